Source: an optimization exercise on an open RTL-to-GDS flow (aim: small area, a short achievable clock period and few clock cycles per item). Production flows keep margins and buffers that such runs may drop. Only simulation tests tie the RTL to the original design; equivalence was not proved. Runs are listed by start time; runs that overlapped did not see each other's results, and the first one shown may already differ from the original design. Not every run is shown, and edits may drop behaviour that the tests do not exercise.

==> design.v <==
package kfade_pkg;
    localparam int ENTRIES = 32;
    localparam int IDX_W   = (ENTRIES > 1) ? $clog2(ENTRIES) : 1;
    localparam int CNT_W   = $clog2(ENTRIES + 1);
    localparam int QDEPTH  = 2;
    localparam int QPTR_W  = 1;
    localparam int QCNT_W  = 2;
    localparam int IN_TDATA_W  = 40;
    localparam int OUT_TDATA_W = 24;
    localparam int ITEM_W      = 41;    
    localparam logic ACT_SET  = 1'b0;
    localparam logic ACT_TICK = 1'b1;
    localparam logic KIND_ANSWER = 1'b0;
    localparam logic KIND_UPDATE = 1'b1;
    localparam logic [7:0]  LEVEL_OFF   = 8'h00;
    localparam logic [15:0] ELAPSED_MAX = 16'hFFFF;
    typedef struct packed {
        logic        action;
        logic [7:0]  key;
        logic [7:0]  intensity;
        logic [7:0]  decrement;
        logic [15:0] step_ticks;
    } t_item;
    typedef struct packed {
        logic       kind;
        logic       accepted;
        logic [7:0] led_key;
        logic [7:0] led_intensity;
        logic       last;
    } t_result;
    typedef struct packed {
        logic [CNT_W-1:0] used;
        logic             busy;
    } t_stat;
endpackage
module kfade_front (
    input  logic                          i_clk,
    input  logic                          i_rst_n,
    input  logic                          i_valid,
    output logic                          o_ready,
    input  logic [kfade_pkg::IN_TDATA_W-1:0] i_data,
    input  logic                          i_user,
    output logic                          o_q_valid,
    output kfade_pkg::t_item              o_q_item,
    input  logic                          i_q_pop
);
    logic [kfade_pkg::ITEM_W-1:0]  r_mem [kfade_pkg::QDEPTH];
    logic [kfade_pkg::QPTR_W-1:0]  r_wptr;
    logic [kfade_pkg::QPTR_W-1:0]  r_rptr;
    logic [kfade_pkg::QCNT_W-1:0]  r_cnt;
    kfade_pkg::t_item              w_item;
    logic                          w_push;
    logic                          w_pop;
    always_comb begin
        w_item.action     = (i_user == kfade_pkg::ACT_TICK) ? kfade_pkg::ACT_TICK
                                                            : kfade_pkg::ACT_SET;
        w_item.key        = i_data[7:0];
        w_item.intensity  = i_data[15:8];
        w_item.decrement  = i_data[23:16];
        w_item.step_ticks = i_data[39:24];
    end
    assign o_ready   = (r_cnt != kfade_pkg::QCNT_W'(kfade_pkg::QDEPTH));
    assign o_q_valid = (r_cnt != '0);
    assign o_q_item  = r_mem[r_rptr];
    assign w_push    = i_valid && o_ready;
    assign w_pop     = i_q_pop && o_q_valid;
    always_ff @(posedge i_clk) begin
        if (!i_rst_n) begin
            r_wptr <= '0;
            r_rptr <= '0;
            r_cnt  <= '0;
        end else begin
            if (w_push) begin
                r_wptr <= r_wptr + 1'b1;
            end
            if (w_pop) begin
                r_rptr <= r_rptr + 1'b1;
            end
            if (w_push && !w_pop) begin
                r_cnt <= r_cnt + 1'b1;
            end else if (w_pop && !w_push) begin
                r_cnt <= r_cnt - 1'b1;
            end
        end
    end
    always_ff @(posedge i_clk) begin
        if (w_push) begin
            r_mem[r_wptr] <= w_item;
        end
    end
endmodule
module kfade_back (
    input  logic                 i_clk,
    input  logic                 i_rst_n,
    input  logic                 i_q_valid,
    input  kfade_pkg::t_item     i_q_item,
    output logic                 o_q_pop,
    output logic                 o_out_valid,
    input  logic                 i_out_ready,
    output kfade_pkg::t_result   o_out,
    output kfade_pkg::t_stat     o_stat
);
    typedef enum logic [4:0] {
        ST_IDLE      = 5'b00001,
        ST_SET_SCAN  = 5'b00010,
        ST_SET_DONE  = 5'b00100,
        ST_TICK_SCAN = 5'b01000,
        ST_TICK_END  = 5'b10000
    } t_state;
    logic [7:0]  r_key    [kfade_pkg::ENTRIES];
    logic [7:0]  r_level  [kfade_pkg::ENTRIES];
    logic [7:0]  r_dec    [kfade_pkg::ENTRIES];
    logic [15:0] r_period [kfade_pkg::ENTRIES];
    logic [15:0] r_elap   [kfade_pkg::ENTRIES];
    logic [kfade_pkg::ENTRIES-1:0] r_active;
    t_state                       r_state, n_state;
    logic [kfade_pkg::CNT_W-1:0]  r_idx, n_idx;
    logic [kfade_pkg::CNT_W-1:0]  r_used, n_used;
    logic [kfade_pkg::IDX_W-1:0]  r_pick, n_pick;
    logic                         r_pick_ok, n_pick_ok;
    kfade_pkg::t_item             r_item, n_item;
    logic                         r_hold_valid, n_hold_valid;
    logic [7:0]                   r_hold_key, n_hold_key;
    logic [7:0]                   r_hold_lvl, n_hold_lvl;
    logic                         r_out_valid, n_out_valid;
    kfade_pkg::t_result           r_out, n_out;
    logic [kfade_pkg::IDX_W-1:0]  w_idx;
    logic [7:0]                   e_key, e_level, e_dec;
    logic [15:0]                  e_period, e_elap, e_elap_inc;
    logic                         e_act, e_fires, w_scan_end, w_can_push;
    logic [7:0]                   e_level_next;
    logic                         wr_cfg, wr_dyn, act_set, act_clr;
    logic [kfade_pkg::IDX_W-1:0]  wr_idx;
    logic [7:0]                   wr_lvl;
    logic [15:0]                  wr_el;
    assign w_idx        = r_idx[kfade_pkg::IDX_W-1:0];
    assign e_key        = r_key[w_idx];
    assign e_level      = r_level[w_idx];
    assign e_dec        = r_dec[w_idx];
    assign e_period     = r_period[w_idx];
    assign e_elap       = r_elap[w_idx];
    assign e_act        = r_active[w_idx];
    assign e_elap_inc   = (e_elap == kfade_pkg::ELAPSED_MAX) ? e_elap : e_elap + 16'd1;
    assign e_fires      = (e_elap_inc >= e_period);
    assign e_level_next = (e_level <= e_dec) ? kfade_pkg::LEVEL_OFF : e_level - e_dec;
    assign w_scan_end   = (r_idx == r_used);
    assign w_can_push   = !r_out_valid || i_out_ready;
    always_comb begin
        n_state      = r_state;
        n_idx        = r_idx;
        n_used       = r_used;
        n_pick       = r_pick;
        n_pick_ok    = r_pick_ok;
        n_item       = r_item;
        n_hold_valid = r_hold_valid;
        n_hold_key   = r_hold_key;
        n_hold_lvl   = r_hold_lvl;
        n_out_valid  = r_out_valid && !i_out_ready;
        n_out        = r_out;
        o_q_pop      = 1'b0;
        wr_cfg       = 1'b0;
        wr_dyn       = 1'b0;
        act_set      = 1'b0;
        act_clr      = 1'b0;
        wr_idx       = w_idx;
        wr_lvl       = e_level;
        wr_el        = e_elap_inc;
        case (r_state)
            ST_IDLE: begin
                if (i_q_valid) begin
                    o_q_pop   = 1'b1;
                    n_item    = i_q_item;
                    n_idx     = '0;
                    n_pick_ok = 1'b0;
                    n_state   = (i_q_item.action == kfade_pkg::ACT_TICK) ? ST_TICK_SCAN
                                                                         : ST_SET_SCAN;
                end
            end
            ST_SET_SCAN: begin
                if (w_scan_end) begin
                    n_state = ST_SET_DONE;
                end else if (e_key == r_item.key) begin
                    n_pick    = w_idx;
                    n_pick_ok = 1'b1;
                    n_state   = ST_SET_DONE;
                end else begin
                    if (!e_act) begin
                        n_pick    = w_idx;
                        n_pick_ok = 1'b1;
                    end
                    n_idx = r_idx + 1'b1;
                end
            end
            ST_SET_DONE: begin
                if (w_can_push) begin
                    n_out_valid         = 1'b1;
                    n_out.kind          = kfade_pkg::KIND_ANSWER;
                    n_out.accepted      = 1'b0;
                    n_out.led_key       = '0;
                    n_out.led_intensity = kfade_pkg::LEVEL_OFF;
                    n_out.last          = 1'b1;
                    wr_lvl              = r_item.intensity;
                    wr_el               = r_item.step_ticks;
                    if (r_pick_ok) begin
                        wr_idx         = r_pick;
                        wr_cfg         = 1'b1;
                        wr_dyn         = 1'b1;
                        act_set        = 1'b1;
                        n_out.accepted = 1'b1;
                    end else if (r_used < kfade_pkg::CNT_W'(kfade_pkg::ENTRIES)) begin
                        wr_idx         = r_used[kfade_pkg::IDX_W-1:0];
                        wr_cfg         = 1'b1;
                        wr_dyn         = 1'b1;
                        act_set        = 1'b1;
                        n_used         = r_used + 1'b1;
                        n_out.accepted = 1'b1;
                    end
                    n_state = ST_IDLE;
                end
            end
            ST_TICK_SCAN: begin
                if (w_scan_end) begin
                    n_state = ST_TICK_END;
                end else if (!e_act) begin
                    n_idx = r_idx + 1'b1;
                end else if (!e_fires) begin
                    wr_dyn = 1'b1;
                    n_idx  = r_idx + 1'b1;
                end else if (!r_hold_valid || w_can_push) begin
                    if (r_hold_valid) begin
                        n_out_valid         = 1'b1;
                        n_out.kind          = kfade_pkg::KIND_UPDATE;
                        n_out.accepted      = 1'b0;
                        n_out.led_key       = r_hold_key;
                        n_out.led_intensity = r_hold_lvl;
                        n_out.last          = 1'b0;
                    end
                    n_hold_valid = 1'b1;
                    n_hold_key   = e_key;
                    n_hold_lvl   = e_level;
                    wr_dyn       = 1'b1;
                    if (e_level == kfade_pkg::LEVEL_OFF) begin
                        act_clr = 1'b1;
                    end else begin
                        wr_lvl = e_level_next;
                        wr_el  = '0;
                    end
                    n_idx = r_idx + 1'b1;
                end
            end
            ST_TICK_END: begin
                if (!r_hold_valid) begin
                    n_state = ST_IDLE;
                end else if (w_can_push) begin
                    n_out_valid         = 1'b1;
                    n_out.kind          = kfade_pkg::KIND_UPDATE;
                    n_out.accepted      = 1'b0;
                    n_out.led_key       = r_hold_key;
                    n_out.led_intensity = r_hold_lvl;
                    n_out.last          = 1'b1;
                    n_hold_valid        = 1'b0;
                    n_state             = ST_IDLE;
                end
            end
            default: begin
                n_state = ST_IDLE;
            end
        endcase
    end
    always_ff @(posedge i_clk) begin
        if (!i_rst_n) begin
            r_state      <= ST_IDLE;
            r_used       <= '0;
            r_hold_valid <= 1'b0;
            r_out_valid  <= 1'b0;
            r_active     <= '0;
        end else begin
            r_state      <= n_state;
            r_used       <= n_used;
            r_hold_valid <= n_hold_valid;
            r_out_valid  <= n_out_valid;
            if (act_set) begin
                r_active[wr_idx] <= 1'b1;
            end else if (act_clr) begin
                r_active[wr_idx] <= 1'b0;
            end
        end
    end
    always_ff @(posedge i_clk) begin
        r_idx      <= n_idx;
        r_pick     <= n_pick;
        r_pick_ok  <= n_pick_ok;
        r_item     <= n_item;
        r_hold_key <= n_hold_key;
        r_hold_lvl <= n_hold_lvl;
        r_out      <= n_out;
        if (wr_cfg) begin
            r_key[wr_idx]    <= r_item.key;
            r_dec[wr_idx]    <= r_item.decrement;
            r_period[wr_idx] <= r_item.step_ticks;
        end
        if (wr_dyn) begin
            r_level[wr_idx] <= wr_lvl;
            r_elap[wr_idx]  <= wr_el;
        end
    end
    assign o_out_valid = r_out_valid;
    assign o_out       = r_out;
    assign o_stat.used = r_used;
    assign o_stat.busy = (r_state != ST_IDLE);
endmodule
module key_led_fade_table (
    input  logic                                i_clk,
    input  logic                                i_rst_n,
    input  logic                                s_axis_tvalid,
    output logic                                s_axis_tready,
    input  logic [kfade_pkg::IN_TDATA_W-1:0]    s_axis_tdata,    
    input  logic                                s_axis_tuser,    
    output logic                                m_axis_tvalid,
    input  logic                                m_axis_tready,
    output logic [kfade_pkg::OUT_TDATA_W-1:0]   m_axis_tdata,    
    output logic                                m_axis_tuser,    
    output logic                                m_axis_tlast     
);
    logic                 w_q_valid;
    logic                 w_q_pop;
    kfade_pkg::t_item     w_q_item;
    kfade_pkg::t_result   w_out;
    kfade_pkg::t_stat     w_stat;
    kfade_front u_front (
        .i_clk     (i_clk),
        .i_rst_n   (i_rst_n),
        .i_valid   (s_axis_tvalid),
        .o_ready   (s_axis_tready),
        .i_data    (s_axis_tdata),
        .i_user    (s_axis_tuser),
        .o_q_valid (w_q_valid),
        .o_q_item  (w_q_item),
        .i_q_pop   (w_q_pop)
    );
    kfade_back u_back (
        .i_clk       (i_clk),
        .i_rst_n     (i_rst_n),
        .i_q_valid   (w_q_valid),
        .i_q_item    (w_q_item),
        .o_q_pop     (w_q_pop),
        .o_out_valid (m_axis_tvalid),
        .i_out_ready (m_axis_tready),
        .o_out       (w_out),
        .o_stat      (w_stat)
    );
    assign m_axis_tdata = {7'b0, w_out.led_intensity, w_out.led_key, w_out.accepted};
    assign m_axis_tuser = w_out.kind;
    assign m_axis_tlast = w_out.last;
endmodule
==> run.sh <==
#!/bin/bash
# synth_recipe.tcl (not shown) runs the flow's synth.tcl, then flattens the netlist and writes it again
# the make line also repeats each setting of config.mk as NAME=value (left out here)
make -C /OpenROAD-flow-scripts/flow DESIGN_CONFIG=/design/flow/config.mk WORK_HOME=/design/flow/orfs CLKGATE_MAP_FILE= SYNTH_SCRIPT=/design/flow/synth_recipe.tcl finish
==> config.mk <==
export PLATFORM = sky130hd
export DESIGN_NAME = key_led_fade_table
export DESIGN_NICKNAME = key_led_fade_table
export VERILOG_FILES = /design/flow/design.v
export SDC_FILE = /design/flow/constraint.sdc
export NUM_CORES = 4
export LEC_CHECK = 0
export CAP_MARGIN = 20
export CORE_MARGIN = 2
export CORE_UTILIZATION = 40
export SLEW_MARGIN = 20
==> constraint.sdc <==
create_clock -name core_clock -period 8.0 [get_ports {i_clk}]
set_input_delay 1.6000 -clock core_clock [delete_from_list [all_inputs] [get_ports {i_clk}]]
set_output_delay 1.6000 -clock core_clock [all_outputs]
set_load 0.01 [all_outputs]
==> summary.txt, run 1 <==
Run status:
- The run finished with no timing, DRC or antenna violations.

STA:
- The final total negative setup slack is 0 ns.
- The max-slew violation count is 0.
- Based on the critical path, the design can be clocked at up to 135.6 MHz.
- Setup repair after global routing left no endpoint under its margin.
- Setup violations remaining at the end of the flow were counted as 0.
- The transition time at the pin with the least slew margin is 1.147 ns.
- After layout, the minimum clock period comes to 7.372 ns.
- The number of hold-slack violations in the final timing report was 0.
- The final hold slack is 0.4955 ns.
- Headroom to the max-slew limit came out at 23.32%.
- The final period utilization is 92.15%.
- Between clock sinks in the finished design, the worst skew comes to 0.04175 ns.
- The setup slack of the critical path after layout is 0.6279 ns.

CTS:
- In this run, post-CTS hold repair placed 0 buffers.
- Clock-pin slew was measured on the worst setup and hold paths at 0.06 ns.
- The clock drives 2016 sinks.
- The clock insertion delay at the later pin of the skew report is 0.84 ns.
- The H-tree generated during clock tree synthesis spans 4 levels.
- TritonCTS built the clock tree.
- The number of setup buffers added after CTS is 0.
- Clock tree synthesis inserted a total of 195 buffers.
- The cell sitting at the root of the clock tree is a clkbuf_16.
- In this run the deepest clock path goes through 3 buffers.
- The number of gates given a new drive strength after cts is 0.

Yosys:
- Of the synthesized area, sequential elements account for 76.04%.
- The post-synthesis cell type with the largest combined area is edfxtp_1.
- In the synthesized netlist the dominant register cell turns out to be edfxtp_1.
- The per-instance average area after synthesis is 21.57 um^2.
- The count of different cell masters after synthesis is 85.
- In the synthesized netlist, the number of instances is 3658.
- The count of state elements after synthesis is 2016.
- By area the synthesized netlist is led by edfxtp_1 (75%), mux4_2 (13%), mux2i_1 (1.7%).
- Yosys printed 2 warnings.
- Summed over its instances, the top area cell type makes up 74.64% of the synthesized netlist area.
- Counting flops with a built-in enable in the synthesized netlist gives 1961.
- Summing every instance area after synthesis gives 78890 um^2.
- For this run, asynchronously set or reset flops after synthesis account for 0%.

Cells and area:
- The post-layout net count is 4006.
- The ratio of cells with drive above 1 in the final layout is 26.86%.
- In the final layout, flip-flops and latches occupy 60000 um^2.
- In the final layout, the multi-input gates occupy 18260 um^2.
- Fill cells in the final layout number 16282.
- Relative to the synthesized area, the layout overhead comes to 14.76%.
- The finished layout holds 6732 standard cells, fillers aside.

Min path:
- The path category of the worst min-delay check is flip-flop to flip-flop.

Worst setup path:
- In this design, the stage delay of the slowest critical-path cell is 0.88 ns.
- The critical-path cell with the highest stage delay is a22o_1.
- The critical-path maximum fanout is 33.
- The cell repeated most along the worst path is buf_4.
- At the worst endpoint, the required time is 8.47 ns.
- The worst setup path is launched from a flip-flop.
- At the worst endpoint, the arrival time is 7.84 ns.
- The category of the critical setup timing path is flip-flop to flip-flop.
- The signal on the critical path passes through buf_4 -> buf_4 -> mux4_2 -> a22o_1 -> a221oi_1 -> nand3_1 -> nand4_1 -> nand2b_1 -> xnor2_1 -> ha_1 -> nand2b_1 -> a211oi_1 -> o21ai_0 -> a221oi_1 -> o31ai_1 -> buf_4 -> and3_1 -> nand2_1 -> o21a_1 -> buf_12 -> a22o_1.
- The slack of the worst reg-to-reg path is 0.63 ns.
- The endpoint kind of the worst setup timing path is a flip-flop.

Routing:
- The count of nets left with antenna violations after detail routing is 0.
- The total wirelength of the detailed-routed design is 202.6 mm.
- The mean number of vias per cell is 5.755.
- In the routed design, unresolved DRC markers number 0.
- For this run, the detailed router's first-pass iteration total came to 5.
- Dividing the detail-routed wire length by the instance count gives 30.09 um.
- The vias after detailed routing is 38742.
- The number of DRC markers after the initial detailed-route iteration is 4683.

GRT:
- The initial antenna violation count is 5.
- Across every metal layer, demand over resource in global routing totals 20.17%.
- The number of global-route vias before repair was 38683.
- The pin count of the biggest net entering global routing is 115.
- The leftover overflow at the end of global routing is 0.
- The first-pass GRT wire length is 288.1 mm.

Place:
- Counting tap cells, the placed design contains a total of 6363 instances.
- The global placer's final weighted congestion is 0.8201.
- The worst setup slack before clock tree synthesis is 0.5804 ns.
- The HPWL after detailed placement is 116.6 mm.
- The number of port buffers is 65.

Die:
- The die footprint is 200800 um^2.
- The die boundary height is 448.1 um.
- In this run the count of I/O pins placed on the die edge is 73.
- The number of rows in the core area is 163.
- The die boundary width is 448.1 um.
- The placeable core region is 196600 um^2.
- For this configuration, the core starts out at a cell density of 40.13%.

Flow run:
- Max-cap violations in this run came to 0.
## cells in the final DEF, fill, tap and decap left out, drive strengths merged, types with 53 or more instances in the layout
cell type and count:
buf 188, clkinv 90, a22oi 56, mux2 53, nor2 125, mux4 478, clkbuf 237, mux2i 133
clkdlybuf4s50 65, dfxtp 55, edfxtp 1961, o21ai 61, nand2 87
## critical path: cells and delay by family, from the launching register on
| family | cells | cell delay [ns] |
|---|---|---|
| compound gates | 8 | 2.53 |
| simple gates | 6 | 1.56 |
| buf+inv | 4 | 1.16 |
| flops | 1 | 0.74 |
| mux | 1 | 0.36 |
| fa+ha+maj | 1 | 0.31 |
| xor+xnor | 1 | 0.27 |
## worst paths after layout
check             from                              to  cells past startpoint
max          flip-flop  u_back.r_elap[19][4]$_DFFE_PP_                     21
max reg2reg  flip-flop  u_back.r_elap[19][4]$_DFFE_PP_                     21
min          flip-flop                       flip-flop                      2
min reg2reg  flip-flop                       flip-flop                      2
## cells in the mapped netlist (34+ instances only)
master and count:
mux2i_1 132, mux2_2 52, clkbuf_1 73, edfxtp_1 1961
nand2_1 87, o21ai_0 60, buf_2 48, o22ai_1 34
nor2_1 125, nand3_1 40, a21oi_1 35, dfxtp_1 55
a22oi_1 54, mux4_2 455
## sequential cells by signal (all words and copies together) (netlist names), 19 cells and up, named ones only
| register | count |
|---|---|
| u_back.r_elap | 512 |
| u_back.r_period | 512 |
| u_back.r_dec | 256 |
| u_back.r_key | 256 |
| u_back.r_level | 256 |
| u_front.r_mem | 82 |
| u_back.r_item | 40 |
| u_back.r_out | 19 |
## cells by family (layout without fill, tap and decap cells)
| family | count (synthesis) | in the layout | share of synthesized area, % |
|---|---|---|---|
| AO/OA/AOI/OAI | 298 | 298 | 2.637 |
| XOR/XNOR | 43 | 43 | 0.4869 |
| adder cells (fa/ha/maj) | 33 | 33 | 0.5329 |
| buffers and inverters | 208 | 635 | 1.575 |
| flip-flops | 2016 | 2016 | 76.04 |
| multiplexers | 664 | 664 | 16.20 |
| other | 1 | 8 | 0.004753 |
| AND/OR/NAND/NOR | 395 | 395 | 2.523 |
## per-stage QoR
stage	utilization (%)	instance area, um^2
global placement	42.71	83960
CTS	45.98	90390
detailed placement	42.72	84000
floorplan	-	78920
finish	46.05	90530
global route	46.05	90530
## metal layers
layer	share of wire, %	GRT usage (%)
met1	43	29.11
met4	2.1	4.853
met5	0	0
met3	7.4	3.494
met2	48	32.04
## final cells by class
type | instances | share of cell area, %
Antenna cell | 1 | 0.002764
Clock buffer | 237 | 5.704
Clock inverter | 123 | 1.361
Inverter | 22 | 0.09951
Multi-Input combinational cell | 1440 | 20.17
Sequential cell | 2016 | 66.27
Tap cell | 2640 | 3.649
Timing Repair Buffer | 253 | 2.739
Testbench counts, summed over its fixed seeds: cycles 85,277, items 4,800.
Power of run 1 is not shown: the default activity estimate is doubtful for this run.
==> inputs of run 2 (changes only) <==
==> design.v (replaced) <==
package kfade_pkg;
    localparam int ENTRIES = 32;
    localparam int IDX_W   = (ENTRIES > 1) ? $clog2(ENTRIES) : 1;
    localparam int CNT_W   = $clog2(ENTRIES + 1);
    localparam int QDEPTH  = 2;
    localparam int QPTR_W  = 1;
    localparam int QCNT_W  = 2;
    localparam int IN_TDATA_W  = 40;
    localparam int OUT_TDATA_W = 24;
    localparam int ITEM_W      = 41;    
    localparam logic ACT_SET  = 1'b0;
    localparam logic ACT_TICK = 1'b1;
    localparam logic KIND_ANSWER = 1'b0;
    localparam logic KIND_UPDATE = 1'b1;
    localparam logic [7:0]  LEVEL_OFF   = 8'h00;
    localparam logic [15:0] ELAPSED_MAX = 16'hFFFF;
    typedef struct packed {
        logic        action;
        logic [7:0]  key;
        logic [7:0]  intensity;
        logic [7:0]  decrement;
        logic [15:0] step_ticks;
    } t_item;
    typedef struct packed {
        logic       kind;
        logic       accepted;
        logic [7:0] led_key;
        logic [7:0] led_intensity;
        logic       last;
    } t_result;
    typedef struct packed {
        logic [CNT_W-1:0] used;
        logic             busy;
    } t_stat;
endpackage
module kfade_front (
    input  logic                          i_clk,
    input  logic                          i_rst_n,
    input  logic                          i_valid,
    output logic                          o_ready,
    input  logic [kfade_pkg::IN_TDATA_W-1:0] i_data,
    input  logic                          i_user,
    output logic                          o_q_valid,
    output kfade_pkg::t_item              o_q_item,
    input  logic                          i_q_pop
);
    logic [kfade_pkg::ITEM_W-1:0]  r_head;
    logic [kfade_pkg::ITEM_W-1:0]  r_skid;
    logic                          r_head_v;
    logic                          r_skid_v;
    logic [kfade_pkg::ITEM_W-1:0]  w_item;
    logic                          w_push;
    logic                          w_load;
    assign w_item    = {i_user, i_data[7:0], i_data[15:8], i_data[23:16], i_data[39:24]};
    assign o_ready   = !r_skid_v;
    assign o_q_valid = r_head_v;
    assign o_q_item  = r_head;
    assign w_push    = i_valid && o_ready;
    assign w_load    = !r_head_v || i_q_pop;
    always_ff @(posedge i_clk) begin
        if (!i_rst_n) begin
            r_head_v <= 1'b0;
            r_skid_v <= 1'b0;
        end else begin
            if (w_load) begin
                r_head_v <= r_skid_v || w_push;
                r_skid_v <= 1'b0;
            end else if (w_push) begin
                r_skid_v <= 1'b1;
            end
        end
    end
    always_ff @(posedge i_clk) begin
        if (w_load) begin
            r_head <= r_skid_v ? r_skid : w_item;
        end
        if (!w_load && w_push) begin
            r_skid <= w_item;
        end
    end
endmodule
module kfade_back (
    input  logic                 i_clk,
    input  logic                 i_rst_n,
    input  logic                 i_q_valid,
    input  kfade_pkg::t_item     i_q_item,
    output logic                 o_q_pop,
    input  logic                 i_emit_ok,      
    output logic                 o_emit,
    output kfade_pkg::t_result   o_word
);
    localparam int N = kfade_pkg::ENTRIES;
    logic [7:0]   r_key  [N];
    logic [7:0]   r_level[N];
    logic [7:0]   r_dec  [N];
    logic [15:0]  r_rel  [N];
    logic [15:0]  r_due  [N];
    logic [N-1:0] r_active;
    logic [N-1:0] r_used;
    logic [15:0]  r_tnum;           
    logic [N-1:0] r_fire;           
    logic         r_drain;          
    logic [N-1:0] r_wsel;           
    logic         r_wset;           
    logic [7:0]   r_wkey;
    logic [7:0]   r_wlvl;
    logic [7:0]   r_wdec;
    logic [15:0]  r_wrel;
    function automatic logic [N-1:0] first_one(input logic [N-1:0] v);
        logic [N-1:0] below;
        below = v;
        for (int s = 1; s < N; s = s * 2) begin
            below = below | (below << s);
        end
        first_one = v & ~(below << 1);
    endfunction
    function automatic logic [N-1:0] last_one(input logic [N-1:0] v);
        logic [N-1:0] above;
        above = v;
        for (int s = 1; s < N; s = s * 2) begin
            above = above | (above >> s);
        end
        last_one = v & ~(above >> 1);
    endfunction
    logic [7:0]   w_new_lvl;
    logic         w_new_act;
    logic [15:0]  w_new_due;
    logic         w_refire;        
    assign w_new_lvl = r_wset ? r_wlvl
                     : ((r_wlvl <= r_wdec) ? kfade_pkg::LEVEL_OFF : r_wlvl - r_wdec);
    assign w_new_act = r_wset || (r_wlvl != kfade_pkg::LEVEL_OFF);
    assign w_new_due = r_tnum + (r_wset ? 16'd0 : r_wrel);
    assign w_refire  = w_new_act && (r_wset || (r_wrel == 16'd0));
    kfade_pkg::t_item w_it;
    assign w_it = i_q_item;
    logic [N-1:0] w_used, w_act, w_match, w_inact, w_app, w_pick;
    logic [N-1:0] w_due_now, w_tfire, w_sel, w_first, w_rest;
    logic         w_any_match, w_any_inact, w_accept, w_last, w_hit, w_wkey_eq;
    logic [7:0]   m_key, m_lvl, m_dec;
    logic [15:0]  m_rel;
    logic [7:0]   o_key, o_lvl, o_dec;
    logic [15:0]  o_rel;
    logic [15:0]  w_set_rel;
    assign w_wkey_eq = (r_wkey == w_it.key);
    always_comb begin
        for (int i = 0; i < N; i++) begin
            w_used[i]    = r_used[i] || r_wsel[i];
            w_act[i]     = r_wsel[i] ? w_new_act : r_active[i];
            w_match[i]   = w_used[i] && ((r_wsel[i] && r_wset) ? w_wkey_eq
                                                               : (r_key[i] == w_it.key));
            w_inact[i]   = w_used[i] && !w_act[i];
            w_app[i]     = !w_used[i] && ((i == 0) ? 1'b1 : w_used[i-1]);
            w_due_now[i] = r_wsel[i] ? w_refire : (r_active[i] && (r_due[i] == r_tnum));
        end
    end
    assign w_any_match = |w_match;
    assign w_any_inact = |w_inact;
    assign w_pick      = w_any_match ? first_one(w_match)
                       : w_any_inact ? last_one(w_inact) : w_app;
    assign w_accept    = w_any_match || w_any_inact || !w_used[N-1];
    assign w_tfire = w_due_now;
    assign w_sel   = r_drain ? r_fire : w_tfire;
    assign w_first = first_one(w_sel);
    assign w_rest  = w_sel & ~w_first;
    assign w_last  = (w_rest == '0);
    assign w_hit   = |(w_first & r_wsel);
    always_comb begin
        m_key = '0;
        m_lvl = '0;
        m_dec = '0;
        m_rel = '0;
        for (int i = 0; i < N; i++) begin
            m_key = m_key | (r_key[i]   & {8{w_first[i]}});
            m_lvl = m_lvl | (r_level[i] & {8{w_first[i]}});
            m_dec = m_dec | (r_dec[i]   & {8{w_first[i]}});
            m_rel = m_rel | (r_rel[i]   & {16{w_first[i]}});
        end
    end
    assign o_key = w_hit ? r_wkey    : m_key;
    assign o_lvl = w_hit ? w_new_lvl : m_lvl;
    assign o_dec = w_hit ? r_wdec    : m_dec;
    assign o_rel = w_hit ? r_wrel    : m_rel;
    assign w_set_rel = (w_it.step_ticks == 16'd0) ? 16'd0 : w_it.step_ticks - 16'd1;
    logic do_item, do_set, do_tick, do_fire;
    assign do_item = !r_drain && i_q_valid && i_emit_ok;
    assign do_set  = do_item && (w_it.action == kfade_pkg::ACT_SET);
    assign do_tick = do_item && (w_it.action == kfade_pkg::ACT_TICK);
    assign do_fire = i_emit_ok && (r_drain || (do_tick && (w_tfire != '0)));
    assign o_q_pop = do_item;
    assign o_emit              = do_set || do_fire;
    assign o_word.kind         = do_set ? kfade_pkg::KIND_ANSWER : kfade_pkg::KIND_UPDATE;
    assign o_word.accepted     = do_set && w_accept;
    assign o_word.led_key      = do_set ? 8'd0 : o_key;
    assign o_word.led_intensity = do_set ? kfade_pkg::LEVEL_OFF : o_lvl;
    assign o_word.last         = do_set || w_last;
    always_ff @(posedge i_clk) begin
        if (!i_rst_n) begin
            r_tnum   <= '0;
            r_drain  <= 1'b0;
            r_wsel   <= '0;
            r_active <= '0;
            r_used   <= '0;
        end else begin
            if (do_tick) begin
                r_tnum <= r_tnum + 16'd1;
            end
            if (do_fire) begin
                r_drain <= !w_last;
            end
            if (do_set) begin
                r_wsel <= w_accept ? w_pick : '0;
            end else if (do_fire) begin
                r_wsel <= w_first;
            end else begin
                r_wsel <= '0;
            end
            for (int i = 0; i < N; i++) begin
                if (r_wsel[i]) begin
                    r_active[i] <= w_new_act;
                    r_used[i]   <= 1'b1;
                end
            end
        end
    end
    always_ff @(posedge i_clk) begin
        if (do_fire) begin
            r_fire <= w_rest;
        end
        if (do_set) begin
            r_wset <= 1'b1;
            r_wkey <= w_it.key;
            r_wlvl <= w_it.intensity;
            r_wdec <= w_it.decrement;
            r_wrel <= w_set_rel;
        end else begin
            r_wset <= 1'b0;
            r_wkey <= o_key;
            r_wlvl <= o_lvl;
            r_wdec <= o_dec;
            r_wrel <= o_rel;
        end
        for (int i = 0; i < N; i++) begin
            if (r_wsel[i]) begin
                r_level[i] <= w_new_lvl;
                r_due[i]   <= w_new_due;
                if (r_wset) begin
                    r_key[i] <= r_wkey;
                    r_dec[i] <= r_wdec;
                    r_rel[i] <= r_wrel;
                end
            end
        end
    end
endmodule
module key_led_fade_table (
    input  logic                                i_clk,
    input  logic                                i_rst_n,
    input  logic                                s_axis_tvalid,
    output logic                                s_axis_tready,
    input  logic [kfade_pkg::IN_TDATA_W-1:0]    s_axis_tdata,    
    input  logic                                s_axis_tuser,    
    output logic                                m_axis_tvalid,
    input  logic                                m_axis_tready,
    output logic [kfade_pkg::OUT_TDATA_W-1:0]   m_axis_tdata,    
    output logic                                m_axis_tuser,    
    output logic                                m_axis_tlast     
);
    logic                 w_q_valid;
    logic                 w_q_pop;
    kfade_pkg::t_item     w_q_item;
    logic                 w_emit;
    kfade_pkg::t_result   w_word;
    kfade_pkg::t_result   r_head, r_skid;
    logic                 r_head_v, r_skid_v;
    logic                 w_head_free;
    kfade_front u_front (
        .i_clk     (i_clk),
        .i_rst_n   (i_rst_n),
        .i_valid   (s_axis_tvalid),
        .o_ready   (s_axis_tready),
        .i_data    (s_axis_tdata),
        .i_user    (s_axis_tuser),
        .o_q_valid (w_q_valid),
        .o_q_item  (w_q_item),
        .i_q_pop   (w_q_pop)
    );
    kfade_back u_back (
        .i_clk     (i_clk),
        .i_rst_n   (i_rst_n),
        .i_q_valid (w_q_valid),
        .i_q_item  (w_q_item),
        .o_q_pop   (w_q_pop),
        .i_emit_ok (!r_skid_v),
        .o_emit    (w_emit),
        .o_word    (w_word)
    );
    assign w_head_free = !r_head_v || m_axis_tready;
    always_ff @(posedge i_clk) begin
        if (!i_rst_n) begin
            r_head_v <= 1'b0;
            r_skid_v <= 1'b0;
        end else begin
            if (w_head_free) begin
                r_head_v <= r_skid_v || w_emit;
                r_skid_v <= 1'b0;
            end else if (w_emit) begin
                r_skid_v <= 1'b1;
            end
        end
    end
    always_ff @(posedge i_clk) begin
        if (w_head_free) begin
            r_head <= r_skid_v ? r_skid : w_word;
        end
        if (!w_head_free && w_emit) begin
            r_skid <= w_word;
        end
    end
    assign m_axis_tvalid = r_head_v;
    assign m_axis_tdata = {7'b0, r_head.led_intensity, r_head.led_key, r_head.accepted};
    assign m_axis_tuser = r_head.kind;
    assign m_axis_tlast = r_head.last;
endmodule
==> summary.txt, run 2 <==
Cells and area:
- The final-layout fill cell count was 18937 (+16%).
- The cell area after layout was 99740 um^2 (+10%).
- In the layout the commonest cells are edfxtp_1 (1967), xor2_1 (405), xnor2_1 (397).
- The count of non-filler cells in the finished layout is 9241 (+37%).
- The area of all sequential standard cells is 61780 um^2 (+3.0%).
- From synthesis to final layout, the design area changed by 13.65%.
- The post-layout net count is 6280 (+57%).
- The largest registers in the layout are u_back.r_due x512, u_back.r_rel x512.
- The ratio of cells with drive above 1 in the final layout came to 11.63% (-15 points).
- The library cell used most frequently in the layout, excluding fill and tap cells, is edfxtp_1.
- The area of the multi-input gates was 24650 um^2 (+35%).

Worst setup path:
- The critical path data required time is 8.75 ns (+0.28 ns).
- The critical path's largest stage delay is 0.84 ns (-0.04 ns).
- The buffer and inverter count on the worst path came to 1 (-3).
- The critical-path maximum fanout was 33 (unchanged).
- The endpoint kind of the worst setup timing path is a flip-flop.
- The critical path goes through nor3_2 -> nand3_2 -> and2_4 -> a22o_1 -> nor3b_1 -> a21oi_4 -> buf_4 -> nor3_1 -> nor2_1 -> or4b_2 -> or4_1 -> nand4b_1 -> nand4bb_1 -> a32o_1.
- The slack of the worst reg-to-reg path came to 1.07 ns (+0.44 ns).
- The cell family contributing the most delay on the critical path is simple AND/OR/NAND/NOR gates.
- The category of the critical setup timing path is flip-flop to flip-flop.
- The kind of launch point of the worst setup path is a flip-flop.
- The critical-path cell with the highest stage delay is nor3_1.
- The arrival time of data at the critical path endpoint is 7.68 ns (-0.16 ns).

CTS:
- TritonCTS built the clock tree.
- The clock insertion delay at the later pin of the skew report is 0.87 ns (+0.03 ns).
- The number of buffers inserted by hold repair at cts was 0 (unchanged).
- The maximum level of the CTS H-tree is 4 (unchanged).
- The clock-pin slew of the registers on the worst-case setup and hold paths is 0.07 ns (about the same).
- The number of gates given a new drive strength after cts is 0 (unchanged).
- The number of setup buffers added after CTS is 0 (unchanged).
- The TritonCTS buffer count came to 207 (+6.2%).
- The largest buffer count on any clock path came to 3 (unchanged).
- In this run the clock root is driven by a clkbuf_16.
- The sink count of the clock tree came to 2101 (+4.2%).

Yosys:
- By count the netlist is led by edfxtp_1 (1967), xor2_1 (408), xnor2_1 (404).
- The post-synthesis instance area is 87760 um^2 (+11%).
- The commonest register cell after synthesis is edfxtp_1.
- The async set or reset register ratio after synthesis was 0% (unchanged).
- The cell with the most instances after synthesis is edfxtp_1.
- The count of state elements after synthesis was 2101 (+4.2%).
- The yosys synthesis warning count was 8 (+6).
- The gate count after technology mapping is 6008 (+64%).
- The number of enable-type register cells in the synthesized netlist came to 1967 (+0.31%).
- The proportion of netlist area held by the largest area contributor came to 67.30% (-7.3 points).
- The count of different cell masters after synthesis is 90 (+5.9%).
- The per-instance average area after synthesis is 14.61 um^2 (-32%).
- After synthesis, the cell types taking the most area are edfxtp_1 (67%), xor2_1 (4.1%), xnor2_1 (4.0%).
- The post-synthesis cell type with the largest combined area is edfxtp_1.
- The sequential area share after synthesis is 70.36% (-5.7 points).

Place:
- The global placer's final weighted congestion came to 0.9715 (+18%).
- The HPWL after detailed placement was 189.6 mm (+63%).
- The number of port buffers is 65 (unchanged).
- The total cell area at the placement stage is 93120 um^2 (+11%).
- The number of placed cells counting well taps is 8851 (+39%).

Routing:
- The mean number of vias per cell came to 6.118 (+6.3%).
- The count of nets left with antenna violations after detail routing was 0 (unchanged).
- The total wirelength of the detailed-routed design is 291.7 mm (+44%).
- The vias after detailed routing is 56532 (+46%).
- The number of DRC markers after the initial detailed-route iteration is 8572 (+83%).
- The number of iterations in the first detailed-routing pass came to 9 (+4).
- The average wire per standard cell is 31.57 um (+4.9%).
- The post-detailed-route DRC marker count is 0 (unchanged).

STA:
- The final period utilization is 86.61% (-5.5 points).
- Setup repair after global routing left no endpoint under its margin.
- The maximum clock skew at final layout is 0.03439 ns (-0.007362 ns).
- The final total negative setup slack came to 0 ns (unchanged).
- The count of final setup violators came to 0 (unchanged).
- The number of hold-slack violations in the final timing report is 0 (unchanged).
- The maximum frequency from static timing analysis is 144.3 MHz (+6.4%).
- The transition time at the pin with the least slew margin is 1.221 ns (+0.07456 ns).
- The final critical delay including setup and external delays is 6.929 ns (-0.4432 ns).
- The max-slew violation count was 0 (unchanged).
- The worst slew margin relative to its limit is 18.18% (-5.1 points).

GRT:
- The initial antenna violation count is 16 (+11).
- The number of global-route vias before repair is 54148 (+40%).
- The pin count of the biggest net entering global routing is 58 (-50%).
- The total global routing track utilization is 25.51% (+5.3 points).
- The leftover overflow at the end of global routing is 0 (unchanged).
- The first-pass GRT wire length is 408.3 mm (+42%).

Die:
- The die footprint was 223200 um^2 (+11%).
- The placeable core region came to 217600 um^2 (+11%).
- The number of top-level pins is 73 (unchanged).
- The effective utilization at floorplan is 40.33% (+0.21 points).
- The number of rows in the core area is 171 (+4.9%).
- The die boundary height is 472.4 um (+5.4%).
- The die boundary width is 472.4 um (+5.4%).

Run status:
- The flow ran to the end and the layout has no timing, DRC or antenna violations.

Min path:
- The path category of the worst min-delay check is flip-flop to flip-flop.

Flow run:
- The max-capacitance violation count came to 0 (unchanged).
[run 2: cell count changes in the layout (fill, tap and decap cells not counted), sizes merged, moves of 94 or more]
cell / delta
a221oi: +94
nor3: +103
mux2i: -123
nand3: +108
nor4: +135
xnor2: +385
mux4: -478
xor2: +384
nor2: +166
nand4: +162
a222oi: +115
buf: +98
nand2: +262
a22oi: +96
[run 2: area by class of cell]
class / count / area share [%]
antenna: 6 / 0.01505
clock inverter: 97 / 0.9872
tap: 2854 / 3.580
timing repair buffer: 351 / 2.895
sequential: 2101 / 61.94
multi-input combinational: 3476 / 24.72
inverter: 71 / 0.2684
clock buffer: 285 / 5.598
[run 2: logic make-up after synthesis]
kind of cell	share of synthesized area (%)
flops	70.36
simple gates	9.344
compound gates	8.952
xor+xnor	8.104
buf+inv	2.079
mux	0.7556
fa+ha+maj	0.4020
other cells	0.004273
[run 2: worst paths after layout]
| path | cells after the start | to | startpoint |
|---|---|---|---|
| max reg2reg | 14 | u_back.r_drain$_SDFFE_PN0P_ | u_back.r_wset$_DFF_P_ |
| min reg2reg | 2 | u_back.r_wlvl[4]$_DFF_P_ | u_front.r_head[28]$_DFFE_PN_ |
| max | 14 | u_back.r_drain$_SDFFE_PN0P_ | u_back.r_wset$_DFF_P_ |
| min | 2 | u_back.r_wlvl[4]$_DFF_P_ | u_front.r_head[28]$_DFFE_PN_ |
[run 2: worst register-to-register path: cells and delay by family, from the launching register on]
family                 cells  cell delay, ns
AO/OA/AOI/OAI              3            0.82
buffers and inverters      1            0.33
flip-flops                 1            0.58
AND/OR/NAND/NOR           10            5.08
[run 2: routing by layer]
layer  vias to the layer above  wire [um]  share of wire, %  global-route usage, %
li1                      23842          -                 -                      -
met1                     28911     115600                40                  34.53
met2                      3223     135700                47                  40.65
met3                       552      26610               9.1                  4.255
met4                         4      13760               4.7                  10.85
met5                         -         22            0.0075                      0
[run 2: stage by stage]
stage,utilization (%),setup slack (ns),hold WS (ns)
2_1_floorplan,-,0.2068,0.4178
3_3_place_gp,42.79,1.436,0.4531
3_5_place_dp,42.80,1.374,0.4422
4_1_cts,45.82,1.350,0.4565
5_1_grt,45.83,0.9456,0.4958
6_report,45.84,1.071,0.4591
Testbench counts for the RTL of run 2, summed over its fixed seeds: cycles 10,758, items 4,800.
Power of run 2 is not shown: the default activity estimate is doubtful for this run.
==> inputs of run 3 (changes only) <==
--- a/design.v
+++ b/design.v
@@ -97,6 +97,7 @@
     logic [15:0]  r_due  [N];
     logic [N-1:0] r_active;
     logic [N-1:0] r_used;
+    logic [N-1:0] r_eq;             
     logic [15:0]  r_tnum;           
     logic [N-1:0] r_fire;           
     logic         r_drain;          
@@ -125,16 +126,14 @@
     logic [7:0]   w_new_lvl;
     logic         w_new_act;
     logic [15:0]  w_new_due;
-    logic         w_refire;        
     assign w_new_lvl = r_wset ? r_wlvl
                      : ((r_wlvl <= r_wdec) ? kfade_pkg::LEVEL_OFF : r_wlvl - r_wdec);
     assign w_new_act = r_wset || (r_wlvl != kfade_pkg::LEVEL_OFF);
     assign w_new_due = r_tnum + (r_wset ? 16'd0 : r_wrel);
-    assign w_refire  = w_new_act && (r_wset || (r_wrel == 16'd0));
     kfade_pkg::t_item w_it;
     assign w_it = i_q_item;
-    logic [N-1:0] w_used, w_act, w_match, w_inact, w_app, w_pick;
-    logic [N-1:0] w_due_now, w_tfire, w_sel, w_first, w_rest;
+    logic [N-1:0] w_used, w_act, w_match, w_inact, w_app, w_pick, w_refire;
+    logic [N-1:0] w_due_now, w_sel, w_first, w_rest;
     logic         w_any_match, w_any_inact, w_accept, w_last, w_hit, w_wkey_eq;
     logic [7:0]   m_key, m_lvl, m_dec;
     logic [15:0]  m_rel;
@@ -150,7 +149,8 @@
                                                                : (r_key[i] == w_it.key));
             w_inact[i]   = w_used[i] && !w_act[i];
             w_app[i]     = !w_used[i] && ((i == 0) ? 1'b1 : w_used[i-1]);
-            w_due_now[i] = r_wsel[i] ? w_refire : (r_active[i] && (r_due[i] == r_tnum));
+            w_refire[i]  = (r_level[i] != kfade_pkg::LEVEL_OFF) && (r_rel[i] == 16'd0);
+            w_due_now[i] = r_wsel[i] ? (r_wset || w_refire[i]) : (r_active[i] && r_eq[i]);
         end
     end
     assign w_any_match = |w_match;
@@ -158,12 +158,19 @@
     assign w_pick      = w_any_match ? first_one(w_match)
                        : w_any_inact ? last_one(w_inact) : w_app;
     assign w_accept    = w_any_match || w_any_inact || !w_used[N-1];
-    assign w_tfire = w_due_now;
-    assign w_sel   = r_drain ? r_fire : w_tfire;
+    logic do_item, do_set, do_tick, do_fire, w_fire_en, w_any;
+    assign do_item   = !r_drain && i_q_valid && i_emit_ok;
+    assign do_set    = do_item && (w_it.action == kfade_pkg::ACT_SET);
+    assign do_tick   = do_item && (w_it.action == kfade_pkg::ACT_TICK);
+    assign w_fire_en = r_drain ? i_emit_ok : do_tick;
+    assign o_q_pop   = do_item;
+    assign w_sel   = r_fire | (r_drain ? '0 : w_due_now);
     assign w_first = first_one(w_sel);
     assign w_rest  = w_sel & ~w_first;
     assign w_last  = (w_rest == '0);
+    assign w_any   = (w_sel != '0);
     assign w_hit   = |(w_first & r_wsel);
+    assign do_fire = w_fire_en && w_any;
     always_comb begin
         m_key = '0;
         m_lvl = '0;
@@ -181,35 +188,38 @@
     assign o_dec = w_hit ? r_wdec    : m_dec;
     assign o_rel = w_hit ? r_wrel    : m_rel;
     assign w_set_rel = (w_it.step_ticks == 16'd0) ? 16'd0 : w_it.step_ticks - 16'd1;
-    logic do_item, do_set, do_tick, do_fire;
-    assign do_item = !r_drain && i_q_valid && i_emit_ok;
-    assign do_set  = do_item && (w_it.action == kfade_pkg::ACT_SET);
-    assign do_tick = do_item && (w_it.action == kfade_pkg::ACT_TICK);
-    assign do_fire = i_emit_ok && (r_drain || (do_tick && (w_tfire != '0)));
-    assign o_q_pop = do_item;
-    assign o_emit              = do_set || do_fire;
-    assign o_word.kind         = do_set ? kfade_pkg::KIND_ANSWER : kfade_pkg::KIND_UPDATE;
-    assign o_word.accepted     = do_set && w_accept;
-    assign o_word.led_key      = do_set ? 8'd0 : o_key;
+    assign o_emit               = do_set || do_fire;
+    assign o_word.kind          = !do_set;
+    assign o_word.accepted      = do_set && w_accept;
+    assign o_word.led_key       = do_set ? 8'd0 : o_key;
     assign o_word.led_intensity = do_set ? kfade_pkg::LEVEL_OFF : o_lvl;
-    assign o_word.last         = do_set || w_last;
+    assign o_word.last          = do_set || w_last;
+    logic [15:0] w_tnum_next;
+    logic        w_weq_next;
+    assign w_tnum_next = r_tnum + {15'd0, do_tick};
+    assign w_weq_next  = r_wset ? !do_tick : (r_wrel == {15'd0, do_tick});
+    always_ff @(posedge i_clk) begin
+        for (int i = 0; i < N; i++) begin
+            r_eq[i] <= r_wsel[i] ? w_weq_next : (r_due[i] == w_tnum_next);
+        end
+    end
     always_ff @(posedge i_clk) begin
         if (!i_rst_n) begin
             r_tnum   <= '0;
             r_drain  <= 1'b0;
+            r_fire   <= '0;
             r_wsel   <= '0;
             r_active <= '0;
             r_used   <= '0;
         end else begin
-            if (do_tick) begin
-                r_tnum <= r_tnum + 16'd1;
-            end
-            if (do_fire) begin
+            r_tnum <= w_tnum_next;
+            if (w_fire_en) begin
                 r_drain <= !w_last;
+                r_fire  <= w_rest;
             end
             if (do_set) begin
                 r_wsel <= w_accept ? w_pick : '0;
-            end else if (do_fire) begin
+            end else if (w_fire_en) begin
                 r_wsel <= w_first;
             end else begin
                 r_wsel <= '0;
@@ -223,9 +233,6 @@
         end
     end
     always_ff @(posedge i_clk) begin
-        if (do_fire) begin
-            r_fire <= w_rest;
-        end
         if (do_set) begin
             r_wset <= 1'b1;
             r_wkey <= w_it.key;
@@ -270,8 +277,8 @@
     kfade_pkg::t_item     w_q_item;
     logic                 w_emit;
     kfade_pkg::t_result   w_word;
-    kfade_pkg::t_result   r_head, r_skid;
-    logic                 r_head_v, r_skid_v;
+    kfade_pkg::t_result   r_oreg, r_head, r_skid;
+    logic                 r_oreg_v, r_head_v, r_skid_v;
     logic                 w_head_free;
     kfade_front u_front (
         .i_clk     (i_clk),
@@ -297,23 +304,29 @@
     assign w_head_free = !r_head_v || m_axis_tready;
     always_ff @(posedge i_clk) begin
         if (!i_rst_n) begin
+            r_oreg_v <= 1'b0;
             r_head_v <= 1'b0;
             r_skid_v <= 1'b0;
         end else begin
             if (w_head_free) begin
-                r_head_v <= r_skid_v || w_emit;
-                r_skid_v <= 1'b0;
-            end else if (w_emit) begin
-                r_skid_v <= 1'b1;
+                r_head_v <= r_skid_v || r_oreg_v;
+                r_skid_v <= r_skid_v && r_oreg_v;
+                r_oreg_v <= w_emit;
+            end else if (!r_skid_v) begin
+                r_skid_v <= r_oreg_v;
+                r_oreg_v <= w_emit;
             end
         end
     end
     always_ff @(posedge i_clk) begin
+        if (w_emit) begin
+            r_oreg <= w_word;
+        end
         if (w_head_free) begin
-            r_head <= r_skid_v ? r_skid : w_word;
+            r_head <= r_skid_v ? r_skid : r_oreg;
         end
-        if (!w_head_free && w_emit) begin
-            r_skid <= w_word;
+        if (w_head_free ? r_skid_v : !r_skid_v) begin
+            r_skid <= r_oreg;
         end
     end
     assign m_axis_tvalid = r_head_v;
--- a/config.mk
+++ b/config.mk
@@ -7,5 +7,6 @@
 export LEC_CHECK = 0
 export CAP_MARGIN = 20
 export CORE_MARGIN = 2
-export CORE_UTILIZATION = 40
+export CORE_UTILIZATION = 45
+export SETUP_SLACK_MARGIN = 3.5
 export SLEW_MARGIN = 20
==> summary.txt, run 3 <==
Run status:
- The flow ran to the end, but the layout failed its checks.
- The checks that failed: capacitance limit.

CTS:
- TritonCTS built the clock tree.
- The maximum level of the CTS H-tree was 4 (unchanged).
- The root buffer cell is clkbuf_16.
- The sink count of the clock tree is 2153 (+2.5%).
- The TritonCTS buffer count is 217 (+4.8%).
- The clock-pin slew of the registers on the worst-case setup and hold paths came to 0.07 ns (about the same).
- The clock insertion delay at the later pin of the skew report is 0.90 ns (+0.03 ns).
- The number of buffers inserted by hold repair at cts is 0 (unchanged).
- The largest buffer count on any clock path is 3 (unchanged).

Yosys:
- The async set or reset register ratio after synthesis came to 0% (unchanged).
- The yosys synthesis warning count was 8 (unchanged).
- edfxtp_1 is the most common cell in the netlist.
- The compound-gate portion of the synthesized area came to 10.10% (+1.1 points).
- The count of different cell masters after synthesis is 100 (+11%).
- The per-instance average area after synthesis is 14.35 um^2 (-1.8%).
- After synthesis, the cell types taking the most area are edfxtp_1 (65%), dfxtp_1 (4.4%), xnor2_1 (4.3%).
- The proportion of netlist area held by the largest area contributor was 64.75% (-2.6 points).
- The largest total area in the synthesized netlist belongs to edfxtp_1.
- The xor/xnor share of the synthesized area is 7.834% (-0.27 points).
- The post-synthesis instance area came to 90670 um^2 (+3.3%).
- The sequential area share after synthesis is 69.12% (-1.2 points).
- The main combinational cell family by area after synthesis is compound AO/OA/AOI/OAI gates.
- The simple logic cell fraction of the synthesized area is 9.667% (+0.32 points).
- The gate count after technology mapping came to 6318 (+5.2%).
- The count of state elements after synthesis came to 2153 (+2.5%).
- The number of enable-type register cells in the synthesized netlist was 1955 (-0.61%).
- The arithmetic-cell share of the synthesized area counting full adders, half adders and majority gates is 0.4168% (+0.015 points).
- For this run, the leading register cell type out of synthesis is edfxtp_1.
- The multiplexer share of the synthesized area is 0.7894% (+0.034 points).
- The commonest cells after synthesis are edfxtp_1 (1955), xnor2_1 (443), xor2_1 (368).

Worst setup path:
- The arrival time of data at the critical path endpoint is 5.15 ns (-2.53 ns).
- The kind of launch point of the worst setup path is a flip-flop.
- The critical path's largest stage delay is 0.85 ns (about the same).
- The critical path data required time came to 8.53 ns (-0.22 ns).
- For this design, the slowest cell found on the critical path is a21oi_1.
- The critical path is of the flip-flop to flip-flop type.
- Walking the worst path, the cells encountered are buf_4 -> nor2_1 -> a211oi_1 -> nand4_1 -> o22ai_1 -> or4_1 -> nor3_4 -> and4bb_4 -> a21oi_1.
- The critical-path maximum fanout was 35 (+6.1%).
- The buffer and inverter count on the worst path came to 1 (unchanged).
- In this design, the largest share of critical-path delay is due to compound AO/OA/AOI/OAI gates.
- The worst setup path is captured at a flip-flop.

Place:
- The global placer's final weighted congestion is 1.041 (+7.2%).
- The HPWL after detailed placement is 228.7 mm (+21%).
- The number of port buffers came to 65 (unchanged).

Routing:
- The vias after detailed routing is 62190 (+10%).
- The total wirelength of the detailed-routed design is 341.6 mm (+17%).
- The number of iterations in the first detailed-routing pass is 10 (+1).
- The number of DRC markers after the initial detailed-route iteration was 10304 (+20%).
- The mean number of vias per cell is 6.539 (+6.9%).
- The post-detailed-route DRC marker count was 0 (unchanged).
- The count of nets left with antenna violations after detail routing is 0 (unchanged).
- The average wire per standard cell is 35.92 um (+14%).

Die:
- The die boundary width is 452.9 um (-4.1%).
- The die footprint came to 205100 um^2 (-8.1%).
- The die boundary height was 452.9 um (-4.1%).
- The effective utilization at floorplan is 45.32% (+5.0 points).
- The number of rows in the core area is 164 (-4.1%).
- The number of top-level pins is 73 (unchanged).
- The placeable core region was 200100 um^2 (-8.1%).

STA:
- Setup repair after global routing could not meet its margin everywhere.
- The final critical delay including setup and external delays is 4.621 ns (-2.308 ns).
- The number of hold-slack violations in the final timing report is 0 (unchanged).
- The worst slew margin relative to its limit is -1.579% (-20 points).
- The maximum frequency from static timing analysis is 216.4 MHz (+50%).
- The transition time at the pin with the least slew margin is 1.508 ns (+0.2865 ns).
- The count of final setup violators came to 0 (unchanged).
- The max-slew violation count is 5 (+5).
- The final total negative setup slack is 0 ns (unchanged).
- The final period utilization is 57.76% (-29 points).
- The maximum clock skew at final layout is 0.07033 ns (+0.03594 ns).

Cells and area:
- The library cell used most frequently in the layout, excluding fill and tap cells, is edfxtp_1.
- The top cell types in the final layout, fill and taps aside, are edfxtp_1 (1955), xnor2_1 (432), xor2_1 (354).
- The ratio of cells with drive above 1 in the final layout is 17.13% (+5.5 points).
- The growth of design area from synthesis to finish is 17.83%.
- The post-layout net count is 6733 (+7.2%).
- In the final layout, the registers with the most flip-flops are u_back.r_due x512, u_back.r_rel x512.

GRT:
- The first-pass GRT wire length was 462.8 mm (+13%).
- The initial antenna violation count was 24 (+8).
- The leftover overflow at the end of global routing was 0 (unchanged).
- The total global routing track utilization is 32.29% (+6.8 points).
- The number of global-route vias before repair came to 58134 (+7.4%).
- The pin count of the biggest net entering global routing is 55 (-5.2%).

Flow run:
- The max-capacitance violation count is 1 (+1).

Min path:
- The min-delay analysis places its worst path in the category flip-flop to flip-flop.
[run 3: what timing repair did]
item,CTS,global route
hold endpoints to repair,0,0
setup endpoints to repair,353,280
pin swaps,51,43
resized for setup,289,145
gates cloned,5,8
setup buffers,89,56
[run 3: per-layer routing]
metal	vias to the layer above	GRT usage (%)	part of all wire [%]	wire length, um
met5	-	0	0.018	63
met4	10	19.14	7.3	25060
met3	782	6.781	11	37060
met2	4343	48.91	44	151100
met1	31407	42.97	38	128400
li1	25648	-	-	-
[run 3: path summary, 6_finish.rpt]
kind                                startpoint              endpoint  slack [ns]  cells past startpoint
hold / removal            r_oreg[18]$_DFFE_PP_  r_skid[18]$_DFFE_PP_        0.45                      0
hold reg to reg           r_oreg[18]$_DFFE_PP_  r_skid[18]$_DFFE_PP_        0.45                      0
setup / recovery  u_back.r_wsel[25]$_SDFF_PN0_  r_oreg[17]$_DFFE_PP_        3.38                      9
setup reg to reg  u_back.r_wsel[25]$_SDFF_PN0_  r_oreg[17]$_DFFE_PP_        3.38                      9
[run 3: worst reg2reg max path, stage by stage (launching register included)]
cell      delay [ns]
dfxtp_2         0.45
buf_4           0.49
nor2_1          0.30
a211oi_1        0.61
nand4_1         0.34
o22ai_1         0.58
or4_1           0.29
nor3_4          0.07
and4bb_4        0.27
a21oi_1         0.86
[run 3: layout make-up]
class	instances	area, um^2
multi-input combinational	3732	28440
fill	16408	93240
clock buffer	280	5871
sequential	2153	62760
timing repair buffer	466	4614
antenna	7	17.52
tap	2656	3323
inverter	89	340.3
clock inverter	128	1463
[run 3: kinds of logic (layout without fill, tap and decap cells)]
| family | after synthesis | in the layout |
|---|---|---|
| AO/OA/AOI/OAI | 1198 | 1199 |
| XOR/XNOR | 811 | 811 |
| AND/OR/NAND/NOR | 1614 | 1622 |
| adder cells (fa/ha/maj) | 29 | 29 |
| flip-flops | 2153 | 2153 |
| multiplexers | 64 | 64 |
| other | 1 | 14 |
| buffers and inverters | 448 | 963 |
[run 3: per-stage QoR]
stage	std cells	cell area (um^2)	setup WS, ns	hold slack [ns]	utilization, %
after floorplan	6324	90710	3.523	0.4176	-
after global placement	8937	95750	1.960	0.4330	47.86
after detailed placement	8938	95760	1.899	0.4343	47.87
after CTS	9440	105400	3.462	0.4502	52.68
after global routing	9506	106800	3.409	0.4747	53.39
final	9511	106800	3.379	0.4512	53.40
Testbench counts for the RTL of run 3, summed over its fixed seeds: cycles 10,762, items 4,800.
Power of run 3 is not shown: the default activity estimate is doubtful for this run.
==> inputs of run 4 (changes only) <==
--- a/design.v
+++ b/design.v
@@ -45,37 +45,24 @@
     input  logic                          i_q_pop
 );
     logic [kfade_pkg::ITEM_W-1:0]  r_head;
-    logic [kfade_pkg::ITEM_W-1:0]  r_skid;
     logic                          r_head_v;
-    logic                          r_skid_v;
     logic [kfade_pkg::ITEM_W-1:0]  w_item;
     logic                          w_push;
-    logic                          w_load;
     assign w_item    = {i_user, i_data[7:0], i_data[15:8], i_data[23:16], i_data[39:24]};
-    assign o_ready   = !r_skid_v;
+    assign o_ready   = !r_head_v || i_q_pop;
     assign o_q_valid = r_head_v;
     assign o_q_item  = r_head;
     assign w_push    = i_valid && o_ready;
-    assign w_load    = !r_head_v || i_q_pop;
     always_ff @(posedge i_clk) begin
         if (!i_rst_n) begin
             r_head_v <= 1'b0;
-            r_skid_v <= 1'b0;
-        end else begin
-            if (w_load) begin
-                r_head_v <= r_skid_v || w_push;
-                r_skid_v <= 1'b0;
-            end else if (w_push) begin
-                r_skid_v <= 1'b1;
-            end
+        end else if (o_ready) begin
+            r_head_v <= i_valid;
         end
     end
     always_ff @(posedge i_clk) begin
-        if (w_load) begin
-            r_head <= r_skid_v ? r_skid : w_item;
-        end
-        if (!w_load && w_push) begin
-            r_skid <= w_item;
+        if (w_push) begin
+            r_head <= w_item;
         end
     end
 endmodule
@@ -97,14 +84,18 @@
     logic [15:0]  r_due  [N];
     logic [N-1:0] r_active;
     logic [N-1:0] r_used;
-    logic [N-1:0] r_eq;             
+    logic [N-1:0] r_dn;             
+    logic [N-1:0] r_rf;             
     logic [15:0]  r_tnum;           
     logic [N-1:0] r_fire;           
     logic         r_drain;          
     logic [N-1:0] r_wsel;           
+    logic [N-1:0] r_wss;            
+    logic [N-1:0] r_wsf;            
     logic         r_wset;           
     logic [7:0]   r_wkey;
     logic [7:0]   r_wlvl;
+    logic         r_wact;           
     logic [7:0]   r_wdec;
     logic [15:0]  r_wrel;
     function automatic logic [N-1:0] first_one(input logic [N-1:0] v);
@@ -124,33 +115,38 @@
         last_one = v & ~(above >> 1);
     endfunction
     logic [7:0]   w_new_lvl;
-    logic         w_new_act;
+    logic         w_new_act, w_new_lnz;
     logic [15:0]  w_new_due;
+    logic         w_new_rf;
     assign w_new_lvl = r_wset ? r_wlvl
                      : ((r_wlvl <= r_wdec) ? kfade_pkg::LEVEL_OFF : r_wlvl - r_wdec);
-    assign w_new_act = r_wset || (r_wlvl != kfade_pkg::LEVEL_OFF);
+    assign w_new_act = r_wact;
+    assign w_new_lnz = r_wset ? (r_wlvl != kfade_pkg::LEVEL_OFF) : (r_wlvl > r_wdec);
     assign w_new_due = r_tnum + (r_wset ? 16'd0 : r_wrel);
+    assign w_new_rf  = w_new_lnz && (r_wrel == 16'd0);
     kfade_pkg::t_item w_it;
     assign w_it = i_q_item;
-    logic [N-1:0] w_used, w_act, w_match, w_inact, w_app, w_pick, w_refire;
+    logic [N-1:0] w_used, w_act, w_match, w_inact, w_app, w_pick;
     logic [N-1:0] w_due_now, w_sel, w_first, w_rest;
     logic         w_any_match, w_any_inact, w_accept, w_last, w_hit, w_wkey_eq;
     logic [7:0]   m_key, m_lvl, m_dec;
     logic [15:0]  m_rel;
     logic [7:0]   o_key, o_lvl, o_dec;
+    logic         o_lnz;
+    logic [N-1:0] w_lnz;
     logic [15:0]  o_rel;
     logic [15:0]  w_set_rel;
     assign w_wkey_eq = (r_wkey == w_it.key);
     always_comb begin
         for (int i = 0; i < N; i++) begin
-            w_used[i]    = r_used[i] || r_wsel[i];
-            w_act[i]     = r_wsel[i] ? w_new_act : r_active[i];
-            w_match[i]   = w_used[i] && ((r_wsel[i] && r_wset) ? w_wkey_eq
+            w_used[i]    = r_used[i] || r_wss[i];
+            w_act[i]     = r_wss[i] || (r_wsf[i] ? w_new_act : r_active[i]);
+            w_match[i]   = w_used[i] && (r_wss[i] ? w_wkey_eq
                                                                : (r_key[i] == w_it.key));
             w_inact[i]   = w_used[i] && !w_act[i];
             w_app[i]     = !w_used[i] && ((i == 0) ? 1'b1 : w_used[i-1]);
-            w_refire[i]  = (r_level[i] != kfade_pkg::LEVEL_OFF) && (r_rel[i] == 16'd0);
-            w_due_now[i] = r_wsel[i] ? (r_wset || w_refire[i]) : (r_active[i] && r_eq[i]);
+            w_lnz[i]     = (r_level[i] != kfade_pkg::LEVEL_OFF);
+            w_due_now[i] = r_wss[i] || (r_wsf[i] ? r_rf[i] : r_dn[i]);
         end
     end
     assign w_any_match = |w_match;
@@ -170,6 +166,7 @@
     assign w_last  = (w_rest == '0);
     assign w_any   = (w_sel != '0);
     assign w_hit   = |(w_first & r_wsel);
+    assign r_wsel  = r_wss | r_wsf;
     assign do_fire = w_fire_en && w_any;
     always_comb begin
         m_key = '0;
@@ -185,6 +182,7 @@
     end
     assign o_key = w_hit ? r_wkey    : m_key;
     assign o_lvl = w_hit ? w_new_lvl : m_lvl;
+    assign o_lnz = w_hit ? w_new_lnz : |(w_first & w_lnz);
     assign o_dec = w_hit ? r_wdec    : m_dec;
     assign o_rel = w_hit ? r_wrel    : m_rel;
     assign w_set_rel = (w_it.step_ticks == 16'd0) ? 16'd0 : w_it.step_ticks - 16'd1;
@@ -200,7 +198,13 @@
     assign w_weq_next  = r_wset ? !do_tick : (r_wrel == {15'd0, do_tick});
     always_ff @(posedge i_clk) begin
         for (int i = 0; i < N; i++) begin
-            r_eq[i] <= r_wsel[i] ? w_weq_next : (r_due[i] == w_tnum_next);
+            if (!i_rst_n) begin
+                r_dn[i] <= 1'b0;
+            end else if (r_wsel[i]) begin
+                r_dn[i] <= w_new_act && w_weq_next;
+            end else begin
+                r_dn[i] <= r_active[i] && (r_due[i] == w_tnum_next);
+            end
         end
     end
     always_ff @(posedge i_clk) begin
@@ -208,7 +212,8 @@
             r_tnum   <= '0;
             r_drain  <= 1'b0;
             r_fire   <= '0;
-            r_wsel   <= '0;
+            r_wss    <= '0;
+            r_wsf    <= '0;
             r_active <= '0;
             r_used   <= '0;
         end else begin
@@ -217,13 +222,8 @@
                 r_drain <= !w_last;
                 r_fire  <= w_rest;
             end
-            if (do_set) begin
-                r_wsel <= w_accept ? w_pick : '0;
-            end else if (w_fire_en) begin
-                r_wsel <= w_first;
-            end else begin
-                r_wsel <= '0;
-            end
+            r_wss <= (do_set && w_accept) ? w_pick : '0;
+            r_wsf <= w_fire_en ? w_first : '0;
             for (int i = 0; i < N; i++) begin
                 if (r_wsel[i]) begin
                     r_active[i] <= w_new_act;
@@ -237,12 +237,14 @@
             r_wset <= 1'b1;
             r_wkey <= w_it.key;
             r_wlvl <= w_it.intensity;
+            r_wact <= 1'b1;
             r_wdec <= w_it.decrement;
             r_wrel <= w_set_rel;
         end else begin
             r_wset <= 1'b0;
             r_wkey <= o_key;
             r_wlvl <= o_lvl;
+            r_wact <= o_lnz;
             r_wdec <= o_dec;
             r_wrel <= o_rel;
         end
@@ -250,7 +252,8 @@
             if (r_wsel[i]) begin
                 r_level[i] <= w_new_lvl;
                 r_due[i]   <= w_new_due;
-                if (r_wset) begin
+                r_rf[i]    <= w_new_rf;
+                if (r_wss[i]) begin
                     r_key[i] <= r_wkey;
                     r_dec[i] <= r_wdec;
                     r_rel[i] <= r_wrel;
@@ -319,7 +322,7 @@
         end
     end
     always_ff @(posedge i_clk) begin
-        if (w_emit) begin
+        if (!r_skid_v) begin
             r_oreg <= w_word;
         end
         if (w_head_free) begin
==> config.mk (replaced) <==
export PLATFORM = sky130hd
export DESIGN_NAME = key_led_fade_table
export DESIGN_NICKNAME = key_led_fade_table
export VERILOG_FILES = /design/flow/design.v
export SDC_FILE = /design/flow/constraint.sdc
export NUM_CORES = 4
export LEC_CHECK = 0
export CAP_MARGIN = 40
export CORE_MARGIN = 2
export CORE_UTILIZATION = 50
export SETUP_SLACK_MARGIN = 4.2
export SLEW_MARGIN = 30
==> summary.txt, run 4 <==
Routing:
- The total wirelength of the detailed-routed design is 320.8 mm (-6.1%).
- The vias after detailed routing came to 60266 (-3.1%).
- The mean number of vias per cell came to 6.522 (-0.25%).
- The count of nets left with antenna violations after detail routing is 0 (unchanged).
- The average wire per standard cell is 34.72 um (-3.3%).
- The post-detailed-route DRC marker count is 0 (unchanged).
- The number of DRC markers after the initial detailed-route iteration came to 8998 (-13%).
- The number of iterations in the first detailed-routing pass is 10 (unchanged).

Yosys:
- The async set or reset register ratio after synthesis is 0% (unchanged).
- The commonest register cell after synthesis is edfxtp_1.
- The sequential area share after synthesis is 70.09% (+0.96 points).
- The proportion of netlist area held by the largest area contributor came to 64.97% (+0.22 points).
- Summed over all instances, the cell type with the most area after synthesis is edfxtp_1.
- The per-instance average area after synthesis is 14.52 um^2 (+1.2%).
- In the post-synthesis netlist, the biggest area contributors are edfxtp_1 (65%), xor2_1 (5.4%), dfxtp_1 (5.1%).
- The gate count after technology mapping was 6195 (-1.9%).
- The count of different cell masters after synthesis is 97 (-3.0%).
- The count of state elements after synthesis came to 2176 (+1.1%).
- The commonest cells after synthesis are edfxtp_1 (1946), xor2_1 (555), nand2_1 (349).
- The yosys synthesis warning count was 8 (unchanged).
- The cell with the most instances after synthesis is edfxtp_1.
- The number of enable-type register cells in the synthesized netlist is 1946 (-0.46%).
- The post-synthesis instance area is 89950 um^2 (-0.79%).

GRT:
- The total global routing track utilization came to 33.40% (+1.1 points).
- The initial antenna violation count is 10 (-58%).
- The first-pass GRT wire length was 433.9 mm (-6.3%).
- The leftover overflow at the end of global routing is 0 (unchanged).
- The pin count of the biggest net entering global routing was 71 (+29%).
- The number of global-route vias before repair is 55701 (-4.2%).

STA:
- The maximum clock skew at final layout is 0.04507 ns (-0.02526 ns).
- The maximum frequency from static timing analysis is 245.8 MHz (+14%).
- The number of hold-slack violations in the final timing report is 0 (unchanged).
- Setup repair after global routing could not meet its margin everywhere.
- The worst slew margin relative to its limit is 32.71% (+34 points).
- The final total negative setup slack is 0 ns (unchanged).
- The transition time at the pin with the least slew margin is 1.009 ns (-0.4985 ns).
- The final period utilization is 50.85% (-6.9 points).
- The setup slack of the critical path after layout is 3.932 ns (+0.5526 ns).
- The final critical delay including setup and external delays came to 4.068 ns (-0.5526 ns).
- The count of final setup violators is 0 (unchanged).
- The max-slew violation count is 0 (-5).

Die:
- The die boundary height came to 428.1 um (-5.5%).
- The number of rows in the core area is 155 (-5.5%).
- The die footprint was 183300 um^2 (-11%).
- The effective utilization at floorplan is 50.36% (+5.0 points).
- The number of top-level pins is 73 (unchanged).
- The die boundary width was 428.1 um (-5.5%).
- The placeable core region is 178600 um^2 (-11%).

Place:
- The global placer's final weighted congestion is 0.9513 (-8.6%).
- The number of placed cells counting well taps is 8493 (-5.0%).
- The number of port buffers came to 65 (unchanged).
- The HPWL after detailed placement is 201.1 mm (-12%).
- The worst setup slack before clock tree synthesis was 2.765 ns (+0.8661 ns).

CTS:
- TritonCTS built the clock tree.
- The maximum level of the CTS H-tree came to 4 (unchanged).
- The sink count of the clock tree was 2176 (+1.1%).
- The number of buffers inserted by hold repair at cts is 0 (unchanged).
- The clock insertion delay at the later pin of the skew report is 0.88 ns (-0.02 ns).
- The clock-pin slew of the registers on the worst-case setup and hold paths is 0.06 ns (about the same).
- The root buffer cell is clkbuf_16.
- The TritonCTS buffer count is 222 (+2.3%).
- The largest buffer count on any clock path is 3 (unchanged).

Worst setup path:
- The critical-path maximum fanout is 4 (-89%).
- The critical-path cell with the highest stage delay is or4_4.
- The family with the most delay on the worst path is simple AND/OR/NAND/NOR gates.
- The arrival time of data at the critical path endpoint is 4.68 ns (-0.47 ns).
- The kind of launch point of the worst setup path is a flip-flop.
- The worst setup path is of the flip-flop to flip-flop kind.
- The slack of the worst reg-to-reg path was 3.93 ns (+0.55 ns).
- The endpoint kind of the worst setup timing path is a flip-flop.
- The cell repeated most along the worst path is or4_4.
- The buffer and inverter count on the worst path came to 1 (unchanged).
- The critical path data required time is 8.61 ns (+0.08 ns).
- The critical path goes through or4_4 -> or4_4 -> or3_4 -> xnor2_4 -> buf_6 -> a222oi_1 -> nand3_1 -> a221oi_4 -> nand4_1 -> a2111oi_4 -> a21oi_1.
- The critical path's largest stage delay is 0.56 ns (-0.29 ns).

Cells and area:
- The post-layout net count is 6762 (+0.43%).
- The area of the multi-input gates is 27880 um^2 (-2.0%).
- The ratio of cells with drive above 1 in the final layout was 19.68% (+2.5 points).
- The growth of design area from synthesis to finish is 20.65%.
- The area of all sequential standard cells came to 63130 um^2 (+0.59%).
- The library cell used most frequently in the layout, excluding fill and tap cells, is edfxtp_1.
- The largest registers in the layout are u_back.r_due x512, u_back.r_rel x512.
- The final-layout fill cell count is 13501 (-18%).
- The count of non-filler cells in the finished layout is 9240 (-2.8%).
- Leaving out fill and tap cells, the most frequent cells in the layout are edfxtp_1 (1946), xor2_1 (539), nand2_1 (343).
- The final standard cell utilization of the core is 60.76% (+7.4 points).

Run status:
- The flow ran to the end and the layout has no timing, DRC or antenna violations.

Flow run:
- The max-capacitance violation count came to 0 (-1).

Min path:
- The path category of the worst min-delay check is flip-flop to flip-flop.
run 4: changes by cell type in the layout (fill, tap and decap cells not counted), sizes merged, moves of 45 or more:
cell / change
nor2b: +73
buf: +128
nand4: +77
xnor2: -183
nor4: -60
xor2: +187
a21oi: -45
mux2i: +52
run 4: metal layers:
layer	vias up	wire length, um	global-route usage (%)
met5	-	13	0
met4	2	12610	11.70
met3	545	39390	8.603
met2	3793	137800	48.43
met1	30822	130900	48.81
li1	25104	-	-
run 4: what timing repair did:
item	4_1_cts	5_1_grt
gates cloned	21	20
endpoints found under the setup margin	590	300
pin swaps	62	157
setup buffers	112	167
resized for setup	407	335
run 4: stage by stage:
step                      area (um^2)  hold WS [ns]
final                          108500        0.4586
after floorplan                 90040        0.4176
after detailed placement        94570        0.4414
after global routing           108500        0.4759
after global placement          94210        0.4397
after CTS                      104900        0.4564
run 4: kinds of logic (layout without fill, tap and decap cells):
family | Yosys count | count (layout) | synth area share (%)
buf+inv | 460 | 1138 | 2.187
flops | 2176 | 2176 | 70.09
simple gates | 1548 | 1549 | 9.113
other cells | 1 | 11 | 0.004169
xor+xnor | 815 | 815 | 7.936
fa+ha+maj | 30 | 30 | 0.4312
compound gates | 1083 | 1084 | 9.295
mux | 82 | 82 | 0.9487
run 4: final timing paths:
check | startpoint | endpoint | cells after the start
setup / recovery | u_front.r_head[4]$_DFFE_PP_ | u_back.r_wrel[9]$_DFFE_PP_ | 11
hold / removal | r_oreg[16]$_SDFFCE_PP0N_ | r_skid[16]$_DFFE_PP_ | 0
setup reg to reg | u_front.r_head[4]$_DFFE_PP_ | u_back.r_wrel[9]$_DFFE_PP_ | 11
hold reg to reg | r_oreg[16]$_SDFFCE_PP0N_ | r_skid[16]$_DFFE_PP_ | 0
run 4: layout make-up:
| cell class | instances | area share, % |
|---|---|---|
| repair buffers | 629 | 6.631 |
| well taps | 2355 | 2.715 |
| diodes | 4 | 0.009223 |
| multi-input cells | 3567 | 25.69 |
| clock buffers | 292 | 5.474 |
| inverters | 92 | 0.3251 |
| clock inverters | 125 | 0.9846 |
| flip-flops and latches | 2176 | 58.17 |
Testbench counts for the RTL of run 4, summed over its fixed seeds: cycles 10,762, items 4,800.
Power of run 4 is not shown: the default activity estimate is doubtful for this run.
==> inputs of run 5 (changes only) <==
--- a/design.v
+++ b/design.v
@@ -92,12 +92,14 @@
     logic [N-1:0] r_wsel;           
     logic [N-1:0] r_wss;            
     logic [N-1:0] r_wsf;            
+    logic [N-1:0] r_wsfl;           
     logic         r_wset;           
     logic [7:0]   r_wkey;
     logic [7:0]   r_wlvl;
     logic         r_wact;           
     logic [7:0]   r_wdec;
-    logic [15:0]  r_wrel;
+    logic [15:0]  r_wrel;           
+    logic [15:0]  w_wrel;           
     function automatic logic [N-1:0] first_one(input logic [N-1:0] v);
         logic [N-1:0] below;
         below = v;
@@ -123,7 +125,8 @@
     assign w_new_act = r_wact;
     assign w_new_lnz = r_wset ? (r_wlvl != kfade_pkg::LEVEL_OFF) : (r_wlvl > r_wdec);
     assign w_new_due = r_tnum + (r_wset ? 16'd0 : r_wrel);
-    assign w_new_rf  = w_new_lnz && (r_wrel == 16'd0);
+    assign w_wrel    = r_wset ? ((r_wrel == 16'd0) ? 16'd0 : r_wrel - 16'd1) : r_wrel;
+    assign w_new_rf  = w_new_lnz && (r_wrel[15:1] == 15'd0) && (r_wset || !r_wrel[0]);
     kfade_pkg::t_item w_it;
     assign w_it = i_q_item;
     logic [N-1:0] w_used, w_act, w_match, w_inact, w_app, w_pick;
@@ -135,7 +138,6 @@
     logic         o_lnz;
     logic [N-1:0] w_lnz;
     logic [15:0]  o_rel;
-    logic [15:0]  w_set_rel;
     assign w_wkey_eq = (r_wkey == w_it.key);
     always_comb begin
         for (int i = 0; i < N; i++) begin
@@ -146,7 +148,7 @@
             w_inact[i]   = w_used[i] && !w_act[i];
             w_app[i]     = !w_used[i] && ((i == 0) ? 1'b1 : w_used[i-1]);
             w_lnz[i]     = (r_level[i] != kfade_pkg::LEVEL_OFF);
-            w_due_now[i] = r_wss[i] || (r_wsf[i] ? r_rf[i] : r_dn[i]);
+            w_due_now[i] = r_wss[i] || (r_wsfl[i] && r_rf[i]) || (!r_wsf[i] && r_dn[i]);
         end
     end
     assign w_any_match = |w_match;
@@ -160,7 +162,7 @@
     assign do_tick   = do_item && (w_it.action == kfade_pkg::ACT_TICK);
     assign w_fire_en = r_drain ? i_emit_ok : do_tick;
     assign o_q_pop   = do_item;
-    assign w_sel   = r_fire | (r_drain ? '0 : w_due_now);
+    assign w_sel   = r_fire | w_due_now;
     assign w_first = first_one(w_sel);
     assign w_rest  = w_sel & ~w_first;
     assign w_last  = (w_rest == '0);
@@ -184,8 +186,7 @@
     assign o_lvl = w_hit ? w_new_lvl : m_lvl;
     assign o_lnz = w_hit ? w_new_lnz : |(w_first & w_lnz);
     assign o_dec = w_hit ? r_wdec    : m_dec;
-    assign o_rel = w_hit ? r_wrel    : m_rel;
-    assign w_set_rel = (w_it.step_ticks == 16'd0) ? 16'd0 : w_it.step_ticks - 16'd1;
+    assign o_rel = w_hit ? w_wrel    : m_rel;
     assign o_emit               = do_set || do_fire;
     assign o_word.kind          = !do_set;
     assign o_word.accepted      = do_set && w_accept;
@@ -196,14 +197,16 @@
     logic        w_weq_next;
     assign w_tnum_next = r_tnum + {15'd0, do_tick};
     assign w_weq_next  = r_wset ? !do_tick : (r_wrel == {15'd0, do_tick});
+    logic        w_drain_next;
+    assign w_drain_next = w_fire_en ? !w_last : r_drain;
     always_ff @(posedge i_clk) begin
         for (int i = 0; i < N; i++) begin
             if (!i_rst_n) begin
                 r_dn[i] <= 1'b0;
             end else if (r_wsel[i]) begin
-                r_dn[i] <= w_new_act && w_weq_next;
+                r_dn[i] <= w_new_act && w_weq_next && !w_drain_next;
             end else begin
-                r_dn[i] <= r_active[i] && (r_due[i] == w_tnum_next);
+                r_dn[i] <= r_active[i] && (r_due[i] == w_tnum_next) && !w_drain_next;
             end
         end
     end
@@ -214,16 +217,18 @@
             r_fire   <= '0;
             r_wss    <= '0;
             r_wsf    <= '0;
+            r_wsfl   <= '0;
             r_active <= '0;
             r_used   <= '0;
         end else begin
             r_tnum <= w_tnum_next;
+            r_drain <= w_drain_next;
             if (w_fire_en) begin
-                r_drain <= !w_last;
                 r_fire  <= w_rest;
             end
             r_wss <= (do_set && w_accept) ? w_pick : '0;
-            r_wsf <= w_fire_en ? w_first : '0;
+            r_wsf  <= w_fire_en ? w_first : '0;
+            r_wsfl <= (w_fire_en && w_last) ? w_first : '0;
             for (int i = 0; i < N; i++) begin
                 if (r_wsel[i]) begin
                     r_active[i] <= w_new_act;
@@ -239,7 +244,7 @@
             r_wlvl <= w_it.intensity;
             r_wact <= 1'b1;
             r_wdec <= w_it.decrement;
-            r_wrel <= w_set_rel;
+            r_wrel <= w_it.step_ticks;
         end else begin
             r_wset <= 1'b0;
             r_wkey <= o_key;
@@ -256,7 +261,7 @@
                 if (r_wss[i]) begin
                     r_key[i] <= r_wkey;
                     r_dec[i] <= r_wdec;
-                    r_rel[i] <= r_wrel;
+                    r_rel[i] <= w_wrel;
                 end
             end
         end
--- a/config.mk
+++ b/config.mk
@@ -7,6 +7,6 @@
 export LEC_CHECK = 0
 export CAP_MARGIN = 40
 export CORE_MARGIN = 2
-export CORE_UTILIZATION = 50
+export CORE_UTILIZATION = 45
 export SETUP_SLACK_MARGIN = 4.2
 export SLEW_MARGIN = 30
==> summary.txt, run 5 <==
Cells and area:
- In the layout the commonest cells are edfxtp_1 (1930), xor2_1 (465), nand2_1 (402).
- The ratio of cells with drive above 1 in the final layout was 17.37% (-2.3 points).
- The final-layout fill cell count was 16135 (+20%).
- The largest registers in the layout are u_back.r_due x512, u_back.r_rel x512.
- The library cell used most frequently in the layout, excluding fill and tap cells, is edfxtp_1.
- The post-layout net count is 6832 (+1.0%).
- The area growth from synthesis to layout is 19.11%.

CTS:
- The root buffer cell is clkbuf_16.
- The sink count of the clock tree came to 2208 (+1.5%).
- The largest buffer count on any clock path is 3 (unchanged).
- The TritonCTS clock tree is done.
- The TritonCTS buffer count is 218 (-1.8%).
- The maximum level of the CTS H-tree came to 4 (unchanged).
- The clock-pin slew of the registers on the worst-case setup and hold paths was 0.06 ns (about the same).
- The clock insertion delay at the later pin of the skew report came to 0.91 ns (+0.03 ns).

Min path:
- In this run the worst hold path is classified as flip-flop to flip-flop.
- The hold path depth is 0 (unchanged).
- The startpoint identified for the worst hold timing path is r_oreg[18]$_DFFE_PN_.
- For hold timing, the worst endpoint is r_skid[18]$_DFFE_PP_.

Routing:
- The post-detailed-route DRC marker count was 0 (unchanged).
- The count of nets left with antenna violations after detail routing is 0 (unchanged).
- The mean number of vias per cell is 6.255 (-4.1%).
- The vias after detailed routing is 60119 (-0.24%).
- The total wirelength of the detailed-routed design is 301.0 mm (-6.2%).
- The number of DRC markers after the initial detailed-route iteration was 9274 (+3.1%).
- The number of iterations in the first detailed-routing pass is 7 (-3).
- The average wire per standard cell is 31.32 um (-9.8%).

Worst setup path:
- The critical path data required time is 8.76 ns (+0.15 ns).
- The family with the most delay on the worst path is simple AND/OR/NAND/NOR gates.
- The worst setup path startpoint is u_back.r_dn[1]$_SDFF_PN0_.
- The most numerous cell type found on the critical path is buf_6.
- The buffer and inverter count on the worst path is 5 (+4).
- The slack of the worst reg-to-reg path is 4.14 ns (+0.21 ns).
- STA classifies the critical path endpoint as a flip-flop.
- The critical-path maximum fanout is 12 (+8).
- The worst reg2reg path endpoint is u_back.r_wrel[1]$_DFF_P_.
- The arrival time of data at the critical path endpoint is 4.62 ns (-0.06 ns).
- The critical path's largest stage delay was 0.40 ns (-0.16 ns).
- The depth of the worst register-to-register path is 15 (+4).
- On the critical path, the stage with the largest delay is an instance of dfxtp_2.
- The critical path is of the flip-flop to flip-flop type.
- The signal on the critical path passes through nor2b_4 -> or3_4 -> nor4_4 -> buf_6 -> buf_4 -> buf_4 -> a32oi_1 -> nand4_1 -> nor4_1 -> nand4_1 -> buf_6 -> or2_4 -> buf_6 -> nor4b_1 -> a21oi_1.
- The launch point of the worst reg-to-reg path is u_back.r_dn[1]$_SDFF_PN0_.
- STA classifies the critical path startpoint as a flip-flop.

STA:
- The final period utilization is 48.25% (-2.6 points).
- The max-slew violation count was 0 (unchanged).
- The final critical delay including setup and external delays is 3.860 ns (-0.2083 ns).
- The final total negative setup slack is 0 ns (unchanged).
- Setup repair after global routing could not meet its margin everywhere.
- The maximum clock skew at final layout is 0.04516 ns (+0.00008710 ns).
- The worst slew margin relative to its limit is 34.12% (+1.4 points).
- The maximum frequency from static timing analysis is 259.1 MHz (+5.4%).
- The count of final setup violators is 0 (unchanged).
- The number of hold-slack violations in the final timing report is 0 (unchanged).
- The transition time at the pin with the least slew margin is 0.9882 ns (-0.02112 ns).

Die:
- The number of rows in the core area came to 164 (+5.8%).
- The die footprint is 205300 um^2 (+12%).
- The die boundary height was 453.1 um (+5.8%).
- The placeable core region is 200100 um^2 (+12%).
- The effective utilization at floorplan is 45.37% (-5.0 points).
- The die boundary width was 453.1 um (+5.8%).
- The number of top-level pins is 73 (unchanged).

Place:
- The global placer's final weighted congestion was 0.9724 (+2.2%).
- The HPWL after detailed placement was 183.4 mm (-8.8%).
- The number of port buffers was 65 (unchanged).

GRT:
- The number of global-route vias before repair was 56195 (+0.89%).
- The initial antenna violation count is 8 (-2).
- The total global routing track utilization is 28.14% (-5.3 points).
- The pin count of the biggest net entering global routing is 70 (-1.4%).
- The leftover overflow at the end of global routing is 0 (unchanged).
- The first-pass GRT wire length is 416.1 mm (-4.1%).

Run status:
- The run finished with no timing, DRC or antenna violations.

Yosys:
- Summed over all instances, the cell type with the most area after synthesis is edfxtp_1.
- The cell with the most instances after synthesis is edfxtp_1.
- Ranked by instance count, the synthesized netlist is headed by edfxtp_1 (1930), xor2_1 (475), nand2_1 (411).
- The number of enable-type register cells in the synthesized netlist is 1930 (-0.82%).
- The count of different cell masters after synthesis is 90 (-7.2%).
- The async set or reset register ratio after synthesis was 0% (unchanged).
- The per-instance average area after synthesis is 14.25 um^2 (-1.8%).
- The gate count after technology mapping is 6368 (+2.8%).
- The sequential area share after synthesis is 69.98% (-0.11 points).
- The commonest register cell after synthesis is edfxtp_1.
- The yosys synthesis warning count is 8 (unchanged).
- The proportion of netlist area held by the largest area contributor is 63.85% (-1.1 points).
- The post-synthesis instance area was 90770 um^2 (+0.92%).
- The count of state elements after synthesis is 2208 (+1.5%).
- By area the synthesized netlist is led by edfxtp_1 (64%), dfxtp_1 (6.1%), xor2_1 (4.6%).

Flow run:
- The max-capacitance violation count is 0 (unchanged).
## run 5: changes by cell type in the layout (fill, tap and decap cells not counted), moves of 33 or more
cell      change
nor2_1       +46
nand4_1      -41
a22o_1       -60
a221oi_1     -71
buf_12       -39
nand2_1      +59
xnor2_1      +70
dfxtp_1      +56
buf_4        -39
xor2_1       -74
a222oi_1     +39
a22oi_1      +47
o22ai_1      -33
## run 5: through the flow
stage / util (%) / setup slack [ns] / cell area, um^2 / hold WS, ns / std cells
after floorplan: - / 4.201 / 90870 / 0.4176 / 6374
after global placement: 47.82 / 2.052 / 95680 / 0.4335 / 8934
after detailed placement: 47.98 / 2.587 / 95980 / 0.4376 / 8950
after CTS: 52.97 / 4.152 / 106000 / 0.4499 / 9497
after global routing: 54.03 / 4.099 / 108100 / 0.4646 / 9606
final: 54.04 / 4.140 / 108100 / 0.4490 / 9611
## run 5: cells by family after synthesis
family,synth area share [%]
AOI/OAI and AO/OA,9.487
adders and majority gates,0.4383
muxes,0.6134
and+or+nand+nor,9.554
buffers and inverters,2.149
other,0.004131
DFF,69.98
xor gates and xnor gates,7.777
## run 5: layer usage
metal / GRT usage (%) / routed length, um
met1: 41.19 / 124700
met2: 41.83 / 133200
met3: 5.571 / 31510
met4: 9.688 / 11450
met5: 0 / 79
## run 5: worst reg2reg max path, cell delays in order (launching register included)
cell and delay [ns]:
dfxtp_2 0.40, nor2b_4 0.21, or3_4 0.22, nor4_4 0.06, buf_6 0.15, buf_4 0.14
buf_4 0.17, a32oi_1 0.27, nand4_1 0.34, nor4_1 0.38, nand4_1 0.17, buf_6 0.20
or2_4 0.35, buf_6 0.21, nor4b_1 0.33, a21oi_1 0.12
## run 5: area by class of cell
type | count | area [um^2] | share of cell area, %
Clock inverter | 129 | 1409 | 1.303
Clock buffer | 282 | 5867 | 5.426
Sequential cell | 2208 | 63600 | 58.83
Timing Repair Buffer | 543 | 5922 | 5.477
Tap cell | 2656 | 3323 | 3.074
Multi-Input combinational cell | 3684 | 27590 | 25.52
Antenna cell | 6 | 15.01 | 0.01389
Inverter | 103 | 392.9 | 0.3634
## run 5: repair_timing
action	in CTS	in global routing
endpoints found under the setup margin	559	411
gates cloned	17	17
gates resized for setup	311	229
pin swaps	69	57
hold buffers	0	0
setup buffers	119	88
## run 5: worst max-delay path by stage
stage / to / slack [ns] / cells past startpoint
floorplan: u_back.r_rel[0][11]$_DFFE_PP_ / 4.20 / 8
global placement: u_back.r_wdec[7]$_DFFE_PP_ / 2.05 / 8
detailed placement: u_back.r_wdec[2]$_DFFE_PP_ / 2.59 / 9
CTS: u_back.r_dn[20]$_SDFF_PN0_ / 4.15 / 17
global route: u_back.r_due[13][14]$_DFFE_PN_ / 4.10 / 16
finish: u_back.r_wrel[1]$_DFF_P_ / 4.14 / 15
Testbench counts for the RTL of run 5, summed over its fixed seeds: cycles 10,762, items 4,800.
Power of run 5 is not shown: the default activity estimate is doubtful for this run.
==> inputs of run 6 (changes only) <==
--- a/config.mk
+++ b/config.mk
@@ -7,6 +7,6 @@
 export LEC_CHECK = 0
 export CAP_MARGIN = 40
 export CORE_MARGIN = 2
-export CORE_UTILIZATION = 45
-export SETUP_SLACK_MARGIN = 4.2
+export CORE_UTILIZATION = 55
+export SETUP_SLACK_MARGIN = 4.5
 export SLEW_MARGIN = 30
==> summary.txt, run 6 <==
Worst setup path:
- The critical-path maximum fanout is 6 (-6).
- STA classifies the critical path startpoint as a flip-flop.
- The slack of the worst reg-to-reg path is 4.05 ns (-0.09 ns).
- The critical path's largest stage delay came to 0.80 ns (+0.40 ns).
- The arrival time of data at the critical path endpoint is 4.54 ns (-0.08 ns).
- The worst setup path startpoint is u_back.r_rf[1]$_DFFE_PN_.
- STA classifies the critical path endpoint as a flip-flop.
- The critical path goes through a21o_1 -> or3_4 -> nor4_4 -> buf_6 -> buf_6 -> nand4_1 -> buf_6 -> nor3_4 -> a222oi_1 -> nand4_1 -> buf_6 -> or2_4 -> buf_6 -> buf_12 -> nor4bb_4 -> nor3_2.
- The category of the critical setup timing path is flip-flop to flip-flop.
- The slowest stage of the critical path is the a222oi_1 cell.
- The worst register-to-register path begins at u_back.r_rf[1]$_DFFE_PN_.
- The cell that appears most often on the critical path is buf_6.
- The critical path data required time is 8.59 ns (-0.17 ns).

Routing:
- The number of DRC markers after the initial detailed-route iteration was 10385 (+12%).
- The vias after detailed routing came to 62798 (+4.5%).
- The post-detailed-route DRC marker count came to 0 (unchanged).
- The number of iterations in the first detailed-routing pass is 10 (+3).
- The total wirelength of the detailed-routed design is 325.0 mm (+8.0%).
- The average wire per standard cell was 34.78 um (+11%).
- The mean number of vias per cell is 6.719 (+7.4%).
- The count of nets left with antenna violations after detail routing came to 0 (unchanged).

CTS:
- The TritonCTS buffer count is 221 (+1.4%).
- The maximum level of the CTS H-tree came to 4 (unchanged).
- The sink count of the clock tree was 2208 (unchanged).
- The largest buffer count on any clock path is 3 (unchanged).
- The tree is rooted in a clkbuf_16.
- TritonCTS built the clock tree.
- The number of buffers inserted by hold repair at cts is 0 (unchanged).
- The clock insertion delay at the later pin of the skew report is 0.89 ns (-0.02 ns).
- The clock-pin slew of the registers on the worst-case setup and hold paths came to 0.06 ns (about the same).

Cells and area:
- The post-layout net count is 7031 (+2.9%).
- Relative to the synthesized area, the layout overhead comes to 23.82%.
- The ratio of cells with drive above 1 in the final layout is 22.33% (+5.0 points).
- The library cells used most frequently in the layout, excluding fill and tap cells, are edfxtp_1 (1930), xor2_1 (465), nand2_1 (397).
- The library cell used most frequently in the layout, excluding fill and tap cells, is edfxtp_1.
- In the final layout, the registers with the most flip-flops are u_back.r_due x512, u_back.r_rel x512.
- The final-layout fill cell count was 11374 (-30%).

STA:
- The final critical delay including setup and external delays was 3.950 ns (+0.09062 ns).
- The maximum frequency from static timing analysis is 253.1 MHz (-2.3%).
- The worst slew margin relative to its limit was 26.57% (-7.6 points).
- The final period utilization is 49.38% (+1.1 points).
- The max-slew violation count is 0 (unchanged).
- The number of hold-slack violations in the final timing report is 0 (unchanged).
- Setup repair after global routing could not meet its margin everywhere.
- The maximum clock skew at final layout is 0.05722 ns (+0.01206 ns).
- The final total negative setup slack was 0 ns (unchanged).
- The count of final setup violators was 0 (unchanged).
- The transition time at the pin with the least slew margin came to 1.101 ns (+0.1133 ns).

Yosys:
- The per-instance average area after synthesis was 14.25 um^2 (unchanged).
- The async set or reset register ratio after synthesis is 0% (unchanged).
- The proportion of netlist area held by the largest area contributor is 63.85% (unchanged).
- The commonest register cell after synthesis is edfxtp_1.
- The count of state elements after synthesis is 2208 (unchanged).
- The post-synthesis instance area is 90770 um^2 (unchanged).
- After synthesis, the cell types taking the most area are edfxtp_1 (64%), dfxtp_1 (6.1%), xor2_1 (4.6%).
- The count of different cell masters after synthesis is 90 (unchanged).
- edfxtp_1 takes more of the synthesized area than any other cell.
- The cell with the most instances after synthesis is edfxtp_1.
- The yosys synthesis warning count is 8 (unchanged).
- The gate count after technology mapping is 6368 (unchanged).
- The number of enable-type register cells in the synthesized netlist is 1930 (unchanged).
- The sequential area share after synthesis came to 69.98% (unchanged).
- After synthesis, the most frequently instantiated cells are edfxtp_1 (1930), xor2_1 (475), nand2_1 (411).

Flow run:
- The max-capacitance violation count was 0 (unchanged).

GRT:
- The first-pass GRT wire length came to 436.7 mm (+4.9%).
- The pin count of the biggest net entering global routing is 70 (unchanged).
- The leftover overflow at the end of global routing came to 0 (unchanged).
- The number of global-route vias before repair is 57431 (+2.2%).
- The total global routing track utilization is 36.67% (+8.5 points).
- The initial antenna violation count is 13 (+5).

Min path:
- In this run the worst hold path is classified as flip-flop to flip-flop.
- The hold path startpoint is r_oreg[8]$_SDFFCE_PP0N_.

Die:
- The die boundary height was 410.3 um (-9.5%).
- The effective utilization at floorplan is 55.20% (+9.8 points).
- The die boundary width came to 410.3 um (-9.5%).
- The placeable core region is 164400 um^2 (-18%).
- The number of rows in the core area is 149 (-9.1%).
- The number of top-level pins is 73 (unchanged).
- The die footprint came to 168300 um^2 (-18%).

Place:
- The number of port buffers is 65 (unchanged).
- The HPWL after detailed placement is 182.7 mm (-0.35%).
- The global placer's final weighted congestion is 0.9499 (-2.3%).

Run status:
- The flow ran to the end and the layout has no timing, DRC or antenna violations.
run 6: worst max-delay path: cells and delay by family, from the launching register on:
kind	cells	cell delay, ns
and+or+nand+nor	8	1.39
AOI/OAI and AO/OA	2	1.02
buffers and inverters	6	0.93
DFF	1	0.34
run 6: repair_timing:
action,4_1_cts,5_1_grt
pin swaps,165,152
endpoints found under the hold margin,0,0
gates resized for setup,676,291
setup buffers,230,117
setup endpoints to repair,854,479
cloned,63,33
run 6: metrics by stage:
stage / worst slack, ns / instance area, um^2 / hold slack (ns) / util [%] / instances
floorplan: 4.310 / 90930 / 0.4176 / - / 6374
global placement: 2.492 / 95140 / 0.4297 / 57.86 / 8472
detailed placement: 2.767 / 95310 / 0.4363 / 57.96 / 8479
CTS: 4.256 / 109300 / 0.4506 / 66.48 / 9189
global route: 4.041 / 112400 / 0.4663 / 68.34 / 9340
finish: 4.050 / 112400 / 0.4518 / 68.35 / 9346
run 6: cell type report:
cell class                      instances  area (um^2)  share of cell area, %
Sequential cell                      2208        63630                  56.61
Clock inverter                        137         1292                  1.150
Timing Repair Buffer                  739         9334                  8.305
Multi-Input combinational cell       3684        29090                  25.88
Antenna cell                            6        15.01                0.01336
Clock buffer                          280         5904                  5.253
Inverter                              103        390.4                 0.3473
Tap cell                             2189         2739                  2.437
run 6: per-layer routing:
| metal | GRT usage [%] | vias up | part of all wire, % |
|---|---|---|---|
| li1 | - | 25942 | - |
| met1 | 54.33 | 31915 | 40 |
| met2 | 52.23 | 4285 | 43 |
| met3 | 9.437 | 646 | 13 |
| met4 | 13.60 | 10 | 4.5 |
| met5 | 0 | - | 0.024 |
run 6: kinds of logic after synthesis:
logic type / after synthesis / synth area share, %
other: 1 / 0.004131
buffers and inverters: 486 / 2.149
and+or+nand+nor: 1652 / 9.554
muxes: 53 / 0.6134
AOI/OAI and AO/OA: 1131 / 9.487
xor gates and xnor gates: 806 / 7.777
DFF: 2208 / 69.98
adders and majority gates: 31 / 0.4383
run 6: path summary, 6_finish.rpt:
path	end	depth (start not counted)
worst max-delay path	r_oreg[15]$_SDFFCE_PP0N_	16
worst min-delay path	r_skid[8]$_DFFE_PP_	0
worst max register to register	r_oreg[15]$_SDFFCE_PP0N_	16
worst min register to register	r_skid[8]$_DFFE_PP_	0
Power of run 6 is not shown: the default activity estimate is doubtful for this run.
==> inputs of run 7 (changes only) <==
--- a/config.mk
+++ b/config.mk
@@ -7,6 +7,9 @@
 export LEC_CHECK = 0
 export CAP_MARGIN = 40
 export CORE_MARGIN = 2
-export CORE_UTILIZATION = 55
-export SETUP_SLACK_MARGIN = 4.5
+export CORE_UTILIZATION = 45
+export CTS_BUF_LIST = sky130_fd_sc_hd__clkbuf_8
+export CTS_CLUSTER_DIAMETER = 80
+export CTS_CLUSTER_SIZE = 14
+export SETUP_SLACK_MARGIN = 4.2
 export SLEW_MARGIN = 30
==> summary.txt, run 7 <==
Run status:
- The flow ran to the end and the layout has no timing, DRC or antenna violations.

Die:
- The number of rows in the core area was 164 (+10%).
- The placeable core region was 200100 um^2 (+22%).
- The die footprint came to 205300 um^2 (+22%).
- The die boundary width was 453.1 um (+10%).
- The number of top-level pins is 73 (unchanged).
- The effective utilization at floorplan is 45.37% (-9.8 points).
- The die boundary height was 453.1 um (+10%).

Yosys:
- Counting instances in the post-synthesis netlist gives the leading cell types as edfxtp_1 (1930), xor2_1 (475), nand2_1 (411).
- By area the synthesized netlist is led by edfxtp_1 (64%), dfxtp_1 (6.1%), xor2_1 (4.6%).
- The biggest area contributor in the post-synthesis netlist is edfxtp_1.
- The sequential area share after synthesis came to 69.98% (unchanged).
- The number of enable-type register cells in the synthesized netlist is 1930 (unchanged).
- Among all cell types in the netlist, the one instantiated most often is edfxtp_1.
- The gate count after technology mapping is 6368 (unchanged).
- The post-synthesis instance area is 90770 um^2 (unchanged).
- The count of state elements after synthesis is 2208 (unchanged).
- The most used flip-flop cell after synthesis is edfxtp_1.
- The count of different cell masters after synthesis came to 90 (unchanged).
- The async set or reset register ratio after synthesis is 0% (unchanged).
- The proportion of netlist area held by the largest area contributor is 63.85% (unchanged).
- The yosys synthesis warning count is 8 (unchanged).
- The per-instance average area after synthesis was 14.25 um^2 (unchanged).

Worst setup path:
- The arrival time of data at the critical path endpoint is 4.87 ns (+0.33 ns).
- The kind of launch point of the worst setup path is a flip-flop.
- The category of the critical setup timing path is flip-flop to flip-flop.
- The endpoint kind of the worst setup timing path is a flip-flop.
- The critical-path maximum fanout was 18 (+12).
- The critical path data required time is 8.92 ns (+0.33 ns).
- The depth of the worst register-to-register path is 14 (-2).

Cells and area:
- The final-layout fill cell count was 16694 (+47%).
- In the layout the commonest cells are edfxtp_1 (1930), xor2_1 (465), nand2_1 (402).
- Leaving out fill and tap cells, the most frequent cell in the layout is edfxtp_1.
- The area of all sequential standard cells is 63600 um^2 (about the same).
- The ratio of cells with drive above 1 in the final layout is 15.32% (-7.0 points).
- The area of the multi-input gates is 27600 um^2 (-5.1%).
- The post-layout net count is 6754 (-3.9%).
- The area growth from synthesis to layout is 13.93%.
- In the final layout, the registers with the most flip-flops are u_back.r_due x512, u_back.r_rel x512.

CTS:
- The TritonCTS clock tree is done.
- The clock insertion delay at the later pin of the skew report is 1.02 ns (+0.13 ns).
- The sink count of the clock tree was 2208 (unchanged).
- The root buffer cell is clkbuf_8.
- The number of buffers inserted by hold repair at cts is 0 (unchanged).
- The maximum level of the CTS H-tree is 4 (unchanged).
- The TritonCTS buffer count is 177 (-20%).
- The clock-pin slew of the registers on the worst-case setup and hold paths came to 0.10 ns (+0.04 ns).
- The largest buffer count on any clock path is 3 (unchanged).

GRT:
- The first-pass GRT wire length is 413.0 mm (-5.4%).
- The total global routing track utilization was 28.01% (-8.7 points).
- The leftover overflow at the end of global routing is 0 (unchanged).
- The initial antenna violation count was 13 (unchanged).
- The number of global-route vias before repair was 55471 (-3.4%).
- The pin count of the biggest net entering global routing is 70 (unchanged).

Flow run:
- The max-capacitance violation count is 0 (unchanged).

Routing:
- The average wire per standard cell is 31.37 um (-9.8%).
- The vias after detailed routing came to 59491 (-5.3%).
- The post-detailed-route DRC marker count is 0 (unchanged).
- The number of iterations in the first detailed-routing pass came to 7 (-3).
- The total wirelength of the detailed-routed design is 297.3 mm (-8.5%).
- The number of DRC markers after the initial detailed-route iteration came to 8792 (-15%).
- The mean number of vias per cell was 6.276 (-6.6%).
- The count of nets left with antenna violations after detail routing came to 0 (unchanged).

Min path:
- In this run the worst hold path is classified as flip-flop to flip-flop.
- The hold path depth is 0 (unchanged).

Place:
- The worst setup slack before clock tree synthesis was 2.587 ns (-0.1802 ns).
- The number of port buffers is 65 (unchanged).
- The global placer's final weighted congestion is 0.9724 (+2.4%).
- The HPWL after detailed placement is 183.4 mm (+0.36%).

STA:
- The max-slew violation count came to 0 (unchanged).
- The maximum frequency from static timing analysis was 253.0 MHz (about the same).
- The count of final setup violators was 0 (unchanged).
- The maximum clock skew at final layout was 0.07433 ns (+0.01711 ns).
- The final critical delay including setup and external delays is 3.953 ns (+0.002290 ns).
- Setup repair after global routing could not meet its margin everywhere.
- The final total negative setup slack is 0 ns (unchanged).
- The transition time at the pin with the least slew margin came to 1.023 ns (-0.07848 ns).
- The number of hold-slack violations in the final timing report is 0 (unchanged).
- The setup slack of the critical path after layout is 4.047 ns (-0.002290 ns).
- The worst slew margin relative to its limit is 31.80% (+5.2 points).
- The final period utilization came to 49.41% (about the same).
[run 7: metrics by stage]
| stage | instances | cell area, um^2 | hold WS (ns) | util (%) |
|---|---|---|---|---|
| 2_1_floorplan | 6374 | 90870 | 0.4176 | - |
| 3_3_place_gp | 8934 | 95680 | 0.4335 | 47.82 |
| 3_5_place_dp | 8950 | 95980 | 0.4376 | 47.98 |
| 4_1_cts | 9382 | 101600 | 0.4509 | 50.78 |
| 5_1_grt | 9475 | 103400 | 0.4552 | 51.69 |
| 6_report | 9479 | 103400 | 0.4429 | 51.69 |
[run 7: path summary, 6_finish.rpt]
path | startpoint | endpoint | slack [ns]
worst max-delay path | u_back.r_rf[2]$_DFFE_PN_ | u_back.r_wsfl[29]$_SDFF_PN0_ | 4.05
worst min register to register | r_oreg[8]$_SDFFCE_PP0N_ | r_skid[8]$_DFFE_PP_ | 0.44
worst min-delay path | r_oreg[8]$_SDFFCE_PP0N_ | r_skid[8]$_DFFE_PP_ | 0.44
worst max register to register | u_back.r_rf[2]$_DFFE_PN_ | u_back.r_wsfl[29]$_SDFF_PN0_ | 4.05
[run 7: cell families after synthesis]
family / synth area share [%]
DFF: 69.98
and+or+nand+nor: 9.554
AOI/OAI and AO/OA: 9.487
xor gates and xnor gates: 7.777
buffers and inverters: 2.149
muxes: 0.6134
adders and majority gates: 0.4383
other: 0.004131
[run 7: area by class of cell]
| type | instances | area share [%] |
|---|---|---|
| Tap cell | 2656 | 3.213 |
| Sequential cell | 2208 | 61.50 |
| Clock inverter | 136 | 0.5650 |
| Clock buffer | 178 | 2.369 |
| Antenna cell | 8 | 0.01936 |
| Multi-Input combinational cell | 3685 | 26.69 |
| Timing Repair Buffer | 505 | 5.265 |
| Inverter | 103 | 0.3799 |
[run 7: per-layer routing]
metal	wire length, um	GRT usage [%]	vias up
met4	10700	9.349	4
li1	-	-	25226
met5	32	0	-
met3	30310	5.593	479
met2	131600	41.75	3374
met1	124700	40.98	30408
[run 7: repair_timing]
| action | in CTS | in global routing |
|---|---|---|
| resized for setup | 308 | 209 |
| gates cloned | 18 | 12 |
| pin swaps | 57 | 46 |
| setup buffers | 100 | 72 |
| setup endpoints to repair | 611 | 378 |
[run 7: critical path, cell delays in order (launching register included)]
cell,delay (ns)
edfxtp_1,0.40
a21o_1,0.22
or3_4,0.42
buf_12,0.18
maj3_1,0.34
o21ai_0,0.33
a21oi_1,0.28
nor4_2,0.32
nand4_1,0.13
buf_6,0.17
or3_4,0.33
or2_4,0.29
buf_12,0.16
buf_16,0.17
nor4_4,0.12
Power of run 7 is not shown: the default activity estimate is doubtful for this run.
==> inputs of run 8 (changes only) <==
--- a/config.mk
+++ b/config.mk
@@ -5,11 +5,11 @@
 export SDC_FILE = /design/flow/constraint.sdc
 export NUM_CORES = 4
 export LEC_CHECK = 0
-export CAP_MARGIN = 40
+export CAP_MARGIN = 30
 export CORE_MARGIN = 2
 export CORE_UTILIZATION = 45
 export CTS_BUF_LIST = sky130_fd_sc_hd__clkbuf_8
 export CTS_CLUSTER_DIAMETER = 80
 export CTS_CLUSTER_SIZE = 14
-export SETUP_SLACK_MARGIN = 4.2
-export SLEW_MARGIN = 30
+export SETUP_SLACK_MARGIN = 4.0
+export SLEW_MARGIN = 25
==> summary.txt, run 8 <==
Worst setup path:
- The endpoint kind of the worst setup timing path is a flip-flop.
- The critical path data required time came to 8.92 ns (about the same).
- The worst reg2reg path endpoint is u_back.r_wsfl[11]$_SDFF_PN0_.
- The critical-path maximum fanout is 23 (+5).
- The worst setup path startpoint is u_back.r_rf[3]$_DFFE_PN_.
- The depth of the worst register-to-register path came to 13 (-1).
- The arrival time of data at the critical path endpoint is 5.02 ns (+0.15 ns).
- The kind of launch point of the worst setup path is a flip-flop.
- The slack of the worst reg-to-reg path is 3.90 ns (-0.15 ns).
- The launch point of the worst reg-to-reg path is u_back.r_rf[3]$_DFFE_PN_.
- The category of the critical setup timing path is flip-flop to flip-flop.

Yosys:
- In the synthesized netlist, the cells that appear most often are edfxtp_1 (1930), xor2_1 (475), nand2_1 (411).
- The xor/xnor share of the synthesized area came to 7.777% (unchanged).
- The compound-gate portion of the synthesized area came to 9.487% (unchanged).
- The count of state elements after synthesis was 2208 (unchanged).
- The count of different cell masters after synthesis came to 90 (unchanged).
- The proportion of netlist area held by the largest area contributor is 63.85% (unchanged).
- The async set or reset register ratio after synthesis was 0% (unchanged).
- The post-synthesis instance area is 90770 um^2 (unchanged).
- The cell with the most instances after synthesis is edfxtp_1.
- The simple logic cell fraction of the synthesized area was 9.554% (unchanged).
- The multiplexer share of the synthesized area came to 0.6134% (unchanged).
- The sequential area share after synthesis is 69.98% (unchanged).
- The post-synthesis cell type with the largest combined area is edfxtp_1.
- The gate count after technology mapping came to 6368 (unchanged).
- The yosys synthesis warning count is 8 (unchanged).
- Among all flip-flop cells after synthesis, the most frequent one is edfxtp_1.
- The arithmetic-cell share of the synthesized area counting full adders, half adders and majority gates is 0.4383% (unchanged).
- The per-instance average area after synthesis came to 14.25 um^2 (unchanged).
- By area the synthesized netlist is led by edfxtp_1 (64%), dfxtp_1 (6.1%), xor2_1 (4.6%).
- The number of enable-type register cells in the synthesized netlist is 1930 (unchanged).
- After synthesis, the largest family of logic cells by area is simple AND/OR/NAND/NOR gates.

CTS:
- The clock-pin slew of the registers on the worst-case setup and hold paths is 0.10 ns (about the same).
- The TritonCTS clock tree is done.
- The TritonCTS buffer count is 176 (-0.56%).
- The largest buffer count on any clock path is 3 (unchanged).
- The sink count of the clock tree came to 2208 (unchanged).
- The clock insertion delay at the later pin of the skew report is 1.02 ns (about the same).
- The maximum level of the CTS H-tree came to 4 (unchanged).
- The number of buffers inserted by hold repair at cts is 0 (unchanged).
- Clock tree synthesis selected as its root buffer the cell clkbuf_8.

Routing:
- The vias after detailed routing came to 58604 (-1.5%).
- The number of iterations in the first detailed-routing pass is 9 (+2).
- The total wirelength of the detailed-routed design was 288.1 mm (-3.1%).
- The number of DRC markers after the initial detailed-route iteration is 8420 (-4.2%).
- The average wire per standard cell is 30.64 um (-2.3%).
- The count of nets left with antenna violations after detail routing is 0 (unchanged).
- The post-detailed-route DRC marker count is 0 (unchanged).
- The mean number of vias per cell is 6.232 (-0.71%).

Cells and area:
- The final standard cell utilization of the core is 50.92% (-0.77 points).
- The ratio of cells with drive above 1 in the final layout is 13.61% (-1.7 points).
- The post-layout net count is 6698 (-0.83%).
- The most common library cell in the layout ignoring fill and taps is edfxtp_1.
- The growth of design area from synthesis to finish is 12.23%.
- Leaving out fill and tap cells, the most frequent cells in the layout are edfxtp_1 (1930), xor2_1 (465), nand2_1 (404).
- The largest registers in the layout are u_back.r_due x512, u_back.r_rel x512.
- The cell area after layout is 101900 um^2 (-1.5%).
- The area of all sequential standard cells is 63580 um^2 (about the same).
- The area of the multi-input gates was 27080 um^2 (-1.9%).
- The final-layout fill cell count is 16956 (+1.6%).

Flow run:
- The max-capacitance violation count was 0 (unchanged).

GRT:
- The pin count of the biggest net entering global routing is 63 (-10%).
- The initial antenna violation count is 10 (-3).
- The leftover overflow at the end of global routing is 0 (unchanged).
- The total global routing track utilization is 27.19% (-0.82 points).
- The first-pass GRT wire length was 404.3 mm (-2.1%).
- The number of global-route vias before repair is 55457 (-0.025%).

STA:
- Setup repair after global routing could not meet its margin everywhere.
- The final total negative setup slack is 0 ns (unchanged).
- The final critical delay including setup and external delays was 4.100 ns (+0.1471 ns).
- The setup slack of the critical path after layout was 3.900 ns (-0.1471 ns).
- The max-slew violation count is 0 (unchanged).
- The final period utilization is 51.25% (+1.8 points).
- The maximum clock skew at final layout is 0.06999 ns (-0.004335 ns).
- The transition time at the pin with the least slew margin is 1.148 ns (+0.1254 ns).
- The count of final setup violators is 0 (unchanged).
- The maximum frequency from static timing analysis is 243.9 MHz (-3.6%).
- The worst slew margin relative to its limit is 23.44% (-8.4 points).
- The number of hold-slack violations in the final timing report came to 0 (unchanged).

Run status:
- The run finished with no timing, DRC or antenna violations.

Place:
- The HPWL after detailed placement is 183.4 mm (about the same).
- The global placer's final weighted congestion came to 0.9708 (-0.16%).
- The number of port buffers is 65 (unchanged).
- The total cell area at the placement stage was 95920 um^2 (about the same).
- The worst setup slack before clock tree synthesis is 2.682 ns (+0.09484 ns).

Min path:
- The path with the worst hold slack has its endpoint at r_skid[6]$_DFFE_PP_.
- The hold path depth was 0 (unchanged).
- The hold path startpoint is r_oreg[6]$_SDFFCE_PP0N_.
- The path category of the worst min-delay check is flip-flop to flip-flop.

Die:
- The placeable core region is 200100 um^2 (unchanged).
- The number of top-level pins came to 73 (unchanged).
- The number of rows in the core area is 164 (unchanged).
- The die boundary height was 453.1 um (unchanged).
- The effective utilization at floorplan is 45.37% (unchanged).
- The die footprint is 205300 um^2 (unchanged).
- The die boundary width was 453.1 um (unchanged).
==> run 8: cell counts after synthesis <==
No cell type changed its count.
==> run 8: timing repair <==
| item | CTS | global route |
|---|---|---|
| endpoints found under the hold margin | 0 | 0 |
| gates resized for setup | 185 | 161 |
| setup buffers | 73 | 63 |
| endpoints found under the setup margin | 453 | 414 |
| pin swaps | 37 | 36 |
| gates cloned | 6 | 7 |
==> run 8: worst max-delay path by stage <==
stage | end | slack, ns | cells after the start
4_1_cts | u_back.r_wsfl[11]$_SDFF_PN0_ | 3.96 | 13
3_5_place_dp | u_back.r_wsfl[11]$_SDFF_PN0_ | 2.68 | 13
3_3_place_gp | u_back.r_wrel[14]$_DFF_P_ | 2.68 | 11
2_1_floorplan | u_back.r_due[0][12]$_DFFE_PN_ | 4.02 | 14
6_report | u_back.r_wsfl[11]$_SDFF_PN0_ | 3.90 | 13
5_1_grt | u_back.r_wsfl[11]$_SDFF_PN0_ | 3.83 | 13
==> run 8: kinds of logic after synthesis <==
| logic type | count (synthesis) |
|---|---|
| AO/OA/AOI/OAI | 1131 |
| multiplexers | 53 |
| buffers and inverters | 486 |
| flip-flops | 2208 |
| XOR/XNOR | 806 |
| AND/OR/NAND/NOR | 1652 |
| adder cells (fa/ha/maj) | 31 |
| other | 1 |
==> run 8: worst max-delay path, stage by stage (launching register included) <==
cell and delay (ns):
edfxtp_1 0.41, a211oi_2 0.33, o21a_2 0.29, nand4_4 0.26, buf_4 0.24, nor4_4 0.34, a31oi_1 0.19, a2111oi_2 0.27
buf_4 0.21, o2111ai_2 0.21, or3_4 0.45, or2_4 0.34, buf_8 0.20, nor3b_2 0.20
==> run 8: metrics by stage <==
step | hold WS, ns | instances
after global routing | 0.4715 | 9402
after floorplan | 0.4176 | 6374
after global placement | 0.4272 | 8940
final | 0.4530 | 9404
after detailed placement | 0.4328 | 8951
after CTS | 0.4553 | 9329
==> run 8: routing by layer <==
layer	up-vias	share of wire [%]	wire [um]	GRT usage [%]
met5	-	0.0069	20	0
met4	2	3.5	10150	8.771
met3	421	10	30220	5.153
met2	3281	44	125700	39.98
met1	29836	42	122000	40.59
li1	25064	-	-	-
==> run 8: area by class of cell <==
cell class	count	share of cell area, %
Sequential cell	2208	62.41
Multi-Input combinational cell	3684	26.58
Antenna cell	3	0.007369
Timing Repair Buffer	451	4.409
Clock inverter	122	0.5576
Tap cell	2656	3.262
Clock buffer	177	2.391
Inverter	103	0.3832
Power of run 8 is not shown: the default activity estimate is doubtful for this run.
==> inputs of run 9 (changes only) <==
--- a/config.mk
+++ b/config.mk
@@ -11,5 +11,5 @@
 export CTS_BUF_LIST = sky130_fd_sc_hd__clkbuf_8
 export CTS_CLUSTER_DIAMETER = 80
 export CTS_CLUSTER_SIZE = 14
-export SETUP_SLACK_MARGIN = 4.0
+export SETUP_SLACK_MARGIN = 4.2
 export SLEW_MARGIN = 25
==> summary.txt, run 9 <==
CTS:
- The root buffer cell is clkbuf_8.
- The sink count of the clock tree is 2208 (unchanged).
- The TritonCTS clock tree is done.
- The maximum level of the CTS H-tree is 4 (unchanged).
- The TritonCTS buffer count is 177 (+0.57%).
- The clock insertion delay at the later pin of the skew report is 1.04 ns (+0.02 ns).
- The clock-pin slew of the registers on the worst-case setup and hold paths is 0.09 ns (about the same).
- The largest buffer count on any clock path is 3 (unchanged).

GRT:
- The leftover overflow at the end of global routing is 0 (unchanged).
- The first-pass GRT wire length is 413.0 mm (+2.2%).
- The total global routing track utilization is 27.99% (+0.80 points).
- The pin count of the biggest net entering global routing is 70 (+11%).
- The number of global-route vias before repair is 55603 (+0.26%).
- The initial antenna violation count is 9 (-1).

Routing:
- The number of iterations in the first detailed-routing pass is 9 (unchanged).
- The count of nets left with antenna violations after detail routing was 0 (unchanged).
- The average wire per standard cell is 31.44 um (+2.6%).
- The vias after detailed routing is 59457 (+1.5%).
- The number of DRC markers after the initial detailed-route iteration is 9234 (+9.7%).
- The post-detailed-route DRC marker count is 0 (unchanged).
- The mean number of vias per cell is 6.252 (+0.32%).
- The total wirelength of the detailed-routed design is 299.0 mm (+3.8%).

Yosys:
- Yosys attributes the largest share of cell area to edfxtp_1 (64%), dfxtp_1 (6.1%), xor2_1 (4.6%).
- The count of different cell masters after synthesis is 90 (unchanged).
- The cell with the most instances after synthesis is edfxtp_1.
- The sequential area share after synthesis is 69.98% (unchanged).
- The count of state elements after synthesis is 2208 (unchanged).
- The yosys synthesis warning count came to 8 (unchanged).
- The gate count after technology mapping came to 6368 (unchanged).
- The number of enable-type register cells in the synthesized netlist is 1930 (unchanged).
- The commonest register cell after synthesis is edfxtp_1.
- Counting instances in the post-synthesis netlist gives the leading cell types as edfxtp_1 (1930), xor2_1 (475), nand2_1 (411).
- The proportion of netlist area held by the largest area contributor is 63.85% (unchanged).
- The post-synthesis instance area is 90770 um^2 (unchanged).
- The async set or reset register ratio after synthesis is 0% (unchanged).
- The per-instance average area after synthesis is 14.25 um^2 (unchanged).
- The post-synthesis cell type with the largest combined area is edfxtp_1.

Worst setup path:
- The category of the critical setup timing path is flip-flop to flip-flop.
- The worst reg2reg path endpoint is r_oreg[3]$_SDFFCE_PP0N_.
- The critical path ends at r_oreg[3]$_SDFFCE_PP0N_.
- The launch point of the worst reg-to-reg path is u_back.r_rf[2]$_DFFE_PN_.
- The arrival time of data at the critical path endpoint was 4.71 ns (-0.31 ns).
- The kind of launch point of the worst setup path is a flip-flop.
- The endpoint kind of the worst setup timing path is a flip-flop.
- The depth of the worst register-to-register path is 14 (+1).
- The critical path starts at u_back.r_rf[2]$_DFFE_PN_.
- The critical-path maximum fanout was 12 (-48%).
- The slack of the worst reg-to-reg path is 4.07 ns (+0.17 ns).
- The critical path data required time is 8.78 ns (-0.14 ns).

Cells and area:
- The most common library cell in the layout ignoring fill and taps is edfxtp_1.
- The growth of design area from synthesis to finish is 14.67%.
- Leaving out fill and tap cells, the most frequent cells in the layout are edfxtp_1 (1930), xor2_1 (465), nand2_1 (400).
- The ratio of cells with drive above 1 in the final layout is 15.65% (+2.0 points).
- The final-layout fill cell count is 16652 (-1.8%).
- The cell area after layout is 104100 um^2 (+2.2%).
- The largest registers in the layout are u_back.r_due x512, u_back.r_rel x512.
- The post-layout net count is 6786 (+1.3%).

STA:
- The worst slew margin relative to its limit is 23.51% (+0.065 points).
- The final critical delay including setup and external delays is 3.932 ns (-0.1682 ns).
- The maximum clock skew at final layout is 0.05349 ns (-0.01651 ns).
- The number of hold-slack violations in the final timing report is 0 (unchanged).
- The final total negative setup slack came to 0 ns (unchanged).
- The transition time at the pin with the least slew margin is 1.147 ns (-0.0009745 ns).
- The maximum frequency from static timing analysis is 254.3 MHz (+4.3%).
- The final period utilization is 49.15% (-2.1 points).
- Setup repair after global routing could not meet its margin everywhere.
- The max-slew violation count came to 0 (unchanged).
- The count of final setup violators is 0 (unchanged).
- The setup slack of the critical path after layout is 4.068 ns (+0.1682 ns).

Die:
- The effective utilization at floorplan is 45.37% (unchanged).
- The die boundary height is 453.1 um (unchanged).
- The placeable core region is 200100 um^2 (unchanged).
- The number of top-level pins is 73 (unchanged).
- The die boundary width is 453.1 um (unchanged).
- The die footprint is 205300 um^2 (unchanged).
- The number of rows in the core area is 164 (unchanged).

Place:
- The number of port buffers is 65 (unchanged).
- The HPWL after detailed placement is 183.3 mm (about the same).
- The global placer's final weighted congestion is 0.9724 (+0.16%).
- The total cell area at the placement stage came to 95980 um^2 (about the same).
- The worst setup slack before clock tree synthesis came to 2.376 ns (-0.3063 ns).

Min path:
- The hold path depth is 0 (unchanged).
- The path category of the worst min-delay check is flip-flop to flip-flop.

Flow run:
- The max-capacitance violation count is 0 (unchanged).

Run status:
- The run finished with no timing, DRC or antenna violations.
==> run 9: cell counts after synthesis <==
Identical to the previous run, type by type.
==> run 9: through the flow <==
| stage | cells | util [%] | hold slack, ns |
|---|---|---|---|
| 5_1_grt | 9507 | 52.02 | 0.4717 |
| 3_3_place_gp | 8934 | 47.82 | 0.4335 |
| 3_5_place_dp | 8946 | 47.97 | 0.4376 |
| 6_report | 9510 | 52.03 | 0.4552 |
| 4_1_cts | 9381 | 50.88 | 0.4598 |
| 2_1_floorplan | 6374 | - | 0.4176 |
==> run 9: critical path, stage by stage (launching register included) <==
cell and delay [ns]:
edfxtp_1 0.42, a21o_1 0.23, or3_4 0.41, buf_12 0.16
nor3_2 0.42, nand2_1 0.32, nor4_2 0.53, nor4_2 0.15
nand4_1 0.14, buf_6 0.15, buf_4 0.12, nor2_4 0.06
buf_4 0.16, clkbuf_16 0.17, o211a_1 0.23
==> run 9: cell type report <==
type | count | area [um^2] | share of cell area, %
inverter | 103 | 392.9 | 0.3775
multi-input combinational | 3684 | 27630 | 26.54
clock buffer | 179 | 2464 | 2.367
sequential | 2208 | 63610 | 61.11
timing repair buffer | 538 | 6013 | 5.777
clock inverter | 138 | 649.4 | 0.6239
tap | 2656 | 3323 | 3.193
antenna | 4 | 10.01 | 0.009617
==> run 9: worst min-delay path by stage <==
stage                                to                         start
2_1_floorplan  u_back.r_wlvl[3]$_DFF_P_  u_front.r_head[27]$_DFFE_PP_
3_3_place_gp       r_skid[18]$_DFFE_PP_          r_oreg[18]$_DFFE_PN_
3_5_place_dp       r_skid[18]$_DFFE_PP_          r_oreg[18]$_DFFE_PN_
4_1_cts            r_skid[18]$_DFFE_PP_          r_oreg[18]$_DFFE_PN_
5_1_grt            r_skid[18]$_DFFE_PP_          r_oreg[18]$_DFFE_PN_
6_report           r_skid[18]$_DFFE_PP_          r_oreg[18]$_DFFE_PN_
==> run 9: timing repair <==
| item | 4_1_cts | 5_1_grt |
|---|---|---|
| endpoints found under the setup margin | 543 | 465 |
| gates cloned | 15 | 17 |
| pin swaps | 55 | 67 |
| resized for setup | 322 | 211 |
| setup buffers | 103 | 105 |
| hold buffers | 0 | 0 |
| endpoints found under the hold margin | 0 | 0 |
==> run 9: routing by layer <==
layer | global-route usage (%) | vias up | routed length, um
li1 | - | 25280 | -
met1 | 41.21 | 30397 | 126100
met2 | 41.52 | 3344 | 131500
met3 | 5.357 | 432 | 30550
met4 | 9.536 | 4 | 10760
met5 | 0 | - | 26
==> run 9: cells by family (layout without fill, tap and decap cells) <==
kind of cell	after synthesis	count (layout)	share of synthesized area, %
DFF	2208	2208	69.98
and+or+nand+nor	1652	1656	9.554
AOI/OAI and AO/OA	1131	1131	9.487
xor gates and xnor gates	806	806	7.777
buffers and inverters	486	958	2.149
muxes	53	53	0.6134
adders and majority gates	31	31	0.4383
other	1	11	0.004131
Power of run 9 is not shown: the default activity estimate is doubtful for this run.
==> inputs of run 10 (changes only) <==
--- a/config.mk
+++ b/config.mk
@@ -5,11 +5,11 @@
 export SDC_FILE = /design/flow/constraint.sdc
 export NUM_CORES = 4
 export LEC_CHECK = 0
-export CAP_MARGIN = 30
+export CAP_MARGIN = 40
 export CORE_MARGIN = 2
 export CORE_UTILIZATION = 45
 export CTS_BUF_LIST = sky130_fd_sc_hd__clkbuf_8
 export CTS_CLUSTER_DIAMETER = 80
 export CTS_CLUSTER_SIZE = 14
-export SETUP_SLACK_MARGIN = 4.2
-export SLEW_MARGIN = 25
+export SETUP_SLACK_MARGIN = 4.4
+export SLEW_MARGIN = 30
==> summary.txt, run 10 <==
Yosys:
- The number of enable-type register cells in the synthesized netlist is 1930 (unchanged).
- The commonest register cell after synthesis is edfxtp_1.
- The count of state elements after synthesis is 2208 (unchanged).
- Yosys instantiated no cell more often than edfxtp_1.
- The sequential area share after synthesis is 69.98% (unchanged).
- The proportion of netlist area held by the largest area contributor is 63.85% (unchanged).
- The per-instance average area after synthesis is 14.25 um^2 (unchanged).
- The post-synthesis cell type with the largest combined area is edfxtp_1.
- The yosys synthesis warning count is 8 (unchanged).
- The gate count after technology mapping came to 6368 (unchanged).
- The post-synthesis instance area is 90770 um^2 (unchanged).
- The async set or reset register ratio after synthesis is 0% (unchanged).
- The count of different cell masters after synthesis is 90 (unchanged).
- By area the synthesized netlist is led by edfxtp_1 (64%), dfxtp_1 (6.1%), xor2_1 (4.6%).
- The commonest cells after synthesis are edfxtp_1 (1930), xor2_1 (475), nand2_1 (411).

Place:
- The total cell area at the placement stage is 95970 um^2 (about the same).
- The global placer's final weighted congestion is 0.9449 (-2.8%).
- The HPWL after detailed placement is 186.0 mm (+1.5%).
- The number of port buffers is 65 (unchanged).

Routing:
- The number of DRC markers after the initial detailed-route iteration is 9323 (+0.96%).
- The vias after detailed routing was 61154 (+2.9%).
- The total wirelength of the detailed-routed design is 314.4 mm (+5.2%).
- The post-detailed-route DRC marker count is 0 (unchanged).
- The count of nets left with antenna violations after detail routing was 0 (unchanged).
- The mean number of vias per cell came to 6.340 (+1.4%).
- The average wire per standard cell is 32.60 um (+3.7%).
- The number of iterations in the first detailed-routing pass is 9 (unchanged).

Cells and area:
- The post-layout net count is 6922 (+2.0%).
- From synthesis to final layout, the design area changed by 18.31%.
- The most common library cell in the layout ignoring fill and taps is edfxtp_1.
- The largest registers in the layout are u_back.r_due x512, u_back.r_rel x512.
- The cell area after layout is 107400 um^2 (+3.2%).
- The ratio of cells with drive above 1 in the final layout is 19.07% (+3.4 points).
- Leaving out fill and tap cells, the most frequent cells in the layout are edfxtp_1 (1930), xor2_1 (465), nand2_1 (400).

GRT:
- The number of global-route vias before repair is 57413 (+3.3%).
- The first-pass GRT wire length is 430.9 mm (+4.3%).
- The pin count of the biggest net entering global routing came to 68 (-2.9%).
- The leftover overflow at the end of global routing came to 0 (unchanged).
- The initial antenna violation count is 17 (+8).
- The total global routing track utilization is 29.35% (+1.4 points).

STA:
- The worst slew margin relative to its limit is 28.28% (+4.8 points).
- The max-slew violation count is 0 (unchanged).
- The number of hold-slack violations in the final timing report was 0 (unchanged).
- The maximum clock skew at final layout is 0.05238 ns (-0.001106 ns).
- The final total negative setup slack came to 0 ns (unchanged).
- Setup repair after global routing could not meet its margin everywhere.
- The count of final setup violators came to 0 (unchanged).
- The maximum frequency from static timing analysis is 256.5 MHz (+0.86%).
- The final critical delay including setup and external delays is 3.898 ns (-0.03351 ns).
- The final period utilization is 48.73% (-0.42 points).
- The transition time at the pin with the least slew margin is 1.076 ns (-0.07166 ns).

Die:
- The number of rows in the core area is 164 (unchanged).
- The die footprint is 205300 um^2 (unchanged).
- The effective utilization at floorplan is 45.37% (unchanged).
- The die boundary width is 453.1 um (unchanged).
- The die boundary height is 453.1 um (unchanged).
- The number of top-level pins is 73 (unchanged).
- The placeable core region is 200100 um^2 (unchanged).

CTS:
- The clock insertion delay at the later pin of the skew report is 1.02 ns (-0.02 ns).
- The largest buffer count on any clock path was 3 (unchanged).
- TritonCTS built the clock tree.
- The TritonCTS buffer count is 178 (+0.56%).
- The sink count of the clock tree was 2208 (unchanged).
- The clock-pin slew of the registers on the worst-case setup and hold paths is 0.11 ns (+0.02 ns).
- The maximum level of the CTS H-tree was 4 (unchanged).
- The root buffer cell is clkbuf_8.
- The number of buffers inserted by hold repair at cts is 0 (unchanged).

Worst setup path:
- The critical path data required time is 8.91 ns (+0.13 ns).
- The arrival time of data at the critical path endpoint is 4.80 ns (+0.09 ns).
- STA classifies the critical path endpoint as a flip-flop.
- The setup path with the least slack is of type flip-flop to flip-flop.
- The critical-path maximum fanout came to 32 (+20).
- The worst setup path is launched from a flip-flop.

Flow run:
- The max-capacitance violation count is 0 (unchanged).

Run status:
- The flow ran to the end and the layout has no timing, DRC or antenna violations.

Min path:
- The path class of the tightest hold or removal check is flip-flop to flip-flop.
## run 10: cell counts after synthesis
Identical to the previous run, type by type.
## run 10: cells by family after synthesis
group                    synth area share (%)
flip-flops                              69.98
AND/OR/NAND/NOR                         9.554
AO/OA/AOI/OAI                           9.487
XOR/XNOR                                7.777
buffers and inverters                   2.149
multiplexers                           0.6134
adder cells (fa/ha/maj)                0.4383
other                                0.004131
## run 10: worst paths after layout
check                       startpoint                   endpoint  slack [ns]  cells past startpoint
max          u_back.r_rf[16]$_DFFE_PN_  u_back.r_dn[5]$_SDFF_PN0_        4.10                     12
min               r_oreg[18]$_DFFE_PN_       r_skid[18]$_DFFE_PP_        0.46                      0
max reg2reg  u_back.r_rf[16]$_DFFE_PN_  u_back.r_dn[5]$_SDFF_PN0_        4.10                     12
min reg2reg       r_oreg[18]$_DFFE_PN_       r_skid[18]$_DFFE_PP_        0.46                      0
## run 10: layout make-up
class | instances | area, um^2
clock buffers | 183 | 2519
flip-flops and latches | 2208 | 63620
well taps | 2656 | 3323
diodes | 6 | 15.01
multi-input cells | 3682 | 28510
repair buffers | 675 | 8419
inverters | 103 | 395.4
clock inverters | 132 | 596.8
fillers | 16177 | 92670
## run 10: per-layer routing
layer | up-vias | share of wire [%] | track usage (%)
met5 | - | 0.010 | 0
met4 | 6 | 5.0 | 12.04
met3 | 606 | 11 | 5.797
met2 | 3763 | 44 | 43.53
met1 | 31207 | 41 | 42.27
li1 | 25572 | - | -
## run 10: timing repair
| action | in CTS | in global routing |
|---|---|---|
| setup buffers | 171 | 124 |
| gates cloned | 52 | 21 |
| endpoints found under the setup margin | 651 | 371 |
| pin swaps | 99 | 154 |
| gates resized for setup | 509 | 312 |
## run 10: worst max-delay path, stage by stage, from the launching register on
cell and delay [ns]:
edfxtp_1 0.40, a211oi_2 0.31, o21ai_2 0.16, or4_4 0.56
nor4_4 0.42, a31oi_4 0.15, a2111oi_4 0.48, o2111ai_2 0.22
buf_4 0.21, nor4_4 0.27, a22oi_2 0.15, buf_12 0.22
a21oi_1 0.16
## run 10: stage by stage
step	hold slack (ns)	cells	utilization, %	setup WS, ns
3_3_place_gp	0.4321	8941	47.86	2.175
6_report	0.4617	9645	53.68	4.102
3_5_place_dp	0.4317	8954	47.97	2.323
5_1_grt	0.4717	9640	53.67	4.056
2_1_floorplan	0.4176	6374	-	4.335
4_1_cts	0.4561	9492	52.16	4.257
Power of run 10 is not shown: the default activity estimate is doubtful for this run.

static timing again, ports no longer ideal:
How much do the figures lean on ideal ports? The routed layouts below were timed once more, with nothing changed but the port constraints. Step 1 (the two cells are an assumption about what drives the block):
set clk [get_ports {i_clk}]
set_driving_cell -lib_cell sky130_fd_sc_hd__clkbuf_16 $clk
set_driving_cell -lib_cell sky130_fd_sc_hd__buf_2 [delete_from_list [all_inputs] $clk]
Step 2 also shifts input and output timing later by t, the mid clock arrival at the registers, as if the neighbouring blocks saw the same clock. a / b / c = no drivers / after step 1 / after step 2; a / b = the first two.
run | t, ns | setup WS [ns] | worst hold slack (ns) | worst data-port slew with drivers (ns)
run 1 | 0.903 | 0.628 / 0.628 / 0.628 | 0.495 / 0.495 / 0.495 | 0.06
run 2 | 0.929 | 1.071 / 1.071 / 1.071 | 0.459 / 0.459 / 0.459 | 0.08
run 3 | 0.961 | 3.379 / 3.379 / 3.379 | 0.451 / 0.451 / 0.451 | 0.09
run 4 | 0.940 | 3.932 / 3.932 / 3.932 | 0.459 / 0.459 / 0.459 | 0.16
run 5 | 0.967 | 4.140 / 4.140 / 4.140 | 0.449 / 0.449 / 0.449 | 0.06
run 6 | 0.943 | 4.050 / 4.050 / 4.050 | 0.452 / 0.452 / 0.452 | 0.07
run 7 | 1.069 | 4.047 / 4.047 / 4.047 | 0.443 / 0.443 / 0.443 | 0.06
run 8 | 1.062 | 3.900 / 3.900 / 3.900 | 0.453 / 0.453 / 0.453 | 0.11
run 9 | 1.097 | 4.068 / 4.068 / 4.068 | 0.455 / 0.455 / 0.455 | 0.05
run 10 | 1.072 | 4.102 / 4.102 / 4.102 | 0.462 / 0.462 / 0.462 | 0.06
